Source: an optimization exercise on an open RTL-to-GDS flow (aim: small area). Production flows keep margins and buffers that such runs may drop.
Only simulation tests tie the RTL to the original design; equivalence was not proved.
Order is by start time. A run may have started before the one above it ended, and the first run may already hold edits.
Some runs may be left out. An edit can pass the tests and still lose a function that they never use.
No activity file was given, so power comes from the tool's default toggle rates. The flow treats the clock pin as an ideal source, which a real chip does not have.

[flow/config.mk]
export PLATFORM = sky130hd
export DESIGN_NAME = adxl_top
export DESIGN_NICKNAME = adxl_top
export VERILOG_FILES = /design/flow/design.v
export SDC_FILE = /design/flow/constraint.sdc
export NUM_CORES = 4
export LEC_CHECK = 0
export CAP_MARGIN = 20
export CORE_MARGIN = 2
export CORE_UTILIZATION = 50
export SLEW_MARGIN = 20
[flow/constraint.sdc]
create_clock -name core_clock -period 10.0 [get_ports {CLK}]
set_input_delay 2.0000 -clock core_clock [delete_from_list [all_inputs] [get_ports {CLK}]]
set_output_delay 2.0000 -clock core_clock [all_outputs]
set_load 0.01 [all_outputs]
[flow/design.v]
`timescale 1ns/1ns
package adxl_pkg;
    localparam int REG_WORDS   = 16;              
    localparam int WORD_ADDR_W = 4;
    localparam int BYTE_ADDR_W = 6;
    localparam int FIFO_DEPTH  = 16;
    localparam int FIFO_PTR_W  = 4;
    localparam logic [REG_WORDS*4-1:0] WRITE_MASK = 64'h0104_FEFF_7000_0000;
    localparam logic [BYTE_ADDR_W-1:0] UPD_FIRST = 6'h1D;
    localparam logic [BYTE_ADDR_W-1:0] UPD_LAST  = 6'h38;
    localparam logic [7:0]             READ_LEN  = 8'h3A;
    typedef struct packed {
        logic [31:0]            data;
        logic [3:0]             strb;
        logic [WORD_ADDR_W-1:0] addr;
        logic                   valid;
    } host_wr_t;
    typedef struct packed {
        logic [7:0] data;
        logic [6:0] dev_addr;                       
        logic       rd;                             
        logic       last;
    } cmd_beat_t;
    typedef logic [REG_WORDS*4-1:0] dirty_t;        
endpackage
`timescale 1ns/1ns
module adxl_reg_shadow
(
    input  logic                   CLK,
    input  logic                   RESET,
    input  adxl_pkg::host_wr_t               wr,
    input  logic [adxl_pkg::BYTE_ADDR_W-1:0] rd_addr,
    input  logic                   clr,
    output logic [7:0]             rd_data,
    output adxl_pkg::dirty_t                 dirty
);
    logic [adxl_pkg::REG_WORDS-1:0][3:0][7:0] shadow;       
    logic [3:0]                     lane_we;
    always_comb begin
        for (int k = 0; k < 4; k++) begin
            lane_we[k] = wr.valid && wr.strb[k] && adxl_pkg::WRITE_MASK[{wr.addr, 2'(k)}];
        end
    end
    always_ff @(posedge CLK) begin
        for (int k = 0; k < 4; k++) begin
            if (lane_we[k]) begin
                shadow[wr.addr][k] <= wr.data[k*8 +: 8];
            end
        end
    end
    always_ff @(posedge CLK) begin
        if (RESET) begin
            dirty <= '0;
        end else begin
            if (clr) begin
                dirty[rd_addr] <= 1'b0;
            end
            for (int k = 0; k < 4; k++) begin
                if (lane_we[k]) begin
                    dirty[{wr.addr, 2'(k)}] <= 1'b1;
                end
            end
        end
    end
    assign rd_data = shadow[rd_addr[adxl_pkg::BYTE_ADDR_W-1:2]][rd_addr[1:0]];  
endmodule
`timescale 1ns/1ns
module adxl_cmd_sequencer
(
    input  logic                   CLK,
    input  logic                   RESET,
    input  adxl_pkg::dirty_t                 dirty,
    input  logic [7:0]             rd_data,
    output logic [adxl_pkg::BYTE_ADDR_W-1:0] rd_addr,
    output logic                   clr,
    input  logic [6:0]             i2c_address,
    input  logic                   interval_enable,
    input  logic [31:0]            request_interval,
    input  logic                   single_request,
    output logic                   single_request_complete,
    output adxl_pkg::cmd_beat_t              cmd,
    output logic                   push,
    input  logic                   full,
    output logic                   arm,
    input  logic                   done
);
    typedef enum logic [2:0] {
        st_idle,
        st_upd_chk,
        st_upd_send,
        st_req_ptr,
        st_req_read,
        st_req_wait
    } state_t;
    state_t                 state;
    logic [adxl_pkg::BYTE_ADDR_W-1:0] addr;                 
    logic [1:0]             beat_cnt;
    logic [31:0]            timer;
    logic                   timer_hit;
    adxl_pkg::dirty_t                 pending;              
    always_comb begin
        for (int i = 0; i < adxl_pkg::REG_WORDS*4; i++) begin
            pending[i] = dirty[i] && (i >= adxl_pkg::UPD_FIRST) && (i <= adxl_pkg::UPD_LAST);
        end
    end
    assign rd_addr   = addr;
    assign timer_hit = (state == st_idle) && interval_enable && (timer == '0);
    assign push      = ((state == st_upd_send) || (state == st_req_ptr) || (state == st_req_read)) && !full;
    assign clr       = push && (state == st_upd_send) && (beat_cnt == 2'd2);
    assign arm       = push && (state == st_req_read);
    always_comb begin
        cmd.data     = 8'h01;                     
        cmd.dev_addr = i2c_address;
        cmd.rd       = 1'b0;
        cmd.last     = 1'b0;
        case (state)
            st_upd_send: begin
                if (beat_cnt == 2'd1) begin
                    cmd.data = {2'b00, addr};
                end else if (beat_cnt == 2'd2) begin
                    cmd.data = rd_data;
                    cmd.last = 1'b1;
                end
            end
            st_req_ptr: begin
                if (beat_cnt == 2'd1) begin
                    cmd.data = 8'h00;             
                    cmd.last = 1'b1;
                end
            end
            st_req_read: begin
                cmd.data = adxl_pkg::READ_LEN;
                cmd.rd   = 1'b1;
                cmd.last = 1'b1;
            end
            default: ;
        endcase
    end
    always_ff @(posedge CLK) begin
        if (RESET) begin
            timer <= '0;
        end else if ((state != st_idle) || !interval_enable) begin
            timer <= request_interval;
        end else if (timer != '0) begin
            timer <= timer - 32'd1;
        end
    end
    always_ff @(posedge CLK) begin
        if (RESET) begin
            state                   <= st_idle;
            addr                    <= adxl_pkg::UPD_FIRST;
            beat_cnt                <= '0;
            single_request_complete <= 1'b0;
        end else begin
            single_request_complete <= arm && single_request;
            case (state)
                st_idle: begin
                    addr     <= adxl_pkg::UPD_FIRST;
                    beat_cnt <= '0;
                    if (|pending) begin
                        state <= st_upd_chk;        
                    end else if (single_request || timer_hit) begin
                        state <= st_req_ptr;
                    end
                end
                st_upd_chk: begin
                    if (pending[addr]) begin
                        state <= st_upd_send;
                    end else if (addr == adxl_pkg::UPD_LAST) begin
                        state <= st_idle;
                    end else begin
                        addr <= addr + 1'b1;
                    end
                end
                st_upd_send: begin
                    if (push) begin
                        if (beat_cnt == 2'd2) begin
                            beat_cnt <= '0;
                            if (addr == adxl_pkg::UPD_LAST) begin
                                state <= st_idle;
                            end else begin
                                addr  <= addr + 1'b1;
                                state <= st_upd_chk;
                            end
                        end else begin
                            beat_cnt <= beat_cnt + 2'd1;
                        end
                    end
                end
                st_req_ptr: begin
                    if (push) begin
                        if (beat_cnt == 2'd1) begin
                            beat_cnt <= '0;
                            state    <= st_req_read;
                        end else begin
                            beat_cnt <= beat_cnt + 2'd1;
                        end
                    end
                end
                st_req_read: begin
                    if (push) begin
                        state <= st_req_wait;
                    end
                end
                st_req_wait: begin
                    if (done) begin
                        state <= st_idle;   
                    end
                end
                default: state <= st_idle;
            endcase
        end
    end
endmodule
`timescale 1ns/1ns
module adxl_cmd_fifo
(
    input  logic      CLK,
    input  logic      RESET,
    input  adxl_pkg::cmd_beat_t cmd,
    input  logic      push,
    output logic      full,
    output adxl_pkg::cmd_beat_t m_beat,
    output logic      m_tvalid,
    input  logic      m_tready
);
    logic [16:0] mem [0:adxl_pkg::FIFO_DEPTH-1];
    logic [adxl_pkg::FIFO_PTR_W-1:0] wptr;
    logic [adxl_pkg::FIFO_PTR_W-1:0] rptr;
    logic [adxl_pkg::FIFO_PTR_W:0]   count;                 
    logic                  wr_en;
    logic                  rd_en;
    assign full     = (count == (adxl_pkg::FIFO_PTR_W+1)'(adxl_pkg::FIFO_DEPTH));
    assign m_tvalid = (count != '0);
    assign m_beat   = mem[rptr];                  
    assign wr_en    = push && !full;
    assign rd_en    = m_tvalid && m_tready;
    always_ff @(posedge CLK) begin
        if (wr_en) begin
            mem[wptr] <= cmd;
        end
    end
    always_ff @(posedge CLK) begin
        if (RESET) begin
            wptr  <= '0;
            rptr  <= '0;
            count <= '0;
        end else begin
            if (wr_en) begin
                wptr <= wptr + 1'b1;
            end
            if (rd_en) begin
                rptr <= rptr + 1'b1;
            end
            count <= count + (adxl_pkg::FIFO_PTR_W+1)'(wr_en) - (adxl_pkg::FIFO_PTR_W+1)'(rd_en);
        end
    end
endmodule
`timescale 1ns/1ns
module adxl_rx_capture
(
    input  logic                   CLK,
    input  logic                   RESET,
    input  logic                   arm,
    input  logic [7:0]             s_tdata,
    input  logic                   s_tvalid,
    input  logic                   s_tlast,
    output logic                   done,
    input  logic [adxl_pkg::WORD_ADDR_W-1:0] raddr,
    output logic [31:0]            rdata
);
    logic [adxl_pkg::REG_WORDS-1:0][3:0][7:0] rb_mem;       
    logic [adxl_pkg::BYTE_ADDR_W-1:0]         ptr;
    logic                           armed;
    logic                           wr_en;
    assign wr_en = armed && s_tvalid;             
    assign done  = wr_en && s_tlast;
    always_ff @(posedge CLK) begin
        if (RESET) begin
            armed <= 1'b0;
            ptr   <= '0;
        end else if (arm) begin
            armed <= 1'b1;
            ptr   <= '0;
        end else if (wr_en) begin
            ptr <= ptr + 1'b1;
            if (s_tlast) begin
                armed <= 1'b0;
            end
        end
    end
    always_ff @(posedge CLK) begin
        if (wr_en) begin
            rb_mem[ptr[adxl_pkg::BYTE_ADDR_W-1:2]][ptr[1:0]] <= s_tdata;
        end
    end
    always_ff @(posedge CLK) begin
        rdata <= rb_mem[raddr];                   
    end
endmodule
`timescale 1ns/1ns
module adxl_top
(
    input  logic                   CLK,
    input  logic                   RESET,
    input  logic [31:0]            wdata,
    input  logic [3:0]             wstrb,
    input  logic [adxl_pkg::WORD_ADDR_W-1:0] waddr,
    input  logic                   wvalid,
    input  logic [adxl_pkg::WORD_ADDR_W-1:0] raddr,
    output logic [31:0]            rdata,
    input  logic [6:0]             i2c_address,
    input  logic                   interval_enable,
    input  logic [31:0]            request_interval,
    input  logic                   single_request,
    output logic                   single_request_complete,
    output logic [7:0]             m_tdata,
    output logic [7:0]             m_tuser,
    output logic                   m_tvalid,
    output logic                   m_tlast,
    input  logic                   m_tready,
    input  logic [7:0]             s_tdata,
    input  logic                   s_tvalid,
    input  logic                   s_tlast
);
    adxl_pkg::host_wr_t               host_wr;
    adxl_pkg::dirty_t                 dirty;
    logic [adxl_pkg::BYTE_ADDR_W-1:0] rd_addr;
    logic [7:0]             rd_data;
    logic                   clr;
    adxl_pkg::cmd_beat_t              cmd;
    logic                   push;
    logic                   full;
    adxl_pkg::cmd_beat_t              m_beat;
    logic                   arm;
    logic                   done;
    assign host_wr.data  = wdata;
    assign host_wr.strb  = wstrb;
    assign host_wr.addr  = waddr;
    assign host_wr.valid = wvalid;
    assign m_tdata = m_beat.data;
    assign m_tuser = {m_beat.dev_addr, m_beat.rd};  
    assign m_tlast = m_beat.last;
    adxl_reg_shadow u_reg_shadow (
        .CLK     (CLK),
        .RESET   (RESET),
        .wr      (host_wr),
        .rd_addr (rd_addr),
        .clr     (clr),
        .rd_data (rd_data),
        .dirty   (dirty)
    );
    adxl_cmd_sequencer u_cmd_sequencer (
        .CLK                     (CLK),
        .RESET                   (RESET),
        .dirty                   (dirty),
        .rd_data                 (rd_data),
        .rd_addr                 (rd_addr),
        .clr                     (clr),
        .i2c_address             (i2c_address),
        .interval_enable         (interval_enable),
        .request_interval        (request_interval),
        .single_request          (single_request),
        .single_request_complete (single_request_complete),
        .cmd                     (cmd),
        .push                    (push),
        .full                    (full),
        .arm                     (arm),
        .done                    (done)
    );
    adxl_cmd_fifo u_cmd_fifo (
        .CLK      (CLK),
        .RESET    (RESET),
        .cmd      (cmd),
        .push     (push),
        .full     (full),
        .m_beat   (m_beat),
        .m_tvalid (m_tvalid),
        .m_tready (m_tready)
    );
    adxl_rx_capture u_rx_capture (
        .CLK      (CLK),
        .RESET    (RESET),
        .arm      (arm),
        .s_tdata  (s_tdata),
        .s_tvalid (s_tvalid),
        .s_tlast  (s_tlast),
        .done     (done),
        .raddr    (raddr),
        .rdata    (rdata)
    );
endmodule
[flow/run.sh]
#!/bin/bash
# synth_recipe.tcl (not shown) runs the flow's synth.tcl, then flattens the netlist and writes it again
# the make line also repeats each setting of config.mk as NAME=value (left out here)
make -C /OpenROAD-flow-scripts/flow DESIGN_CONFIG=/design/flow/config.mk WORK_HOME=/design/flow/orfs CLKGATE_MAP_FILE= SYNTH_SCRIPT=/design/flow/synth_recipe.tcl finish
==> out/qor.csv, run 1 <==
metric,value,unit
wire_per_inst,28.6,um
grt_pass1_wl,267,mm
synth_edf_count,1296,
period_share,60.1,%
hpwlAfterDp,112,mm
finalCriticalPeriod,6.01,ns
min_from,u_reg_shadow.dirty[53],
core-area,0.135,mm^2
start_util,50.2,%
placementRows,135,
clock_sinks,1424,
yosysWarnings,4,
synthesis.nets,4436,
async_reset_ff_share,0,%
grt-ovfl-total,0,
r2r-start,u_cmd_sequencer.addr[1],
avgSynthCellArea,15.7,um^2
post_cts_buffers,0,
crit_path_max_fanout,38,
fin_util,56.5,%
totalWireLength,180,mm
drcViolationCount,0,
fin_nets,4521,
synth_area,0.0677,mm^2
final_max_slew_viol_count,0,
powerDensity,196,mW/mm^2
syn_inst,4307,
track_usage,26.0,%
grt_pass1_vias,39166,
drtIter0Drc,4036,
cp_slowest_stage_delay,0.88,ns
tightest_slew,1.16,ns
vias_per_cell,6.39,
tns,0,ns
setup_viol,0,
cts_hold_buf,0,
cts-resized-gates,0,
layout-drive-gt1-share,32.4,%
path_class,reg2out,
crit_arrival,4.01,ns
hold_viol,0,
ys_ff_latch,1424,
whs,0.478,ns
crit_path_end_kind,output port,
fin_area,0.0762,mm^2
cts_tree,done,
worstPathRequired,8.00,ns
cpMostUsedCell,mux4_2,
clock_latency,0.79,ns
synth_top_area_share,57.5,%
routabilityCongestion,0.901,
cts.path.max_buffers,3,
antenna_found_initial,3,
synth_area_leader_cell,edfxtp_1,
drtPass1Iterations,5,
clkTransAtPathRegs,0.06,ns
reg2reg_slack,5.10,ns
ys_top_cells_by_area,"edfxtp_1 (57%), mux4_2 (13%), mux2_2 (11%)",
synth.distinct_cells,76,
rsz0062_at_grt,false,
synth_flop_cell,edfxtp_1,
dr_total_vias,40244,
grt_max_degree,147,
area_growth,12.5,%
numCtsBuffers,156,
path_cells,buf_4 -> mux4_2 -> mux4_2 -> clkdlybuf4s50_1,
cap_violations,0,
dpl_cell_area,0.0712,mm^2
die_area,0.138,mm^2
io_buffer_count,149,
cp_slowest_cell,dfxtp_4,
status,"complete, no violations",
htreeDepth,4,
clock-skew-final,0.0266,ns
ant_nets,0,
hp-class,reg2reg,
pin_count,150,
ys_seq_area_share,61.2,%
leakage,23.8,nW
die_h,372,um
relSlewSlack,20.9,%
timing.fmax,166,MHz
ir_drop,0.171,mV
clk_root_buffer_cell,clkbuf_16,
die_x,372,um
cp-start-kind,register,
==> metrics by stage <==
stage	cells	worst slack (ns)	power [mW]
global placement	6011	3.58	9.33
detailed placement	6015	3.70	9.36
CTS	6296	3.83	15.0
floorplan	4307	0.0727	8.55
finish	6297	3.99	14.9
global route	6297	3.70	15.4
==> Yosys cell counts, drive strengths merged (9+ instances only) <==
cell and number:
a211oi 38, a21oi 59, a22o 128, a22oi 137
and2 21, buf 108, clkbuf 221, dfxtp 128
edfxtp 1296, ha 29, inv 37, mux2 645
mux2i 27, mux4 397, nand2 286, nand2b 24
nand3 44, nand4 13, nor2 295, nor2b 20
nor3 29, nor4 17, o21ai 167, or3 12
or4 9, xnor2 20, xor2 18
==> worst max-delay path, delay by kind of cell, from the launching register on <==
kind                   cells  cell delay, ns
muxes                      2            1.11
DFF                        1            0.88
buffers and inverters      2            1.19
==> registers in the layout (all words and copies together), names as in the netlist, named ones only <==
name and count:
u_cmd_sequencer.timer 32, u_cmd_fifo.wptr 4, u_reg_shadow.dirty 28, u_cmd_sequencer.state 3, u_cmd_sequencer.addr 6, u_rx_capture.rdata 32, u_cmd_fifo.count 5, u_cmd_sequencer.beat_cnt 2
u_cmd_fifo.mem 272, u_rx_capture.rb_mem 512, u_rx_capture.armed 1, u_cmd_sequencer.single_request_complete 1, u_reg_shadow.shadow 512, u_cmd_fifo.rptr 4, u_rx_capture.ptr 6
==> routing by layer <==
layer	vias to the layer above	global-route usage (%)	part of all wire [%]
met5	-	0	0.016
met2	1428	40.9	48
met1	21190	37.7	44
met4	4	8.03	2.8
met3	279	3.74	5.9
li1	17343	-	-
==> layout make-up <==
class | instances | area (um^2)
Clock buffer | 205 | 4310
Timing Repair Buffer | 256 | 2350
Inverter | 38 | 148
Sequential cell | 1424 | 41500
Antenna cell | 1 | 2.50
Multi-Input combinational cell | 2516 | 25000
Clock inverter | 76 | 711
Tap cell | 1781 | 2230
Fill cell | 10581 | 58800
==> report_power, final <==
group	internal [mW]	switching [mW]
combinational	1.04	1.25
clock	3.28	2.42
sequential	6.72	0.209
==> kinds of logic (layout without fill, tap and decap cells) <==
| family | count (synthesis) | count (layout) | synth area share (%) |
|---|---|---|---|
| fa+ha+maj | 30 | 30 | 0.565 |
| simple gates | 801 | 801 | 5.35 |
| compound gates | 578 | 578 | 5.87 |
| other cells | 0 | 1 | 0 |
| flops | 1424 | 1424 | 61.2 |
| xor+xnor | 38 | 38 | 0.491 |
| mux | 1069 | 1069 | 24.3 |
| buf+inv | 367 | 575 | 2.15 |
==> final timing paths <==
path / endpoint / cells after the start
worst max-delay path: m_tdata[5] / 4
worst min-delay path: u_reg_shadow.dirty[53] / 2
worst max register to register: u_cmd_fifo.mem[4][13] / 6
worst min register to register: u_reg_shadow.dirty[53] / 2
==> layout by cell type, fill, tap and decap left out, drive strengths merged, types with 119 or more instances in the layout <==
cell type,n
a22o,128
buf,119
edfxtp,1296
o21ai,167
mux4,397
nand2,286
a22oi,137
clkbuf,206
dfxtp,128
mux2,645
nor2,295
clkdlybuf4s50,136
==> inputs of run 2 (changes only) <==
==> flow/design.v (replaced) <==
`timescale 1ns/1ns
package adxl_pkg;
    localparam int REG_WORDS   = 16;              
    localparam int WORD_ADDR_W = 4;
    localparam int BYTE_ADDR_W = 6;
    localparam int FIFO_DEPTH  = 16;
    localparam int FIFO_PTR_W  = 4;
    localparam logic [REG_WORDS*4-1:0] WRITE_MASK = 64'h0104_FEFF_7000_0000;
    localparam logic [BYTE_ADDR_W-1:0] UPD_FIRST = 6'h1D;
    localparam logic [BYTE_ADDR_W-1:0] UPD_LAST  = 6'h38;
    localparam logic [7:0]             READ_LEN  = 8'h3A;
    localparam logic [REG_WORDS*4-1:0] UPD_MASK = WRITE_MASK & 64'h01FF_FFFF_E000_0000;
    localparam int BEAT_W = 16;
endpackage
`timescale 1ns/1ns
module adxl_reg_shadow
(
    input  logic                   CLK,
    input  logic                   RESET,
    input  logic [31:0]            wdata,
    input  logic [3:0]             wstrb,
    input  logic [3:0]             waddr,
    input  logic                   wvalid,
    input  logic [5:0]             rd_addr,
    input  logic                   clr,
    output logic [7:0]             rd_data,
    output logic                   any_dirty,
    output logic                   dirty_at
);
    logic [63:0]      we;
    logic [63:0][7:0] shadow;
    logic [63:0]      dirty;
    always_comb begin
        for (int a = 0; a < 64; a++) begin
            we[a] = adxl_pkg::UPD_MASK[a] && wvalid && wstrb[a % 4] && (waddr == 4'(a / 4));
        end
    end
    for (genvar a = 0; a < 64; a++) begin : g_byte
        if (adxl_pkg::UPD_MASK[a]) begin : g_st
            always_ff @(posedge CLK) begin
                if (we[a]) shadow[a] <= wdata[(a % 4)*8 +: 8];
            end
            always_ff @(posedge CLK) begin
                if (RESET) begin
                    dirty[a] <= 1'b0;
                end else if (we[a]) begin
                    dirty[a] <= 1'b1;
                end else if (clr && rd_addr == 6'(a)) begin
                    dirty[a] <= 1'b0;
                end
            end
        end else begin : g_none
            assign shadow[a] = 8'h00;
            assign dirty[a]  = 1'b0;
        end
    end
    assign any_dirty = |dirty;
    always_comb begin
        rd_data  = 8'h00;
        dirty_at = 1'b0;
        for (int a = 0; a < 64; a++) begin
            if (adxl_pkg::UPD_MASK[a] && rd_addr == 6'(a)) begin
                rd_data  = shadow[a];
                dirty_at = dirty[a];
            end
        end
    end
endmodule
`timescale 1ns/1ns
module adxl_cmd_sequencer
(
    input  logic                        CLK,
    input  logic                        RESET,
    input  logic                        any_dirty,
    input  logic                        dirty_at,
    input  logic [7:0]                  rd_data,
    output logic [5:0]                  rd_addr,
    output logic                        clr,
    input  logic [6:0]                  i2c_address,
    input  logic                        interval_enable,
    input  logic [31:0]                 request_interval,
    input  logic                        single_request,
    output logic                        single_request_complete,
    output logic [adxl_pkg::BEAT_W-1:0] cmd,
    output logic                        push,
    input  logic                        full,
    output logic                        arm,
    output logic                        armed,
    input  logic                        s_tvalid,
    input  logic                        s_tlast
);
    typedef enum logic [3:0] {
        st_idle  = 4'd0,
        st_chk   = 4'd1,
        st_u0    = 4'd2,    
        st_u1    = 4'd3,    
        st_u2    = 4'd4,    
        st_p0    = 4'd5,    
        st_p1    = 4'd6,    
        st_rd    = 4'd7,    
        st_wait  = 4'd8     
    } state_t;
    state_t      state;
    logic [5:0]  addr;
    logic [31:0] timer;
    logic        timer_hit;
    logic        sending;
    logic        last_code;
    logic [7:0]  data;
    logic        done;
    assign rd_addr   = addr;
    assign timer_hit = (state == st_idle) && interval_enable && (timer == '0);
    assign sending   = (state == st_u0) || (state == st_u1) || (state == st_u2) ||
                       (state == st_p0) || (state == st_p1) || (state == st_rd);
    assign push      = sending && !full;
    assign clr       = push && (state == st_u2);
    assign arm       = push && (state == st_rd);
    assign armed     = (state == st_wait);
    assign done      = armed && s_tvalid && s_tlast;
    always_comb begin
        data      = 8'h01;                        
        last_code = 1'b0;
        case (state)
            st_u1: data = {2'b00, addr};
            st_u2: begin
                data      = rd_data;
                last_code = 1'b1;
            end
            st_p1: begin
                data      = 8'h00;                
                last_code = 1'b1;
            end
            st_rd: data = adxl_pkg::READ_LEN;     
            default: ;
        endcase
    end
    assign cmd = {i2c_address, last_code, data};
    always_ff @(posedge CLK) begin
        if (RESET) begin
            timer <= '0;
        end else if ((state != st_idle) || !interval_enable) begin
            timer <= request_interval;
        end else if (timer != '0) begin
            timer <= timer - 32'd1;
        end
    end
    always_ff @(posedge CLK) begin
        if (RESET) begin
            state                   <= st_idle;
            addr                    <= adxl_pkg::UPD_FIRST;
            single_request_complete <= 1'b0;
        end else begin
            single_request_complete <= arm && single_request;
            case (state)
                st_idle: begin
                    addr <= adxl_pkg::UPD_FIRST;
                    if (any_dirty) begin
                        state <= st_chk;          
                    end else if (single_request || timer_hit) begin
                        state <= st_p0;
                    end
                end
                st_chk: begin
                    if (dirty_at) begin
                        state <= st_u0;
                    end else if (addr == adxl_pkg::UPD_LAST) begin
                        state <= st_idle;
                    end else begin
                        addr <= addr + 1'b1;
                    end
                end
                st_u0: if (push) state <= st_u1;
                st_u1: if (push) state <= st_u2;
                st_u2: begin
                    if (push) begin
                        if (addr == adxl_pkg::UPD_LAST) begin
                            state <= st_idle;
                        end else begin
                            addr  <= addr + 1'b1;
                            state <= st_chk;
                        end
                    end
                end
                st_p0:   if (push) state <= st_p1;
                st_p1:   if (push) state <= st_rd;
                st_rd:   if (push) state <= st_wait;
                st_wait: if (done) state <= st_idle;   
                default: state <= st_idle;
            endcase
        end
    end
endmodule
`timescale 1ns/1ns
module adxl_cmd_fifo
(
    input  logic                       CLK,
    input  logic                       RESET,
    input  logic [adxl_pkg::BEAT_W-1:0] cmd,
    input  logic                       push,
    output logic                       full,
    output logic [adxl_pkg::BEAT_W-1:0] m_beat,
    output logic                       m_tvalid,
    input  logic                       m_tready
);
    logic [adxl_pkg::BEAT_W-1:0]   mem [0:adxl_pkg::FIFO_DEPTH-1];
    logic [adxl_pkg::FIFO_PTR_W-1:0] wptr;
    logic [adxl_pkg::FIFO_PTR_W-1:0] rptr;
    logic                          last_wr;     
    logic                          same;
    logic                          wr_en;
    logic                          rd_en;
    assign same     = (wptr == rptr);
    assign full     = same && last_wr;
    assign m_tvalid = !(same && !last_wr);
    assign m_beat   = mem[rptr];
    assign wr_en    = push && !full;
    assign rd_en    = m_tvalid && m_tready;
    always_ff @(posedge CLK) begin
        if (wr_en) begin
            mem[wptr] <= cmd;
        end
    end
    always_ff @(posedge CLK) begin
        if (RESET) begin
            wptr    <= '0;
            rptr    <= '0;
            last_wr <= 1'b0;
        end else begin
            if (wr_en) wptr <= wptr + 1'b1;
            if (rd_en) rptr <= rptr + 1'b1;
            if (wr_en != rd_en) last_wr <= wr_en;
        end
    end
endmodule
`timescale 1ns/1ns
module adxl_rx_capture
(
    input  logic        CLK,
    input  logic        arm,
    input  logic        armed,
    input  logic [7:0]  s_tdata,
    input  logic        s_tvalid,
    input  logic [3:0]  raddr,
    output logic [31:0] rdata
);
    logic [63:0][7:0] rb_mem;
    logic [5:0]       ptr;          
    logic             wr_en;
    logic             pend_v;       
    logic [7:0]       pend_d;
    logic [3:0]       raddr_q;
    assign wr_en = armed && s_tvalid;
    always_ff @(posedge CLK) begin
        if (arm) begin
            ptr <= '0;
        end else if (wr_en) begin
            ptr <= ptr + 1'b1;
        end
        pend_v  <= wr_en;
        pend_d  <= s_tdata;
        raddr_q <= raddr;
    end
    for (genvar i = 0; i < 64; i++) begin : g_rb
        always_ff @(posedge CLK) begin
            if (pend_v && ptr == 6'(i + 1)) rb_mem[i] <= pend_d;
        end
    end
    assign rdata = {rb_mem[{raddr_q, 2'd3}], rb_mem[{raddr_q, 2'd2}],
                    rb_mem[{raddr_q, 2'd1}], rb_mem[{raddr_q, 2'd0}]};
endmodule
`timescale 1ns/1ns
module adxl_top
(
    input  logic                   CLK,
    input  logic                   RESET,
    input  logic [31:0]            wdata,
    input  logic [3:0]             wstrb,
    input  logic [adxl_pkg::WORD_ADDR_W-1:0] waddr,
    input  logic                   wvalid,
    input  logic [adxl_pkg::WORD_ADDR_W-1:0] raddr,
    output logic [31:0]            rdata,
    input  logic [6:0]             i2c_address,
    input  logic                   interval_enable,
    input  logic [31:0]            request_interval,
    input  logic                   single_request,
    output logic                   single_request_complete,
    output logic [7:0]             m_tdata,
    output logic [7:0]             m_tuser,
    output logic                   m_tvalid,
    output logic                   m_tlast,
    input  logic                   m_tready,
    input  logic [7:0]             s_tdata,
    input  logic                   s_tvalid,
    input  logic                   s_tlast
);
    logic [5:0]                  rd_addr;
    logic [7:0]                  rd_data;
    logic                        any_dirty;
    logic                        dirty_at;
    logic                        clr;
    logic [adxl_pkg::BEAT_W-1:0] cmd;
    logic                        push;
    logic                        full;
    logic [adxl_pkg::BEAT_W-1:0] m_beat;
    logic                        arm;
    logic                        armed;
    logic                        rd_cmd;
    assign rd_cmd  = !m_beat[8] && m_beat[5] && m_beat[4] && m_beat[3] && m_beat[1];
    assign m_tdata = m_beat[7:0];
    assign m_tuser = {m_beat[15:9], rd_cmd};      
    assign m_tlast = m_beat[8] || rd_cmd;
    adxl_reg_shadow u_reg_shadow (
        .CLK       (CLK),
        .RESET     (RESET),
        .wdata     (wdata),
        .wstrb     (wstrb),
        .waddr     (waddr),
        .wvalid    (wvalid),
        .rd_addr   (rd_addr),
        .clr       (clr),
        .rd_data   (rd_data),
        .any_dirty (any_dirty),
        .dirty_at  (dirty_at)
    );
    adxl_cmd_sequencer u_cmd_sequencer (
        .CLK                     (CLK),
        .RESET                   (RESET),
        .any_dirty               (any_dirty),
        .dirty_at                (dirty_at),
        .rd_data                 (rd_data),
        .rd_addr                 (rd_addr),
        .clr                     (clr),
        .i2c_address             (i2c_address),
        .interval_enable         (interval_enable),
        .request_interval        (request_interval),
        .single_request          (single_request),
        .single_request_complete (single_request_complete),
        .cmd                     (cmd),
        .push                    (push),
        .full                    (full),
        .arm                     (arm),
        .armed                   (armed),
        .s_tvalid                (s_tvalid),
        .s_tlast                 (s_tlast)
    );
    adxl_cmd_fifo u_cmd_fifo (
        .CLK      (CLK),
        .RESET    (RESET),
        .cmd      (cmd),
        .push     (push),
        .full     (full),
        .m_beat   (m_beat),
        .m_tvalid (m_tvalid),
        .m_tready (m_tready)
    );
    adxl_rx_capture u_rx_capture (
        .CLK      (CLK),
        .arm      (arm),
        .armed    (armed),
        .s_tdata  (s_tdata),
        .s_tvalid (s_tvalid),
        .raddr    (raddr),
        .rdata    (rdata)
    );
endmodule
==> run 2 against run 1 <==
Against the previous run: sequential share of layout area rose by 9.5 points; global-route usage fell by 2.9 points; worst hold slack improved by 0.028 ns; clock skew fell by 0.0053 ns; sequential power fell by 29%; highest routed layer unchanged; critical endpoint is now rdata[31]; first-iteration DRC count fell by 38%; sequential cell count fell by 410; clock power fell by 35%; largest cell class unchanged; via count fell by 46%; count of clock-buffer cells in the layout fell by 62; synthesized cell count fell by 49%.
==> out/qor.csv, run 2 <==
metric,value,unit
cts_tree,done,
crit_path_end_kind,output port,
cts_hold_buf,0,
pin_count,150,
cp_slowest_cell,dfxtp_4,
largest_reg_flops,512,
cts.path.max_buffers,3,
worstPathRequired,8.00,ns
dr_total_vias,21578,
ys_ff_latch,1014,
cp_slowest_stage_delay,1.01,ns
setup_viol,0,
synth_area,0.0400,mm^2
ys_seq_area_share,73.7,%
powerDensity,213,mW/mm^2
hold_viol,0,
crit_path_max_fanout,65,
cpMostUsedCell,mux4_2,
yosysWarnings,36,
core-area,0.0791,mm^2
area_growth,15.4,%
n_antenna_cell,0,
die_h,287,um
tightest_slew,1.15,ns
final_common_cell,edfxtp_1,
routabilityCongestion,0.890,
die_area,0.0823,mm^2
synth_edf_count,920,
status,"complete, no violations",
numCtsBuffers,102,
yosysMostFrequentCell,edfxtp_1,
fin_util,58.4,%
ir_drop,0.156,mV
drcViolationCount,0,
synth_flop_cell,edfxtp_1,
path_class,reg2out,
rsz0062_at_grt,false,
start_util,50.6,%
period_share,61.4,%
clkTransAtPathRegs,0.06,ns
die_x,287,um
finalCriticalPeriod,6.14,ns
relSlewSlack,23.2,%
timing.fmax,163,MHz
hp-class,reg2reg,
path_cells,buf_4 -> mux4_2 -> mux4_2 -> clkdlybuf4s50_1,
antenna_found_initial,5,
avgSynthCellArea,18.1,um^2
drtPass1Iterations,7,
preCtsSetupSlack,4.41,ns
htreeDepth,3,
drtIter0Drc,2514,
fillers,5935,
layout-drive-gt1-share,20.3,%
vias_per_cell,6.12,
largest-register,u_rx_capture.rb_mem,
clock_latency,0.66,ns
clock-skew-final,0.0212,ns
wire_per_inst,26.8,um
grt_pass1_wl,140,mm
cpLargestDelayFamily,buffers and inverters,
tns,0,ns
dpl_cell_area,0.0429,mm^2
async_reset_ff_share,0,%
post_cts_buffers,0,
leakage,14.5,nW
setup_ws,3.86,ns
fin_nets,2504,
final_max_slew_viol_count,0,
track_usage,23.2,%
synth_area_leader_cell,edfxtp_1,
io_buffer_count,149,
synthesis.nets,2320,
grt_max_degree,66,
placed_cells,3336,
grt-ovfl-total,0,
crit_buf_inv,2,
placementRows,103,
fin_area,0.0462,mm^2
synth_common_cells,"edfxtp_1 (920), mux4_2 (240), nor2_1 (198), nand2_1 (111), dfxtp_1 (94)",
grt_pass1_vias,21546,
cts-resized-gates,0,
cap_violations,0,
ys_top_cells_by_area,"edfxtp_1 (69%), mux4_2 (14%), dfxtp_1 (4.7%)",
final_cell_mix,"edfxtp_1 (920), mux4_2 (240), nor2_1 (170), clkdlybuf4s50_1 (148), nand2_1 (111)",
ant_nets,0,
synth.distinct_cells,66,
finalNonFillerCells,3527,
crit_arrival,4.14,ns
synth_top_area_share,69.0,%
clk_root_buffer_cell,clkbuf_16,
clock_sinks,1014,
hpwlAfterDp,57.2,mm
syn_inst,2207,
totalWireLength,94.6,mm
cp-start-kind,register,
-- run 2: cell types whose count changed after synthesis, moves of 41 or more --
cell / before / now
mux4_2: 397 / 240
o21ai_0: 166 / 54
a22oi_1: 137 / 11
nand2_1: 285 / 111
nor2_1: 275 / 198
a22o_1: 128 / 1
clkbuf_1: 221 / 92
edfxtp_1: 1296 / 920
buf_2: 44 / 3
mux2_2: 645 / 1
-- run 2: logic make-up (layout without fill, tap and decap cells) --
group	count (synthesis)	count (layout)	share of synthesized area, %
flip-flops	1014	1014	73.7
AND/OR/NAND/NOR	521	521	6.16
multiplexers	245	245	13.6
AO/OA/AOI/OAI	237	237	3.95
buffers and inverters	142	412	1.35
XOR/XNOR	34	34	0.744
adder cells (fa/ha/maj)	14	14	0.438
-- run 2: cell type report --
cell class / count / area [um^2] / share of cell area (%)
flip-flops and latches: 1014 / 29600 / 64.0
well taps: 1050 / 1310 / 2.84
multi-input cells: 1051 / 10100 / 21.9
repair buffers: 194 / 1840 / 3.98
clock buffers: 143 / 2840 / 6.16
clock inverters: 47 / 413 / 0.894
inverters: 28 / 105 / 0.228
-- run 2: path summary, 6_finish.rpt --
path / startpoint / cells after the start / to / slack [ns]
setup / recovery: u_rx_capture.raddr_q[1] / 4 / rdata[31] / 3.86
hold / removal: u_reg_shadow.dirty[44] / 2 / u_reg_shadow.dirty[44] / 0.51
setup reg to reg: u_cmd_sequencer.addr[0] / 8 / u_cmd_fifo.mem[0][6] / 5.27
hold reg to reg: u_reg_shadow.dirty[44] / 2 / u_reg_shadow.dirty[44] / 0.51
-- run 2: report_power, final --
part | switching [mW] | total [mW] | internal, mW
Clock | 1.57 | 3.69 | 2.12
Sequential | 0.138 | 4.91 | 4.77
Combinational | 0.671 | 1.22 | 0.551
Total | 2.38 | 9.82 | 7.44
-- run 2: metrics by stage --
step	power [mW]	hold WS (ns)
2_1_floorplan	5.74	0.462
3_3_place_gp	6.19	0.491
3_5_place_dp	6.22	0.490
4_1_cts	9.88	0.499
5_1_grt	10.2	0.530
6_report	9.82	0.506
-- run 2: worst register-to-register path, delay by kind of cell (launching register included) --
| family | cells | cell delay, ns |
|---|---|---|
| flip-flops | 1 | 0.48 |
| adder cells (fa/ha/maj) | 1 | 0.60 |
| AND/OR/NAND/NOR | 2 | 0.90 |
| AO/OA/AOI/OAI | 5 | 2.39 |
-- run 2: routing by layer --
| metal | vias up | share of wire (%) | global-route usage, % |
|---|---|---|---|
| met5 | - | 0.036 | 0 |
| met1 | 11171 | 42 | 33.9 |
| met4 | 6 | 1.9 | 5.09 |
| li1 | 9312 | - | - |
| met2 | 943 | 48 | 36.7 |
| met3 | 146 | 7.7 | 4.30 |
==> inputs of run 3 (changes only) <==
--- a/flow/design.v
+++ b/flow/design.v
@@ -10,7 +10,6 @@
     localparam logic [BYTE_ADDR_W-1:0] UPD_LAST  = 6'h38;
     localparam logic [7:0]             READ_LEN  = 8'h3A;
     localparam logic [REG_WORDS*4-1:0] UPD_MASK = WRITE_MASK & 64'h01FF_FFFF_E000_0000;
-    localparam int BEAT_W = 16;
 endpackage
 `timescale 1ns/1ns
 module adxl_reg_shadow
@@ -69,25 +68,26 @@
 `timescale 1ns/1ns
 module adxl_cmd_sequencer
 (
-    input  logic                        CLK,
-    input  logic                        RESET,
-    input  logic                        any_dirty,
-    input  logic                        dirty_at,
-    input  logic [7:0]                  rd_data,
-    output logic [5:0]                  rd_addr,
-    output logic                        clr,
-    input  logic [6:0]                  i2c_address,
-    input  logic                        interval_enable,
-    input  logic [31:0]                 request_interval,
-    input  logic                        single_request,
-    output logic                        single_request_complete,
-    output logic [adxl_pkg::BEAT_W-1:0] cmd,
-    output logic                        push,
-    input  logic                        full,
-    output logic                        arm,
-    output logic                        armed,
-    input  logic                        s_tvalid,
-    input  logic                        s_tlast
+    input  logic        CLK,
+    input  logic        RESET,
+    input  logic        any_dirty,
+    input  logic        dirty_at,
+    input  logic [7:0]  rd_data,
+    output logic [5:0]  rd_addr,
+    output logic        clr,
+    input  logic        interval_enable,
+    input  logic [31:0] request_interval,
+    input  logic        single_request,
+    output logic        single_request_complete,
+    output logic [1:0]  wbeat,
+    output logic [5:0]  wd1,
+    output logic [7:0]  wd2,
+    output logic        push,
+    input  logic        full,
+    output logic        arm,
+    output logic        armed,
+    input  logic        s_tvalid,
+    input  logic        s_tlast
 );
     typedef enum logic [3:0] {
         st_idle  = 4'd0,
@@ -105,8 +105,6 @@
     logic [31:0] timer;
     logic        timer_hit;
     logic        sending;
-    logic        last_code;
-    logic [7:0]  data;
     logic        done;
     assign rd_addr   = addr;
     assign timer_hit = (state == st_idle) && interval_enable && (timer == '0);
@@ -118,23 +116,14 @@
     assign armed     = (state == st_wait);
     assign done      = armed && s_tvalid && s_tlast;
     always_comb begin
-        data      = 8'h01;                        
-        last_code = 1'b0;
         case (state)
-            st_u1: data = {2'b00, addr};
-            st_u2: begin
-                data      = rd_data;
-                last_code = 1'b1;
-            end
-            st_p1: begin
-                data      = 8'h00;                
-                last_code = 1'b1;
-            end
-            st_rd: data = adxl_pkg::READ_LEN;     
-            default: ;
+            st_u1, st_p1: wbeat = 2'd1;
+            st_u2, st_rd: wbeat = 2'd2;
+            default:      wbeat = 2'd0;
         endcase
     end
-    assign cmd = {i2c_address, last_code, data};
+    assign wd1 = (state == st_u1) ? addr : 6'h00;                   
+    assign wd2 = (state == st_u2) ? rd_data : adxl_pkg::READ_LEN;    
     always_ff @(posedge CLK) begin
         if (RESET) begin
             timer <= '0;
@@ -193,31 +182,52 @@
 `timescale 1ns/1ns
 module adxl_cmd_fifo
 (
-    input  logic                       CLK,
-    input  logic                       RESET,
-    input  logic [adxl_pkg::BEAT_W-1:0] cmd,
-    input  logic                       push,
-    output logic                       full,
-    output logic [adxl_pkg::BEAT_W-1:0] m_beat,
-    output logic                       m_tvalid,
-    input  logic                       m_tready
+    input  logic       CLK,
+    input  logic       RESET,
+    input  logic       push,
+    input  logic [1:0] wbeat,         
+    input  logic [5:0] wd1,           
+    input  logic [7:0] wd2,           
+    input  logic [6:0] dev,           
+    output logic       full,
+    output logic [7:0] m_tdata,
+    output logic [7:0] m_tuser,
+    output logic       m_tlast,
+    output logic       m_tvalid,
+    input  logic       m_tready
 );
-    logic [adxl_pkg::BEAT_W-1:0]   mem [0:adxl_pkg::FIFO_DEPTH-1];
+    localparam int GROUPS = 6;
+    logic [adxl_pkg::FIFO_DEPTH-1:0][6:0] mem;
+    logic [GROUPS-1:0][5:0]               g_d1;
+    logic [GROUPS-1:0][7:0]               g_d2;
     logic [adxl_pkg::FIFO_PTR_W-1:0] wptr;
     logic [adxl_pkg::FIFO_PTR_W-1:0] rptr;
-    logic                          last_wr;     
-    logic                          same;
-    logic                          wr_en;
-    logic                          rd_en;
+    logic       last_wr;          
+    logic [2:0] gw;               
+    logic [2:0] gr;               
+    logic [1:0] rbeat;            
+    logic       same;
+    logic       wr_en;
+    logic       rd_en;
+    logic [6:0] h_dev;
+    logic [5:0] h_d1;
+    logic [7:0] h_d2;
+    logic       readout;
+    logic       rd_cmd;
     assign same     = (wptr == rptr);
     assign full     = same && last_wr;
     assign m_tvalid = !(same && !last_wr);
-    assign m_beat   = mem[rptr];
     assign wr_en    = push && !full;
     assign rd_en    = m_tvalid && m_tready;
-    always_ff @(posedge CLK) begin
-        if (wr_en) begin
-            mem[wptr] <= cmd;
+    for (genvar i = 0; i < adxl_pkg::FIFO_DEPTH; i++) begin : g_mem
+        always_ff @(posedge CLK) begin
+            if (wr_en && wptr == 4'(i)) mem[i] <= dev;
+        end
+    end
+    for (genvar g = 0; g < GROUPS; g++) begin : g_grp
+        always_ff @(posedge CLK) begin
+            if (wr_en && wbeat == 2'd1 && gw == 3'(g)) g_d1[g] <= wd1;
+            if (wr_en && wbeat == 2'd2 && gw == 3'(g)) g_d2[g] <= wd2;
         end
     end
     always_ff @(posedge CLK) begin
@@ -225,12 +235,41 @@
             wptr    <= '0;
             rptr    <= '0;
             last_wr <= 1'b0;
+            gw      <= '0;
+            gr      <= '0;
+            rbeat   <= '0;
         end else begin
             if (wr_en) wptr <= wptr + 1'b1;
             if (rd_en) rptr <= rptr + 1'b1;
             if (wr_en != rd_en) last_wr <= wr_en;
+            if (wr_en && wbeat == 2'd2) gw <= (gw == 3'(GROUPS - 1)) ? 3'd0 : gw + 3'd1;
+            if (rd_en) begin
+                if (rbeat == 2'd2) begin
+                    rbeat <= 2'd0;
+                    gr    <= (gr == 3'(GROUPS - 1)) ? 3'd0 : gr + 3'd1;
+                end else begin
+                    rbeat <= rbeat + 2'd1;
+                end
+            end
         end
     end
+    always_comb begin
+        h_dev = '0;
+        for (int i = 0; i < adxl_pkg::FIFO_DEPTH; i++) begin
+            h_dev = h_dev | ({7{rptr == 4'(i)}} & mem[i]);
+        end
+        h_d1 = '0;
+        h_d2 = '0;
+        for (int g = 0; g < GROUPS; g++) begin
+            h_d1 = h_d1 | ({6{gr == 3'(g)}} & g_d1[g]);
+            h_d2 = h_d2 | ({8{gr == 3'(g)}} & g_d2[g]);
+        end
+    end
+    assign readout = (h_d1[5:3] == 3'd0);
+    assign rd_cmd  = (rbeat == 2'd2) && readout;
+    assign m_tdata = (rbeat == 2'd0) ? 8'h01 : (rbeat == 2'd1) ? {2'b00, h_d1} : h_d2;
+    assign m_tuser = {h_dev, rd_cmd};
+    assign m_tlast = (rbeat == 2'd2) || ((rbeat == 2'd1) && readout);
 endmodule
 `timescale 1ns/1ns
 module adxl_rx_capture
@@ -265,8 +304,14 @@
             if (pend_v && ptr == 6'(i + 1)) rb_mem[i] <= pend_d;
         end
     end
-    assign rdata = {rb_mem[{raddr_q, 2'd3}], rb_mem[{raddr_q, 2'd2}],
-                    rb_mem[{raddr_q, 2'd1}], rb_mem[{raddr_q, 2'd0}]};
+    logic [15:0] rsel;
+    always_comb begin
+        rsel  = 16'd1 << raddr_q;
+        rdata = '0;
+        for (int w = 0; w < 16; w++) begin
+            rdata = rdata | ({32{rsel[w]}} & {rb_mem[4*w+3], rb_mem[4*w+2], rb_mem[4*w+1], rb_mem[4*w]});
+        end
+    end
 endmodule
 `timescale 1ns/1ns
 module adxl_top
@@ -293,22 +338,18 @@
     input  logic                   s_tvalid,
     input  logic                   s_tlast
 );
-    logic [5:0]                  rd_addr;
-    logic [7:0]                  rd_data;
-    logic                        any_dirty;
-    logic                        dirty_at;
-    logic                        clr;
-    logic [adxl_pkg::BEAT_W-1:0] cmd;
-    logic                        push;
-    logic                        full;
-    logic [adxl_pkg::BEAT_W-1:0] m_beat;
-    logic                        arm;
-    logic                        armed;
-    logic                        rd_cmd;
-    assign rd_cmd  = !m_beat[8] && m_beat[5] && m_beat[4] && m_beat[3] && m_beat[1];
-    assign m_tdata = m_beat[7:0];
-    assign m_tuser = {m_beat[15:9], rd_cmd};      
-    assign m_tlast = m_beat[8] || rd_cmd;
+    logic [5:0] rd_addr;
+    logic [7:0] rd_data;
+    logic       any_dirty;
+    logic       dirty_at;
+    logic       clr;
+    logic [1:0] wbeat;
+    logic [5:0] wd1;
+    logic [7:0] wd2;
+    logic       push;
+    logic       full;
+    logic       arm;
+    logic       armed;
     adxl_reg_shadow u_reg_shadow (
         .CLK       (CLK),
         .RESET     (RESET),
@@ -330,12 +371,13 @@
         .rd_data                 (rd_data),
         .rd_addr                 (rd_addr),
         .clr                     (clr),
-        .i2c_address             (i2c_address),
         .interval_enable         (interval_enable),
         .request_interval        (request_interval),
         .single_request          (single_request),
         .single_request_complete (single_request_complete),
-        .cmd                     (cmd),
+        .wbeat                   (wbeat),
+        .wd1                     (wd1),
+        .wd2                     (wd2),
         .push                    (push),
         .full                    (full),
         .arm                     (arm),
@@ -346,10 +388,15 @@
     adxl_cmd_fifo u_cmd_fifo (
         .CLK      (CLK),
         .RESET    (RESET),
-        .cmd      (cmd),
         .push     (push),
+        .wbeat    (wbeat),
+        .wd1      (wd1),
+        .wd2      (wd2),
+        .dev      (i2c_address),
         .full     (full),
-        .m_beat   (m_beat),
+        .m_tdata  (m_tdata),
+        .m_tuser  (m_tuser),
+        .m_tlast  (m_tlast),
         .m_tvalid (m_tvalid),
         .m_tready (m_tready)
     );
==> flow/flow/run.sh (new file) <==
#!/bin/bash
# The standard layout, with two changes: ports are buffered with the smallest buffer,
# and clock tree synthesis clusters more sinks per leaf buffer and adds no dummy loads.
set -euo pipefail
export BUFFER_PORTS_ARGS="-buffer_cell sky130_fd_sc_hd__buf_1"
export CTS_ARGS="-sink_clustering_enable -repair_clock_nets -dont_use_dummy_load -sink_clustering_size 25 -sink_clustering_max_diameter 60 -buf_list sky130_fd_sc_hd__clkbuf_16"
bash standard.sh > standard_flow.log 2>&1
==> flow/standard.sh (new file) <==
#!/bin/bash
# synth_recipe.tcl (not shown) runs the flow's synth.tcl, then flattens the netlist and writes it again
# the make line also repeats each setting of config.mk as NAME=value (left out here)
make -C /OpenROAD-flow-scripts/flow DESIGN_CONFIG=/design/flow/config.mk WORK_HOME=/design/flow/orfs CLKGATE_MAP_FILE= SYNTH_SCRIPT=/design/flow/synth_recipe.tcl "${@:-finish}"
==> flow/config.mk (replaced) <==
export PLATFORM = sky130hd
export DESIGN_NAME = adxl_top
export DESIGN_NICKNAME = adxl_top
export VERILOG_FILES = /design/flow/design.v
export SDC_FILE = /design/flow/constraint.sdc
export NUM_CORES = 4
export LEC_CHECK = 0
export CAP_MARGIN = 0
export CORE_MARGIN = 2
export CORE_UTILIZATION = 70
export SLEW_MARGIN = 0
removed: flow/run.sh
==> run 3 against run 2 <==
Against the previous run: largest power group unchanged; sequential power is 6.9% lower; global-route usage is 9.7 points higher; register-to-register slack better by 1.1 ns; first-iteration DRC count is 28% higher; critical endpoint is now m_tlast; clock skew is 0.016 ns higher; critical path depth is 4 higher; die area is 33% lower; maximum frequency is 8.0% higher.
==> out/qor.csv, run 3 <==
metric,value,unit
status,"complete, no violations",
drtIter0Drc,3219,
clock_sinks,958,
numCtsBuffers,51,
fin_nets,2681,
synth.distinct_cells,76,
clk_root_buffer_cell,clkbuf_16,
final_cell_mix,"edfxtp_1 (860), nor2_1 (205), buf_1 (148), a221oi_1 (139)",
async_reset_ff_share,0,%
finalNonFillerCells,3250,
antenna_found_initial,1,
die_x,234,um
ant_nets,0,
regArea,0.0278,mm^2
cp-start-kind,register,
powerDensity,195,mW/mm^2
cap_violations,0,
leakage,12.4,nW
ys_top_cells_by_area,"edfxtp_1 (69%), dfxtp_1 (5.3%), a221oi_1 (3.3%)",
ys_ff_latch,958,
hpwlAfterDp,57.2,mm
setup_viol,0,
layout-drive-gt1-share,5.90,%
final_max_slew_viol_count,0,
multi_input_area,0.00880,mm^2
vias_per_cell,7.11,
io_buffer_count,149,
synth_edf_count,860,
drtPass1Iterations,6,
start_util,70.8,%
clock-skew-final,0.0368,ns
synth_top_area_share,69.5,%
htreeDepth,2,
cts_hold_buf,0,
synthesis.nets,2581,
core-area,0.0526,mm^2
clkTransAtPathRegs,0.10,ns
post_cts_buffers,0,
relSlewSlack,10.8,%
grt_pass1_vias,21943,
grt-ovfl-total,0,
largest-register,u_rx_capture.rb_mem,
synth_area,0.0372,mm^2
drcViolationCount,0,
cts.path.max_buffers,3,
clock_latency,0.63,ns
worstPathRequired,8.00,ns
placed_cells,3198,
grt_pass1_wl,133,mm
tightest_slew,1.33,ns
synth_common_cells,"edfxtp_1 (860), nor2_1 (214), a221oi_1 (139), a22o_1 (138), nand2_1 (138)",
timing.fmax,176,MHz
largest_reg_flops,512,
die_area,0.0550,mm^2
yosysWarnings,36,
totalWireLength,90.5,mm
grt_max_degree,65,
preCtsSetupSlack,5.03,ns
yosysMostFrequentCell,edfxtp_1,
crit_arrival,3.69,ns
setup_ws,4.31,ns
track_usage,32.9,%
rsz0062_at_grt,false,
die_h,234,um
pin_count,150,
ys_seq_area_share,74.7,%
tns,0,ns
finalCriticalPeriod,5.69,ns
placementRows,84,
hold_viol,0,
hp-class,reg2reg,
whs,0.505,ns
path_class,reg2out,
fillers,3151,
area_growth,6.94,%
synth_flop_cell,edfxtp_1,
cts_tree,done,
synth_area_leader_cell,edfxtp_1,
power,7.76,mW
final_common_cell,edfxtp_1,
wire_per_inst,27.8,um
syn_inst,2463,
routabilityCongestion,0.895,
crit_path_max_fanout,22,
dr_total_vias,23103,
cts-resized-gates,0,
crit_path_end_kind,output port,
period_share,56.9,%
ir_drop,0.191,mV
avgSynthCellArea,15.1,um^2
[run 3: logic make-up (layout without fill, tap and decap cells)]
| family | after synthesis | after routing | synth area share [%] |
|---|---|---|---|
| flops | 958 | 958 | 74.7 |
| simple gates | 632 | 632 | 8.26 |
| compound gates | 613 | 613 | 12.7 |
| buf+inv | 179 | 277 | 1.85 |
| xor+xnor | 37 | 37 | 0.872 |
| mux | 25 | 25 | 0.915 |
| fa+ha+maj | 19 | 19 | 0.639 |
| other cells | 0 | 1 | 0 |
[run 3: area by class of cell]
class	instances	share of cell area [%]
diodes	1	0.00629
clock buffers	51	3.21
inverters	32	0.302
multi-input cells	1326	22.1
flip-flops and latches	958	69.9
well taps	688	2.17
repair buffers	194	2.26
[run 3: per-layer routing]
metal  GRT usage [%]  wire length [um]
met1            47.4             35000
met2            52.5             43100
met3            5.83              9690
met4            9.81              2610
met5               0                 0
[run 3: path summary, 6_finish.rpt]
kind	start	to	slack (ns)	cells past startpoint
worst max-delay path	u_cmd_fifo.gr[2]	m_tlast	4.31	8
worst min-delay path	u_reg_shadow.dirty[39]	u_reg_shadow.dirty[39]	0.50	2
worst max register to register	u_cmd_sequencer.addr[0]	u_cmd_fifo.g_d2[14]	6.36	10
worst min register to register	u_reg_shadow.dirty[39]	u_reg_shadow.dirty[39]	0.50	2
[run 3: critical path, stage by stage, from the launching register on]
cell,delay [ns]
dfxtp_1,1.02
clkinv_1,0.52
ha_1,0.51
a22oi_1,0.21
o21ai_0,0.12
a21oi_1,0.21
nand3_1,0.13
o21ai_0,0.17
buf_1,0.17
[run 3: where the power goes]
group | internal [mW] | switching (mW)
Combinational | 0.404 | 0.733
Sequential | 4.46 | 0.109
Clock | 0.906 | 1.14
[run 3: metrics by stage]
stage / instance area, um^2 / util, %
after global placement: 38500 / 73.2
after detailed placement: 38500 / 73.2
after global routing: 39800 / 75.7
after floorplan: 37200 / -
after CTS: 39800 / 75.7
final: 39800 / 75.7
==> inputs of run 4 (changes only) <==
==> flow/flow/run.sh (replaced) <==
#!/bin/bash
# The standard layout (standard.sh), with these changes:
#  - synthesis maps the logic with ABC using an area-oriented script (flow/abc_area_map.script)
#    in place of ORFS's abc_speed.script; the rest of synthesis, and so every register, is
#    unchanged. ORFS's scripts are copied to scripts_area/ with only that file replaced.
#  - ports are buffered with the smallest buffer;
#  - clock tree synthesis clusters more sinks per leaf buffer and adds no dummy loads;
#  - power recovery (downsizing where slack allows) runs at global routing.
set -euo pipefail
export BUFFER_PORTS_ARGS="-buffer_cell sky130_fd_sc_hd__buf_1"
export CTS_ARGS="-sink_clustering_enable -repair_clock_nets -dont_use_dummy_load -sink_clustering_size 25 -sink_clustering_max_diameter 60 -buf_list sky130_fd_sc_hd__clkbuf_16"
export RECOVER_POWER=100
rm -rf scripts_area
cp -r "$FLOW_HOME/scripts" scripts_area
cp flow/abc_area_map.script scripts_area/abc_speed.script
sed "s#^make -C #make SCRIPTS_DIR=$PWD/scripts_area -C #" standard.sh > standard_area.sh
grep -q "SCRIPTS_DIR=$PWD/scripts_area" standard_area.sh
bash standard_area.sh > standard_flow.log 2>&1
==> flow/flow/abc_area_map.script (new file) <==
&get -n
&st
&dch
&nf -R 1000 -p
&st
&syn2
&dch
&nf -R 1000 -p
&st
&dch -f
&nf -R 1000 -p
&st
&syn2
&dch
&nf -R 1000 -p
&st
&dch -f
&nf -R 1000 -p
&put
topo
stime -c
dnsize -c
==> run 4 against run 3 <==
Against the previous run: worst setup slack got worse by 1.1 ns; register-to-register slack got worse by 2.2 ns; critical endpoint is now rdata[18]; synthesized cell count decreased by 9.2%; the layout now fails its checks (max-capacitance violations, max-slew violations); power decreased by 2.1%; routed wire length decreased by 1.0%.
==> out/qor.csv, run 4 <==
metric,value,unit
status,"complete, but fails checks",
so_faults,"max-capacitance violations, max-slew violations",
synth_common_cells,"edfxtp_1 (860), nor2_1 (178), a222oi_1 (147), nand2_1 (146), a21oi_1 (117)",
final_common_cell,edfxtp_1,
clkTransAtPathRegs,0.07,ns
relSlewSlack,-97.4,%
avgSynthCellArea,16.0,um^2
drtIter0Drc,4269,
path_class,reg2out,
synth_edf_count,860,
grt_pass1_vias,21658,
largest_reg_flops,512,
yosysMostFrequentCell,edfxtp_1,
crit_path_max_fanout,26,
cts_tree,done,
powerDensity,196,mW/mm^2
start_util,71.0,%
grt_pass1_wl,132,mm
drtPass1Iterations,9,
ys_ff_latch,958,
async_reset_ff_share,0,%
grt-ovfl-total,0,
synth_area_leader_cell,edfxtp_1,
synth.distinct_cells,48,
hp-class,reg2reg,
hpwlAfterDp,55.2,mm
cts.path.max_buffers,3,
io_buffer_count,149,
setup_viol,0,
numCtsBuffers,52,
grt_max_degree,65,
cp-startpoint,u_rx_capture.raddr_q[1],
wire_per_inst,28.5,um
pin_count,150,
die_area,0.0528,mm^2
rsz0062_at_grt,false,
synth_area,0.0357,mm^2
crit_path_end_kind,output port,
worstPathRequired,8.00,ns
htreeDepth,2,
clk_root_buffer_cell,clkbuf_16,
clock_sinks,958,
post_cts_buffers,0,
tns,0,ns
drcViolationCount,0,
r2r_end,u_cmd_sequencer.timer[29],
r2r-start,u_cmd_sequencer.timer[0],
fin_nets,2590,
vias_per_cell,7.12,
die_h,230,um
final_cell_mix,"edfxtp_1 (860), nor2_1 (170), a222oi_1 (147), nand2_1 (146), a21oi_1 (117)",
ir_drop,0.204,mV
clock_latency,0.64,ns
leakage,11.7,nW
cts-resized-gates,0,
period_share,68.1,%
ys_top_cells_by_area,"edfxtp_1 (72%), dfxtp_1 (5.5%), a222oi_1 (4.1%)",
syn_inst,2236,
fillers,2964,
area_growth,8.41,%
cap_violations,14,
timing.fmax,147,MHz
routabilityCongestion,0.968,
ant_nets,0,
placementRows,82,
synth_flop_cell,edfxtp_1,
power,7.60,mW
final_max_slew_viol_count,662,
totalWireLength,89.5,mm
reg2reg_slack,4.14,ns
track_usage,33.9,%
reg2reg_depth,20,
crit_end,rdata[18],
crit_arrival,4.81,ns
yosysWarnings,36,
hold_viol,0,
clock-skew-final,0.0591,ns
layout-drive-gt1-share,3.85,%
ys_seq_area_share,77.9,%
antenna_found_initial,3,
synth_top_area_share,72.4,%
dr_total_vias,22369,
largest-register,u_rx_capture.rb_mem,
cp-start-kind,register,
tightest_slew,2.96,ns
synthesis.nets,2354,
finalCriticalPeriod,6.81,ns
die_x,230,um
cts_hold_buf,0,
core-area,0.0503,mm^2
==> run 4: logic make-up (layout without fill, tap and decap cells) <==
family	after synthesis	in the layout	synth area share (%)
simple gates	617	617	8.47
compound gates	589	589	12.1
fa+ha+maj	19	19	0.666
mux	5	5	0.140
flops	958	958	77.9
other cells	0	1	0
buf+inv	34	268	0.368
xor+xnor	14	14	0.344
==> run 4: critical path, stage by stage, from the launching register on <==
cell and delay [ns]:
dfxtp_1 0.51, nand2b_1 0.25, nor3_1 0.85, clkbuf_1 1.55, a222oi_1 0.36, and4_1 0.33, nand3_1 0.14, buf_1 0.17
==> run 4: worst min-delay path by stage <==
| stage | start | end | slack, ns | depth (start not counted) |
|---|---|---|---|---|
| after floorplan | u_cmd_sequencer.timer[1] | u_cmd_sequencer.timer[1] | 0.45 | 2 |
| after global placement | u_cmd_sequencer.timer[30] | u_cmd_sequencer.timer[30] | 0.47 | 2 |
| after detailed placement | u_cmd_sequencer.timer[30] | u_cmd_sequencer.timer[30] | 0.47 | 2 |
| after CTS | u_cmd_sequencer.timer[30] | u_cmd_sequencer.timer[30] | 0.48 | 2 |
| after global routing | u_cmd_sequencer.timer[1] | u_cmd_sequencer.timer[1] | 0.51 | 2 |
| final | u_cmd_sequencer.timer[30] | u_cmd_sequencer.timer[30] | 0.49 | 2 |
==> run 4: layout make-up <==
type                       count  area (um^2)  share of cell area (%)
clock buffer                  52         1300                    3.36
timing repair buffer         183          778                    2.01
antenna                        1         2.50                 0.00647
multi-input combinational   1244         7840                    20.3
sequential                   958        27800                    71.9
tap                          672          841                    2.17
inverter                      33          124                   0.320
==> run 4: where the power goes <==
part	total, mW	switching [mW]	internal [mW]
Sequential	4.57	0.105	4.46
Clock	2.08	1.16	0.922
Combinational	0.954	0.627	0.327
Total	7.60	1.89	5.71
==> run 4: through the flow <==
| stage | std cells | utilization (%) | hold slack (ns) | setup WS, ns | instance area [um^2] |
|---|---|---|---|---|---|
| 5_1_grt | 3143 | 76.9 | 0.506 | 3.03 | 38700 |
| 2_1_floorplan | 2236 | - | 0.447 | 4.49 | 35700 |
| 3_3_place_gp | 3090 | 74.5 | 0.470 | 4.31 | 37400 |
| 6_report | 3143 | 76.9 | 0.488 | 3.19 | 38700 |
| 3_5_place_dp | 3090 | 74.5 | 0.475 | 4.23 | 37400 |
| 4_1_cts | 3142 | 77.1 | 0.483 | 4.18 | 38700 |
==> run 4: per-layer routing <==
metal | global-route usage (%) | vias up | part of all wire [%] | wire [um]
met5 | 0 | - | 0 | 0
li1 | - | 9686 | - | -
met2 | 53.7 | 1510 | 48 | 42700
met3 | 5.21 | 153 | 12 | 10800
met4 | 10.3 | 0 | 2.4 | 2180
met1 | 50.0 | 11020 | 38 | 33900
==> inputs of run 5 (changes only) <==
==> flow/flow/run.sh (replaced) <==
#!/bin/bash
# The standard layout (standard.sh), with these changes:
#  - synthesis maps the logic with ABC using an area-oriented script (flow/abc_area_map.script)
#    in place of ORFS's abc_speed.script; the rest of synthesis, and so every register, is
#    unchanged. ORFS's scripts are copied to scripts_area/ with only that file replaced.
#  - ports are buffered with the smallest buffer;
#  - clock tree synthesis clusters more sinks per leaf buffer and adds no dummy loads.
set -euo pipefail
export BUFFER_PORTS_ARGS="-buffer_cell sky130_fd_sc_hd__buf_1"
export CTS_ARGS="-sink_clustering_enable -repair_clock_nets -dont_use_dummy_load -sink_clustering_size 30 -sink_clustering_max_diameter 80 -buf_list sky130_fd_sc_hd__clkbuf_16"
rm -rf scripts_area
cp -r "$FLOW_HOME/scripts" scripts_area
cp flow/abc_area_map.script scripts_area/abc_speed.script
sed "s#^make -C #make SCRIPTS_DIR=$PWD/scripts_area -C #" standard.sh > standard_area.sh
grep -q "SCRIPTS_DIR=$PWD/scripts_area" standard_area.sh
bash standard_area.sh > standard_flow.log 2>&1
==> run 5 against run 4 <==
Against the previous run: die area unchanged; synthesized cell count unchanged; routed wire length down 1.0%; the run now finishes clean; sequential share of layout area grew 0.49 points; register-to-register slack improved by 0.04 ns; core utilization fell by 0.50 points; synthesized area unchanged; non-clock buffer count unchanged; count of clock-buffer cells in the layout decreased by 13; largest cell class unchanged; maximum frequency up 17%; combinational power about the same.
==> out/qor.csv, run 5 <==
metric,value,unit
status,"complete, no violations",
largest_reg_flops,512,
fin_area,0.0384,mm^2
io_buffer_count,149,
rsz0062_at_grt,false,
setup_ws,4.18,ns
cp-start-kind,register,
cap_violations,0,
largest-register,u_rx_capture.rb_mem,
track_usage,33.5,%
dpl_cell_area,0.0374,mm^2
area_growth,7.71,%
synthesis.nets,2354,
drtPass1Iterations,9,
totalWireLength,88.6,mm
power,7.33,mW
routabilityCongestion,0.968,
synth_common_cells,"edfxtp_1 (860), nor2_1 (178), a222oi_1 (147), nand2_1 (146), a21oi_1 (117)",
cts.path.max_buffers,3,
htreeDepth,2,
vias_per_cell,7.12,
avgSynthCellArea,16.0,um^2
synth_comb_area_leader,compound AO/OA/AOI/OAI gates,
setup_viol,0,
fin_nets,2577,
synth-xor-area-share,0.344,%
syn_inst,2236,
post_cts_buffers,0,
synth_area,0.0357,mm^2
synth_edf_count,860,
tns,0,ns
synth_top_area_share,72.4,%
final_max_slew_viol_count,0,
ys_ff_latch,958,
relSlewSlack,16.0,%
clock_sinks,958,
cts_tree,done,
fillers,2988,
worstPathRequired,10.48,ns
grt_max_degree,65,
preCtsSetupSlack,4.23,ns
clkTransAtPathRegs,0.10,ns
pin_count,150,
finalCriticalPeriod,5.82,ns
die_x,230,um
layout-drive-gt1-share,4.23,%
core-area,0.0503,mm^2
start_util,71.0,%
hpwlAfterDp,55.2,mm
yosysMostFrequentCell,edfxtp_1,
regArea,0.0278,mm^2
clock-skew-final,0.0338,ns
hp-class,reg2reg,
synth_flop_cell,edfxtp_1,
leakage,11.6,nW
synthAdderAreaFrac,0.666,%
numCtsBuffers,39,
finalNonFillerCells,3130,
antenna_found_initial,3,
final_cell_mix,"edfxtp_1 (860), nor2_1 (169), buf_1 (148), a222oi_1 (147), nand2_1 (146)",
die_area,0.0528,mm^2
hold_viol,0,
ant_nets,0,
dr_total_vias,22272,
synth.distinct_cells,48,
crit_path_end_kind,register,
final_common_cell,edfxtp_1,
crit_arrival,6.31,ns
drtIter0Drc,4135,
top_layer_used,met5,
yosysWarnings,36,
synth-simple-area-share,8.47,%
powerDensity,191,mW/mm^2
die_h,230,um
ir_drop,0.212,mV
tightest_slew,1.26,ns
cts-resized-gates,0,
synth_compound_area_share,12.1,%
ys_top_cells_by_area,"edfxtp_1 (72%), dfxtp_1 (5.5%), a222oi_1 (4.1%)",
crit_path_max_fanout,16,
ys_seq_area_share,77.9,%
wire_per_inst,28.3,um
clk_root_buffer_cell,clkbuf_16,
grt_pass1_wl,131,mm
multi_input_area,0.00787,mm^2
path_class,reg2reg,
placementRows,82,
drt-met1-wl,33.7,mm
drcViolationCount,0,
grt-ovfl-total,0,
synth_area_leader_cell,edfxtp_1,
async_reset_ff_share,0,%
cts_hold_buf,0,
grt_pass1_vias,21389,
period_share,58.2,%
synthMuxAreaShare,0.140,%
routed-wl-met3,10.7,mm
placed_cells,3090,
timing.fmax,172,MHz
clock_latency,0.61,ns
wl_met2,42.0,mm
run 5: cell types whose count changed in the layout (fill, tap and decap cells not counted), moves of 2 or more:
cell | before | now
dfxtp_1 | 97 | 90
clkbuf_16 | 52 | 39
clkbuf_1 | 45 | 0
dfxtp_2 | 1 | 8
nor3_2 | 5 | 7
buf_1 | 113 | 148
buf_4 | 24 | 34
nor3_1 | 40 | 38
run 5: worst max-delay path, cell delays in order, from the launching register on:
cell      delay, ns
dfxtp_1        0.35
clkinv_1       0.07
ha_1           0.15
nand2b_1       0.08
or3_1          0.34
or3_1          0.34
or3_1          0.34
or3_1          0.36
or3_1          0.37
nor2_1         0.15
nand2_1        0.12
nor4_1         0.31
nand2b_1       0.15
nor3_1         0.25
or3b_1         0.43
nor3_1         0.31
nand3b_1       0.18
or3_1          0.55
nand2b_1       0.57
a21oi_1        0.08
o22a_1         0.21
run 5: logic make-up after synthesis:
| family | count (synthesis) |
|---|---|
| xor+xnor | 14 |
| compound gates | 589 |
| flops | 958 |
| fa+ha+maj | 19 |
| mux | 5 |
| buf+inv | 34 |
| simple gates | 617 |
run 5: final timing paths:
| kind | cells past startpoint | startpoint | slack [ns] | to |
|---|---|---|---|---|
| setup / recovery | 20 | u_cmd_sequencer.timer[0] | 4.18 | u_cmd_sequencer.timer[17] |
| hold / removal | 2 | u_cmd_sequencer.timer[30] | 0.48 | u_cmd_sequencer.timer[30] |
| setup reg to reg | 20 | u_cmd_sequencer.timer[0] | 4.18 | u_cmd_sequencer.timer[17] |
| hold reg to reg | 2 | u_cmd_sequencer.timer[30] | 0.48 | u_cmd_sequencer.timer[30] |
run 5: layout make-up:
class	count	share of cell area [%]
well taps	672	2.19
diodes	1	0.00651
flip-flops and latches	958	72.3
clock buffers	39	2.54
repair buffers	183	2.12
inverters	33	0.322
multi-input cells	1244	20.5
run 5: report_power, final:
group          internal [mW]  total (mW)  switching (mW)
combinational          0.331       0.953           0.622
clock                  0.706        1.81            1.10
sequential              4.46        4.56           0.107
total                   5.50        7.33            1.83
run 5: routing by layer:
metal	track usage (%)	vias up
met1	49.6	10930
met5	0	-
met3	5.05	160
li1	-	9668
met4	9.70	2
met2	53.1	1512
run 5: through the flow:
| step | hold WS [ns] | util [%] |
|---|---|---|
| after global routing | 0.509 | 76.4 |
| after floorplan | 0.447 | - |
| after CTS | 0.487 | 76.4 |
| final | 0.485 | 76.4 |
| after global placement | 0.470 | 74.5 |
| after detailed placement | 0.475 | 74.5 |
==> inputs of run 6 (changes only) <==
--- a/flow/design.v
+++ b/flow/design.v
@@ -34,12 +34,14 @@
             we[a] = adxl_pkg::UPD_MASK[a] && wvalid && wstrb[a % 4] && (waddr == 4'(a / 4));
         end
     end
-    for (genvar a = 0; a < 64; a++) begin : g_byte
-        if (adxl_pkg::UPD_MASK[a]) begin : g_st
-            always_ff @(posedge CLK) begin
-                if (we[a]) shadow[a] <= wdata[(a % 4)*8 +: 8];
-            end
-            always_ff @(posedge CLK) begin
+    always_ff @(posedge CLK) begin
+        for (int a = 0; a < 64; a++) begin
+            if (adxl_pkg::UPD_MASK[a] && we[a]) shadow[a] <= wdata[(a % 4)*8 +: 8];
+        end
+    end
+    always_ff @(posedge CLK) begin
+        for (int a = 0; a < 64; a++) begin
+            if (adxl_pkg::UPD_MASK[a]) begin
                 if (RESET) begin
                     dirty[a] <= 1'b0;
                 end else if (we[a]) begin
@@ -48,12 +50,9 @@
                     dirty[a] <= 1'b0;
                 end
             end
-        end else begin : g_none
-            assign shadow[a] = 8'h00;
-            assign dirty[a]  = 1'b0;
         end
     end
-    assign any_dirty = |dirty;
+    assign any_dirty = |(dirty & adxl_pkg::UPD_MASK);
     always_comb begin
         rd_data  = 8'h00;
         dirty_at = 1'b0;
@@ -219,13 +218,11 @@
     assign m_tvalid = !(same && !last_wr);
     assign wr_en    = push && !full;
     assign rd_en    = m_tvalid && m_tready;
-    for (genvar i = 0; i < adxl_pkg::FIFO_DEPTH; i++) begin : g_mem
-        always_ff @(posedge CLK) begin
+    always_ff @(posedge CLK) begin
+        for (int i = 0; i < adxl_pkg::FIFO_DEPTH; i++) begin
             if (wr_en && wptr == 4'(i)) mem[i] <= dev;
         end
-    end
-    for (genvar g = 0; g < GROUPS; g++) begin : g_grp
-        always_ff @(posedge CLK) begin
+        for (int g = 0; g < GROUPS; g++) begin
             if (wr_en && wbeat == 2'd1 && gw == 3'(g)) g_d1[g] <= wd1;
             if (wr_en && wbeat == 2'd2 && gw == 3'(g)) g_d2[g] <= wd2;
         end
@@ -299,8 +296,8 @@
         pend_d  <= s_tdata;
         raddr_q <= raddr;
     end
-    for (genvar i = 0; i < 64; i++) begin : g_rb
-        always_ff @(posedge CLK) begin
+    always_ff @(posedge CLK) begin
+        for (int i = 0; i < 64; i++) begin
             if (pend_v && ptr == 6'(i + 1)) rb_mem[i] <= pend_d;
         end
     end
==> run 6 against run 5 <==
Against the previous run: sequential cell count stayed put; worst setup slack improved by 0.34 ns; maximum frequency grew 6.2%; non-clock buffer count increased by 1; still clean; core utilization up 0.063 points; sequential power is essentially flat; global-route usage grew 1.5 points; largest power group unchanged; via count rose by 2.4%.
==> out/qor.csv, run 6 <==
metric,value,unit
largest_reg_flops,512,
io_buffer_count,149,
die_x,230,um
synthMuxAreaShare,0.0839,%
p_switching,1.82,mW
layout-drive-gt1-share,4.06,%
cap_violations,0,
worstPathRequired,8.00,ns
combinationalPowerShare,12.4,%
leakage,11.7,nW
synthesis.nets,2382,
async_reset_ff_share,0,%
setup_viol,0,
hp-class,reg2reg,
crit_path_end_kind,output port,
crit_path_max_fanout,19,
crit_arrival,3.48,ns
cp-start-kind,register,
ys_ff_latch,958,
drtPass1Iterations,9,
synthAdderAreaFrac,0.664,%
synth_area_leader_cell,edfxtp_1,
synth_top_area_share,72.1,%
reg2reg_slack,5.15,ns
post_cts_buffers,0,
grt_max_degree,65,
synth_flop_cell,edfxtp_1,
yosysWarnings,4,
pwr-share-seq,62.6,%
tns,0,ns
internal_power,5.47,mW
placementRows,82,
grt_pass1_vias,21745,
synth_compound_area_share,12.2,%
reg2reg_depth,17,
start_util,71.1,%
drcViolationCount,0,
p_sw_share,24.9,%
area_growth,7.59,%
hpwlAfterDp,57.4,mm
relSlewSlack,13.5,%
grt-ovfl-total,0,
tightest_slew,1.30,ns
cts_hold_buf,0,
placed_cells,3119,
htreeDepth,2,
status,"complete, no violations",
track_usage,35.0,%
ys_seq_area_share,77.6,%
cts-resized-gates,0,
final_cell_mix,"edfxtp_1 (860), nor2_1 (170), nand2_1 (157), buf_1 (148), a222oi_1 (130)",
finalNonFillerCells,3159,
pin_count,150,
synth_comb_area_leader,compound AO/OA/AOI/OAI gates,
drtIter0Drc,3884,
path_class,reg2out,
grt_pass1_wl,136,mm
routabilityCongestion,0.968,
r2r-start,u_cmd_sequencer.timer[0],
clkTransAtPathRegs,0.11,ns
final_common_cell,edfxtp_1,
wire_per_inst,29.3,um
yosysMostFrequentCell,edfxtp_1,
clock-skew-final,0.0437,ns
timing.fmax,182,MHz
antenna_found_initial,2,
core-area,0.0504,mm^2
syn_inst,2264,
synth-simple-area-share,8.72,%
die_h,230,um
synth_area,0.0358,mm^2
clk_root_buffer_cell,clkbuf_16,
clock_latency,0.62,ns
numCtsBuffers,39,
clock_sinks,958,
ys_top_cells_by_area,"edfxtp_1 (72%), dfxtp_1 (5.5%), a222oi_1 (3.6%)",
totalWireLength,92.5,mm
synth_common_cells,"edfxtp_1 (860), nor2_1 (179), nand2_1 (157), a222oi_1 (130), a21oi_1 (129)",
final_max_slew_viol_count,0,
synth_edf_count,860,
dr_total_vias,22808,
ant_nets,0,
powerDensity,189,mW/mm^2
preCtsSetupSlack,5.25,ns
ir_drop,0.187,mV
p_clk_share,25.0,%
cts.path.max_buffers,3,
setup_ws,4.52,ns
die_area,0.0530,mm^2
fin_nets,2606,
vias_per_cell,7.22,
hold_depth,2,
period_share,54.8,%
whs_endpoint,u_cmd_sequencer.timer[31],
synth.distinct_cells,47,
cts_tree,done,
avgSynthCellArea,15.8,um^2
fillers,2962,
r2r_end,u_cmd_sequencer.state[2],
hold_viol,0,
finalCriticalPeriod,5.48,ns
largest-register,u_rx_capture.rb_mem,
rsz0062_at_grt,false,
min_from,u_cmd_sequencer.timer[31],
synth-xor-area-share,0.367,%
==> run 6: cell type report <==
class	count	area, um^2	share of cell area (%)
multi-input cells	1272	7970	20.7
well taps	672	841	2.18
repair buffers	184	823	2.14
clock buffers	39	976	2.53
inverters	33	124	0.321
diodes	1	2.50	0.00649
flip-flops and latches	958	27800	72.1
==> run 6: how the worst max path moves through the flow <==
stage | start | to | slack, ns
3_5_place_dp | u_cmd_sequencer.timer[0] | u_cmd_sequencer.state[2] | 5.25
6_report | u_rx_capture.raddr_q[3] | rdata[21] | 4.52
2_1_floorplan | u_rx_capture.raddr_q[3] | rdata[3] | 4.51
3_3_place_gp | u_cmd_sequencer.timer[0] | u_cmd_sequencer.state[2] | 5.41
5_1_grt | u_rx_capture.raddr_q[1] | rdata[23] | 4.42
4_1_cts | u_rx_capture.raddr_q[3] | rdata[21] | 4.62
==> run 6: kinds of logic after synthesis <==
family | after synthesis
xor+xnor | 15
simple gates | 634
fa+ha+maj | 19
mux | 3
compound gates | 601
buf+inv | 34
flops | 958
==> run 6: worst max-delay path, cell delays in order, from the launching register on <==
cell and delay, ns:
dfxtp_1 0.56, nand2_1 0.25, nor2_2 0.76, buf_4 0.49, a22oi_1 0.14, and3_1 0.21, nand4_1 0.24, buf_1 0.19
==> run 6: power groups by stage <==
stage / registers, mW / logic [mW] / clock network, mW
3_5_place_dp: 4.65 / 0.890 / 0
2_1_floorplan: 4.62 / 0.560 / 0
5_1_grt: 4.58 / 0.994 / 1.94
6_report: 4.56 / 0.906 / 1.82
4_1_cts: 4.56 / 0.896 / 1.81
3_3_place_gp: 4.64 / 0.869 / 0
==> run 6: routing by layer <==
metal | GRT usage (%) | up-vias | routed length (um)
li1 | - | 9736 | -
met1 | 50.5 | 11223 | 34300
met2 | 54.3 | 1643 | 43300
met3 | 8.20 | 206 | 12000
met4 | 10.4 | 0 | 2870
met5 | 0 | - | 0
==> run 6: stage by stage <==
step | util (%) | instance area, um^2 | hold WS [ns] | total power [mW]
after floorplan | - | 35800 | 0.430 | 5.18
after global placement | 74.5 | 37600 | 0.448 | 5.51
after detailed placement | 74.5 | 37600 | 0.451 | 5.54
after CTS | 76.5 | 38500 | 0.465 | 7.26
after global routing | 76.5 | 38500 | 0.517 | 7.51
final | 76.5 | 38500 | 0.470 | 7.29
==> inputs of run 7 (changes only) <==
--- a/flow/design.v
+++ b/flow/design.v
@@ -102,11 +102,12 @@
     state_t      state;
     logic [5:0]  addr;
     logic [31:0] timer;
+    logic        timer_zero;    
     logic        timer_hit;
     logic        sending;
     logic        done;
     assign rd_addr   = addr;
-    assign timer_hit = (state == st_idle) && interval_enable && (timer == '0);
+    assign timer_hit = (state == st_idle) && interval_enable && (timer_zero || (timer == '0));
     assign sending   = (state == st_u0) || (state == st_u1) || (state == st_u2) ||
                        (state == st_p0) || (state == st_p1) || (state == st_rd);
     assign push      = sending && !full;
@@ -124,24 +125,28 @@
     assign wd1 = (state == st_u1) ? addr : 6'h00;                   
     assign wd2 = (state == st_u2) ? rd_data : adxl_pkg::READ_LEN;    
     always_ff @(posedge CLK) begin
-        if (RESET) begin
-            timer <= '0;
-        end else if ((state != st_idle) || !interval_enable) begin
+        if ((state != st_idle) || !interval_enable) begin
             timer <= request_interval;
-        end else if (timer != '0) begin
+        end else begin
             timer <= timer - 32'd1;
         end
     end
     always_ff @(posedge CLK) begin
         if (RESET) begin
+            timer_zero <= 1'b1;
+        end else if ((state != st_idle) || !interval_enable) begin
+            timer_zero <= 1'b0;
+        end
+    end
+    always_ff @(posedge CLK) begin
+        if (RESET) begin
             state                   <= st_idle;
-            addr                    <= adxl_pkg::UPD_FIRST;
             single_request_complete <= 1'b0;
         end else begin
             single_request_complete <= arm && single_request;
             case (state)
                 st_idle: begin
-                    addr <= adxl_pkg::UPD_FIRST;
+                    addr <= adxl_pkg::UPD_FIRST;    
                     if (any_dirty) begin
                         state <= st_chk;          
                     end else if (single_request || timer_hit) begin
==> flow/flow/abc_area_map.script (replaced) <==
&get -n
&st
&dch
&nf -R 1000 -p
&st
&syn2
&dch
&nf -R 1000 -p
&st
&dch -f
&nf -R 1000 -p
&put
topo
stime -c
dnsize -c
&get -n
&st
&dch -f
&nf -R 1000 -p
&put
topo
stime -c
dnsize -c
==> run 7 against run 6 <==
Against the previous run: synthesized area decreased by 0.75%; sequential cell count increased by 1; core utilization decreased by 0.22 points.
==> out/qor.csv, run 7 <==
metric,value,unit
clk_root_buffer_cell,clkbuf_16,
placementRows,82,
yosysWarnings,4,
dpl_cell_area,0.0373,mm^2
cp-start-kind,register,
hpwlAfterDp,56.0,mm
cap_violations,0,
synth_area_leader_cell,edfxtp_1,
grt-ovfl-total,0,
start_util,70.8,%
cts.path.max_buffers,3,
synth_flop_cell,edfxtp_1,
antenna_found_initial,3,
cp_slowest_stage_delay,0.48,ns
cpMostUsedCell,or3_1,
async_reset_ff_share,0,%
relSlewSlack,14.6,%
rsz0062_at_grt,false,
status,"complete, no violations",
drcViolationCount,0,
synthMuxAreaShare,0.0845,%
synthesis.nets,2329,
final_max_slew_viol_count,0,
grt_pass1_vias,21319,
fin_util,76.3,%
wire_per_inst,28.5,um
tightest_slew,1.28,ns
clkTransAtPathRegs,0.10,ns
crit_path_end_kind,register,
final_common_cell,edfxtp_1,
synth_top_area_share,73.2,%
grt_max_degree,65,
cts_hold_buf,0,
post_cts_buffers,0,
clock-skew-final,0.0309,ns
setup_viol,0,
final_cell_mix,"edfxtp_1 (866), nor2_1 (178), buf_1 (148), a222oi_1 (144), a21oi_1 (126)",
ys_ff_latch,959,
ys_seq_area_share,78.4,%
hold_viol,0,
area_growth,7.66,%
numCtsBuffers,38,
die_h,229,um
synthAdderAreaFrac,0.669,%
cts-resized-gates,0,
routabilityCongestion,0.989,
path_class,reg2reg,
synth.distinct_cells,47,
pin_count,150,
fin_area,0.0383,mm^2
tns,0,ns
die_area,0.0526,mm^2
period_share,56.5,%
crit_buf_inv,1,
largest-register,u_rx_capture.rb_mem,
core-area,0.0502,mm^2
grt_pass1_wl,132,mm
synth-xor-area-share,0.591,%
crit_arrival,6.18,ns
cpLargestDelayFamily,simple AND/OR/NAND/NOR gates,
timing.fmax,177,MHz
yosysMostFrequentCell,edfxtp_1,
crit_path_max_fanout,4,
fillers,2975,
worstPathRequired,10.52,ns
drtPass1Iterations,10,
totalWireLength,88.6,mm
synth-simple-area-share,7.83,%
die_x,229,um
synth_edf_count,866,
ir_drop,0.185,mV
drtIter0Drc,3706,
syn_inst,2211,
powerDensity,189,mW/mm^2
leakage,11.6,nW
avgSynthCellArea,16.1,um^2
path_cells,clkinv_1 -> ha_1 -> nand2b_1 -> or3_1 -> or4_1 -> or4_1 -> or3_1 -> or3_1 -> or3_1 -> or3_1 -> nand2b_1 -> or3_1 -> or3_1 -> nor3_1 -> a31oi_1 -> nand3_1 -> nand3_1 -> a31o_1 -> or3_1 -> a21oi_1,
cts_tree,done,
vias_per_cell,7.13,
clock_sinks,959,
synth_compound_area_share,12.1,%
largest_reg_flops,512,
hp-class,reg2reg,
track_usage,33.9,%
clock_latency,0.61,ns
synth_common_cells,"edfxtp_1 (866), nor2_1 (187), a222oi_1 (144), a21oi_1 (126), nand2_1 (115)",
fin_nets,2557,
synth_comb_area_leader,compound AO/OA/AOI/OAI gates,
htreeDepth,2,
ant_nets,0,
synth_area,0.0355,mm^2
ys_top_cells_by_area,"edfxtp_1 (73%), dfxtp_1 (5.2%), a222oi_1 (4.1%)",
finalCriticalPeriod,5.65,ns
dr_total_vias,22169,
layout-drive-gt1-share,4.27,%
cp_slowest_cell,or4_1,
io_buffer_count,149,
[run 7: path summary, 6_finish.rpt]
check	slack, ns	end	cells after the start	start
hold reg to reg	0.49	u_cmd_sequencer.timer[31]	1	u_cmd_sequencer.timer[31]
hold / removal	0.49	u_cmd_sequencer.timer[31]	1	u_cmd_sequencer.timer[31]
setup / recovery	4.35	u_cmd_sequencer.state[1]	20	u_cmd_sequencer.timer[0]
setup reg to reg	4.35	u_cmd_sequencer.state[1]	20	u_cmd_sequencer.timer[0]
[run 7: layer usage]
layer	GRT usage (%)	share of wire, %	vias up	wire length, um
met2	53.9	48	1533	42200
met4	11.2	3.1	4	2720
met1	49.4	37	10907	33000
li1	-	-	9550	-
met3	5.18	12	175	10700
met5	0	0.033	-	29
[run 7: cell families after synthesis]
family | count (synthesis)
AO/OA/AOI/OAI | 598
XOR/XNOR | 24
adder cells (fa/ha/maj) | 19
buffers and inverters | 27
flip-flops | 959
multiplexers | 3
AND/OR/NAND/NOR | 581
[run 7: final cells by class]
type | instances | area [um^2] | area share, %
sequential | 959 | 27900 | 72.9
multi-input combinational | 1225 | 7630 | 20.0
clock buffer | 38 | 951 | 2.49
timing repair buffer | 189 | 861 | 2.25
tap | 672 | 841 | 2.20
inverter | 26 | 97.6 | 0.255
antenna | 1 | 2.50 | 0.00654
[run 7: metrics by stage]
stage | total power [mW] | std cells | hold WS (ns) | worst slack [ns]
finish | 7.23 | 3110 | 0.485 | 4.35
global route | 7.46 | 3110 | 0.509 | 3.93
CTS | 7.23 | 3109 | 0.484 | 4.35
detailed placement | 5.53 | 3071 | 0.469 | 4.38
global placement | 5.50 | 3071 | 0.442 | 4.51
floorplan | 5.18 | 2211 | 0.422 | 4.38
[run 7: where the power goes]
| part | total [mW] | switching (mW) | internal [mW] |
|---|---|---|---|
| registers | 4.60 | 0.115 | 4.48 |
| clock network | 1.78 | 1.09 | 0.689 |
| logic | 0.855 | 0.565 | 0.290 |
| total | 7.23 | 1.77 | 5.46 |
==> inputs of run 8 (changes only) <==
--- a/flow/design.v
+++ b/flow/design.v
@@ -9,6 +9,8 @@
     localparam logic [BYTE_ADDR_W-1:0] UPD_FIRST = 6'h1D;
     localparam logic [BYTE_ADDR_W-1:0] UPD_LAST  = 6'h38;
     localparam logic [7:0]             READ_LEN  = 8'h3A;
+    localparam logic [4:0] CODE_FIRST = 5'h1D;    
+    localparam logic [4:0] CODE_LAST  = 5'h18;    
     localparam logic [REG_WORDS*4-1:0] UPD_MASK = WRITE_MASK & 64'h01FF_FFFF_E000_0000;
 endpackage
 `timescale 1ns/1ns
@@ -20,7 +22,7 @@
     input  logic [3:0]             wstrb,
     input  logic [3:0]             waddr,
     input  logic                   wvalid,
-    input  logic [5:0]             rd_addr,
+    input  logic [4:0]             rd_addr,       
     input  logic                   clr,
     output logic [7:0]             rd_data,
     output logic                   any_dirty,
@@ -46,7 +48,7 @@
                     dirty[a] <= 1'b0;
                 end else if (we[a]) begin
                     dirty[a] <= 1'b1;
-                end else if (clr && rd_addr == 6'(a)) begin
+                end else if (clr && rd_addr == 5'(a)) begin
                     dirty[a] <= 1'b0;
                 end
             end
@@ -57,7 +59,7 @@
         rd_data  = 8'h00;
         dirty_at = 1'b0;
         for (int a = 0; a < 64; a++) begin
-            if (adxl_pkg::UPD_MASK[a] && rd_addr == 6'(a)) begin
+            if (adxl_pkg::UPD_MASK[a] && rd_addr == 5'(a)) begin
                 rd_data  = shadow[a];
                 dirty_at = dirty[a];
             end
@@ -72,14 +74,14 @@
     input  logic        any_dirty,
     input  logic        dirty_at,
     input  logic [7:0]  rd_data,
-    output logic [5:0]  rd_addr,
+    output logic [4:0]  rd_addr,       
     output logic        clr,
     input  logic        interval_enable,
     input  logic [31:0] request_interval,
     input  logic        single_request,
     output logic        single_request_complete,
     output logic [1:0]  wbeat,
-    output logic [5:0]  wd1,
+    output logic [4:0]  wd1,
     output logic [7:0]  wd2,
     output logic        push,
     input  logic        full,
@@ -100,7 +102,7 @@
         st_wait  = 4'd8     
     } state_t;
     state_t      state;
-    logic [5:0]  addr;
+    logic [4:0]  addr;          
     logic [31:0] timer;
     logic        timer_zero;    
     logic        timer_hit;
@@ -122,7 +124,7 @@
             default:      wbeat = 2'd0;
         endcase
     end
-    assign wd1 = (state == st_u1) ? addr : 6'h00;                   
+    assign wd1 = (state == st_u1) ? addr : 5'h1F;    
     assign wd2 = (state == st_u2) ? rd_data : adxl_pkg::READ_LEN;    
     always_ff @(posedge CLK) begin
         if ((state != st_idle) || !interval_enable) begin
@@ -146,7 +148,7 @@
             single_request_complete <= arm && single_request;
             case (state)
                 st_idle: begin
-                    addr <= adxl_pkg::UPD_FIRST;    
+                    addr <= adxl_pkg::CODE_FIRST;   
                     if (any_dirty) begin
                         state <= st_chk;          
                     end else if (single_request || timer_hit) begin
@@ -156,7 +158,7 @@
                 st_chk: begin
                     if (dirty_at) begin
                         state <= st_u0;
-                    end else if (addr == adxl_pkg::UPD_LAST) begin
+                    end else if (addr == adxl_pkg::CODE_LAST) begin
                         state <= st_idle;
                     end else begin
                         addr <= addr + 1'b1;
@@ -166,7 +168,7 @@
                 st_u1: if (push) state <= st_u2;
                 st_u2: begin
                     if (push) begin
-                        if (addr == adxl_pkg::UPD_LAST) begin
+                        if (addr == adxl_pkg::CODE_LAST) begin
                             state <= st_idle;
                         end else begin
                             addr  <= addr + 1'b1;
@@ -190,7 +192,7 @@
     input  logic       RESET,
     input  logic       push,
     input  logic [1:0] wbeat,         
-    input  logic [5:0] wd1,           
+    input  logic [4:0] wd1,           
     input  logic [7:0] wd2,           
     input  logic [6:0] dev,           
     output logic       full,
@@ -202,7 +204,7 @@
 );
     localparam int GROUPS = 6;
     logic [adxl_pkg::FIFO_DEPTH-1:0][6:0] mem;
-    logic [GROUPS-1:0][5:0]               g_d1;
+    logic [GROUPS-1:0][4:0]               g_d1;
     logic [GROUPS-1:0][7:0]               g_d2;
     logic [adxl_pkg::FIFO_PTR_W-1:0] wptr;
     logic [adxl_pkg::FIFO_PTR_W-1:0] rptr;
@@ -214,7 +216,8 @@
     logic       wr_en;
     logic       rd_en;
     logic [6:0] h_dev;
-    logic [5:0] h_d1;
+    logic [4:0] h_d1;
+    logic [7:0] h_b1;             
     logic [7:0] h_d2;
     logic       readout;
     logic       rd_cmd;
@@ -263,13 +266,14 @@
         h_d1 = '0;
         h_d2 = '0;
         for (int g = 0; g < GROUPS; g++) begin
-            h_d1 = h_d1 | ({6{gr == 3'(g)}} & g_d1[g]);
+            h_d1 = h_d1 | ({5{gr == 3'(g)}} & g_d1[g]);
             h_d2 = h_d2 | ({8{gr == 3'(g)}} & g_d2[g]);
         end
     end
-    assign readout = (h_d1[5:3] == 3'd0);
+    assign readout = (h_d1 == 5'h1F);
+    assign h_b1    = readout ? 8'h00 : {2'b00, !(h_d1[4] && h_d1[3] && h_d1[2]), h_d1};
     assign rd_cmd  = (rbeat == 2'd2) && readout;
-    assign m_tdata = (rbeat == 2'd0) ? 8'h01 : (rbeat == 2'd1) ? {2'b00, h_d1} : h_d2;
+    assign m_tdata = (rbeat == 2'd0) ? 8'h01 : (rbeat == 2'd1) ? h_b1 : h_d2;
     assign m_tuser = {h_dev, rd_cmd};
     assign m_tlast = (rbeat == 2'd2) || ((rbeat == 2'd1) && readout);
 endmodule
@@ -340,13 +344,13 @@
     input  logic                   s_tvalid,
     input  logic                   s_tlast
 );
-    logic [5:0] rd_addr;
+    logic [4:0] rd_addr;
     logic [7:0] rd_data;
     logic       any_dirty;
     logic       dirty_at;
     logic       clr;
     logic [1:0] wbeat;
-    logic [5:0] wd1;
+    logic [4:0] wd1;
     logic [7:0] wd2;
     logic       push;
     logic       full;
==> run 8 against run 7 <==
Against the previous run: still clean on timing, DRC and antenna; core utilization is 0.24 points lower; count of clock-buffer cells in the layout is 1 higher; final area is 0.72% lower; critical path type unchanged.
==> out/qor.csv, run 8 <==
metric,value,unit
status,"complete, no violations",
htreeDepth,2,
ys_ff_latch,952,
synth_area,0.0353,mm^2
die_area,0.0523,mm^2
clock_sinks,952,
syn_inst,2213,
synthesis.nets,2332,
synth-xor-area-share,0.670,%
largest_reg_flops,512,
avgSynthCellArea,16.0,um^2
hold_viol,0,
cts-resized-gates,0,
drtPass1Iterations,9,
pin_count,150,
final_max_slew_viol_count,0,
io_buffer_count,149,
synth_flop_cell,edfxtp_1,
core-area,0.0500,mm^2
hpwlAfterDp,55.8,mm
wire_per_inst,28.4,um
synth_edf_count,859,
synth_common_cells,"edfxtp_1 (859), nor2_1 (208), a222oi_1 (149), nand2_1 (132), a21oi_1 (125)",
finalCriticalPeriod,7.14,ns
cts_tree,done,
cap_violations,0,
dr_total_vias,22056,
tns,0,ns
path_class,reg2reg,
layout-drive-gt1-share,3.99,%
clk_root_buffer_cell,clkbuf_16,
start_util,70.7,%
timing.fmax,140,MHz
cts.path.max_buffers,3,
area_growth,7.59,%
relSlewSlack,10.3,%
grt_max_degree,65,
die_h,229,um
drtIter0Drc,4038,
crit_arrival,7.36,ns
period_share,71.4,%
synth.distinct_cells,46,
clkTransAtPathRegs,0.11,ns
synth_area_leader_cell,edfxtp_1,
power,7.35,mW
async_reset_ff_share,0,%
ant_nets,0,
tightest_slew,1.33,ns
ir_drop,0.171,mV
ys_top_cells_by_area,"edfxtp_1 (73%), dfxtp_1 (5.3%), a222oi_1 (4.2%)",
powerDensity,193,mW/mm^2
totalWireLength,88.1,mm
post_cts_buffers,0,
vias_per_cell,7.11,
ys_seq_area_share,78.3,%
worstPathRequired,10.22,ns
leakage,11.6,nW
antenna_found_initial,0,
grt-ovfl-total,0,
setup_viol,0,
track_usage,33.7,%
largest-register,u_rx_capture.rb_mem,
rsz0062_at_grt,false,
hp-class,reg2reg,
drcViolationCount,0,
final_cell_mix,"edfxtp_1 (859), nor2_1 (199), a222oi_1 (149), buf_1 (148), nand2_1 (132)",
grt_pass1_wl,130,mm
synth_top_area_share,73.1,%
crit_path_end_kind,register,
cts_hold_buf,0,
synth_compound_area_share,12.0,%
synthMuxAreaShare,0.0567,%
die_x,229,um
synthAdderAreaFrac,0.709,%
final_common_cell,edfxtp_1,
numCtsBuffers,39,
cp-start-kind,register,
synth-simple-area-share,7.90,%
n_antenna_cell,0,
placementRows,82,
clock_latency,0.62,ns
clock-skew-final,0.0545,ns
synth_comb_area_leader,compound AO/OA/AOI/OAI gates,
fin_nets,2553,
grt_pass1_vias,21047,
crit_path_max_fanout,9,
yosysMostFrequentCell,edfxtp_1,
yosysWarnings,4,
routabilityCongestion,0.909,
-- run 8: stage by stage --
step	setup WS [ns]	area (um^2)	hold slack, ns	instances	utilization (%)
4_1_cts	2.91	38000	0.489	3104	76.0
5_1_grt	2.19	38000	0.500	3104	76.0
3_3_place_gp	3.19	37000	0.434	3065	74.1
2_1_floorplan	4.05	35300	0.424	2213	-
6_report	2.86	38000	0.480	3104	76.0
3_5_place_dp	2.95	37000	0.465	3065	74.1
-- run 8: power by group --
part / switching, mW / internal, mW / leakage (nW)
registers: 0.140 / 4.47 / 8.56
clock network: 1.09 / 0.706 / 0.481
logic: 0.619 / 0.329 / 2.57
-- run 8: cell type report --
class | count | area [um^2]
Sequential cell | 952 | 27700
Clock buffer | 39 | 976
Tap cell | 672 | 841
Multi-Input combinational cell | 1227 | 7580
Inverter | 33 | 124
Fill cell | 3030 | 12000
Timing Repair Buffer | 181 | 801
-- run 8: critical path, stage by stage, from the launching register on --
cell and delay, ns:
dfxtp_1 0.35, clkinv_1 0.05, ha_1 0.14, nand2b_1 0.08
or3_1 0.36, or3_1 0.37, or3_1 0.39, nor4_1 0.46
nand3_1 0.29, nor4_1 0.41, nand2_1 0.16, nor3_1 0.35
nand2_1 0.14, or4_1 0.42, nand3_1 0.22, o311a_1 0.21
o31ai_1 0.14, nor3_1 0.93, nor2_1 0.32, nor3_1 0.94
-- run 8: cell families (layout without fill, tap and decap cells) --
logic type               after synthesis  count (layout)
AND/OR/NAND/NOR                      597             597
multiplexers                           2               2
AO/OA/AOI/OAI                        581             581
buffers and inverters                 34             253
XOR/XNOR                              27              27
adder cells (fa/ha/maj)               20              20
flip-flops                           952             952
-- run 8: path summary, 6_finish.rpt --
kind / from / endpoint / slack (ns) / cells past startpoint
worst max-delay path: u_cmd_sequencer.timer[1] / u_cmd_fifo.g_d2[13] / 2.86 / 19
worst min-delay path: u_cmd_sequencer.timer_zero / u_cmd_sequencer.timer_zero / 0.48 / 1
worst max register to register: u_cmd_sequencer.timer[1] / u_cmd_fifo.g_d2[13] / 2.86 / 19
worst min register to register: u_cmd_sequencer.timer_zero / u_cmd_sequencer.timer_zero / 0.48 / 1
-- run 8: routing by layer --
layer	track usage (%)	share of wire, %	up-vias
li1	-	-	9501
met1	49.6	38	10765
met2	52.3	47	1607
met3	6.57	13	183
met4	10.0	2.8	0
met5	0	0	-
==> inputs of run 9 (changes only) <==
--- a/flow/flow/run.sh
+++ b/flow/flow/run.sh
@@ -7,7 +7,7 @@
 #  - clock tree synthesis clusters more sinks per leaf buffer and adds no dummy loads.
 set -euo pipefail
 export BUFFER_PORTS_ARGS="-buffer_cell sky130_fd_sc_hd__buf_1"
-export CTS_ARGS="-sink_clustering_enable -repair_clock_nets -dont_use_dummy_load -sink_clustering_size 30 -sink_clustering_max_diameter 80 -buf_list sky130_fd_sc_hd__clkbuf_16"
+export CTS_ARGS="-sink_clustering_enable -repair_clock_nets -dont_use_dummy_load -sink_clustering_size 30 -sink_clustering_max_diameter 100 -buf_list sky130_fd_sc_hd__clkbuf_16"
 rm -rf scripts_area
 cp -r "$FLOW_HOME/scripts" scripts_area
 cp flow/abc_area_map.script scripts_area/abc_speed.script
--- a/flow/config.mk
+++ b/flow/config.mk
@@ -7,5 +7,5 @@
 export LEC_CHECK = 0
 export CAP_MARGIN = 0
 export CORE_MARGIN = 2
-export CORE_UTILIZATION = 70
+export CORE_UTILIZATION = 75
 export SLEW_MARGIN = 0
==> run 9 against run 8 <==
Against the previous run: core utilization increased by 5.2 points; sequential share of layout area increased by 0.29 points; final area decreased by 0.39%; worst setup slack improved by 0.035 ns; synthesized area unchanged; register-to-register slack improved by 0.04 ns; critical endpoint is now u_cmd_fifo.g_d2[12]; largest power group unchanged; highest routed layer unchanged.
==> out/qor.csv, run 9 <==
metric,value,unit
synthesis.nets,2332,
cts_hold_buf,0,
antenna_found_initial,0,
synth_edf_count,859,
final_cell_mix,"edfxtp_1 (859), nor2_1 (199), a222oi_1 (149), buf_1 (148), nand2_1 (132)",
status,"complete, no violations",
avgSynthCellArea,16.0,um^2
synth_top_area_share,73.1,%
die_area,0.0488,mm^2
pin_count,150,
relSlewSlack,10.4,%
wire_per_inst,29.0,um
dr_total_vias,22395,
yosysWarnings,4,
vias_per_cell,7.38,
crit_arrival,7.34,ns
cts-resized-gates,0,
final_max_slew_viol_count,0,
rsz0062_at_grt,false,
crit_path_end_kind,register,
clkTransAtPathRegs,0.11,ns
routed-wl-met3,12.0,mm
grt_pass1_wl,131,mm
worstPathRequired,10.23,ns
layout-drive-gt1-share,3.83,%
cts.path.max_buffers,3,
path_class,reg2reg,
grt_pass1_vias,21387,
largest-register,u_rx_capture.rb_mem,
synth_common_cells,"edfxtp_1 (859), nor2_1 (208), a222oi_1 (149), nand2_1 (132), a21oi_1 (125)",
ys_top_cells_by_area,"edfxtp_1 (73%), dfxtp_1 (5.3%), a222oi_1 (4.2%)",
tightest_slew,1.34,ns
grt_max_degree,65,
die_h,221,um
leakage,11.6,nW
post_cts_buffers,0,
numCtsBuffers,37,
cap_violations,0,
ys_ff_latch,952,
finalCriticalPeriod,7.10,ns
top_layer_used,met4,
drt-met1-wl,31.7,mm
n_antenna_cell,0,
crit_path_max_fanout,9,
drtPass1Iterations,10,
power,7.31,mW
ant_nets,0,
synth_area,0.0353,mm^2
synth_area_leader_cell,edfxtp_1,
hpwlAfterDp,55.0,mm
hp-class,reg2reg,
drtIter0Drc,4344,
final_common_cell,edfxtp_1,
yosysMostFrequentCell,edfxtp_1,
wl_met2,41.7,mm
timing.fmax,141,MHz
track_usage,35.8,%
io_buffer_count,149,
cp-start-kind,register,
synth.distinct_cells,46,
async_reset_ff_share,0,%
setup_viol,0,
cts_tree,done,
routabilityCongestion,0.961,
clock-skew-final,0.0418,ns
largest_reg_flops,512,
synth_flop_cell,edfxtp_1,
placementRows,79,
ys_seq_area_share,78.3,%
area_growth,7.17,%
start_util,75.8,%
drcViolationCount,0,
totalWireLength,88.1,mm
htreeDepth,2,
grt-ovfl-total,0,
die_x,221,um
syn_inst,2213,
ir_drop,0.232,mV
fin_nets,2548,
tns,0,ns
clock_latency,0.61,ns
core-area,0.0466,mm^2
powerDensity,193,mW/mm^2
hold_viol,0,
period_share,71.0,%
clk_root_buffer_cell,clkbuf_16,
clock_sinks,952,
[run 9: cell families after synthesis]
kind of cell | Yosys count | synth area share [%]
XOR/XNOR | 27 | 0.670
adder cells (fa/ha/maj) | 20 | 0.709
multiplexers | 2 | 0.0567
AO/OA/AOI/OAI | 581 | 12.0
flip-flops | 952 | 78.3
AND/OR/NAND/NOR | 597 | 7.90
buffers and inverters | 34 | 0.372
[run 9: area by class of cell]
class | instances | area [um^2]
sequential | 952 | 27700
clock buffer | 37 | 926
tap | 607 | 759
inverter | 33 | 124
timing repair buffer | 178 | 778
multi-input combinational | 1227 | 7590
fill | 2412 | 8720
[run 9: metal layers]
metal | vias to the layer above | global-route usage (%)
li1 | 9491 | -
met1 | 10824 | 51.8
met2 | 1874 | 56.4
met3 | 206 | 7.36
met4 | 0 | 10.8
met5 | - | 0
[run 9: metrics by stage]
step                cell area (um^2)  cells  utilization (%)  setup WS [ns]  hold slack [ns]
floorplan                      35300   2213                -           4.05            0.424
global placement               36900   2997             79.3           3.27            0.434
detailed placement             36900   2997             79.3           2.97            0.446
CTS                            37800   3034             81.3           2.98            0.475
global route                   37800   3034             81.3           2.23            0.488
finish                         37800   3034             81.3           2.90            0.484
[run 9: path summary, 6_finish.rpt]
path | startpoint | cells past startpoint | end | slack, ns
worst max-delay path | u_cmd_sequencer.timer[1] | 19 | u_cmd_fifo.g_d2[12] | 2.90
worst min-delay path | u_cmd_sequencer.timer_zero | 1 | u_cmd_sequencer.timer_zero | 0.48
worst max register to register | u_cmd_sequencer.timer[1] | 19 | u_cmd_fifo.g_d2[12] | 2.90
worst min register to register | u_cmd_sequencer.timer_zero | 1 | u_cmd_sequencer.timer_zero | 0.48
[run 9: power breakdown]
part	internal, mW	switching (mW)
clock network	0.672	1.08
logic	0.330	0.622
registers	4.47	0.138
total	5.47	1.84
[run 9: critical path: stages, from the launching register on]
cell      delay, ns
dfxtp_1        0.34
clkinv_1       0.05
ha_1           0.14
nand2b_1       0.08
or3_1          0.34
or3_1          0.35
or3_1          0.38
nor4_1         0.46
nand3_1        0.31
nor4_1         0.42
nand2_1        0.17
nor3_1         0.37
nand2_1        0.15
or4_1          0.42
nand3_1        0.23
o311a_1        0.21
o31ai_1        0.14
nor3_1         0.92
nor2_1         0.32
nor3_1         0.95

-- what the ideal ports hide --
How much do the figures lean on ideal ports? The routed layouts below were timed once more, with nothing changed but the port constraints. Step 1 assumes that a clkbuf_16 drives the clock port and a buf_2 every other input. Step 2 also shifts input and output timing later by t, the mid clock arrival at the registers, as if the neighbouring blocks saw the same clock. a / b / c = ideal ports / drivers / drivers and shift; a / b = the first two.
| run | t (ns) | setup slack, ns | worst setup path at the end |
|---|---|---|---|
| run 1 | 0.858 | 3.986 / 3.909 / 3.547 | input to register |
| run 2 | 0.714 | 3.860 / 3.794 / 4.509 | register to output |
| run 3 | 0.668 | 4.315 / 4.254 / 4.922 | register to output |
| run 4 | 0.679 | 3.195 / 3.130 / 3.809 | register to output |
| run 5 | 0.651 | 4.177 / 4.177 / 4.177 | register to register |
| run 6 | 0.657 | 4.515 / 4.454 / 5.111 | register to output |
| run 7 | 0.644 | 4.349 / 4.349 / 4.349 | register to register |
| run 8 | 0.662 | 2.862 / 2.862 / 2.862 | register to register |
| run 9 | 0.651 | 2.898 / 2.898 / 2.898 | register to register |
The setup slack of run 1, which loses most, moves by -0.077 ns with the drivers and by -0.439 ns with both steps.
